Source: an optimization exercise on an open RTL-to-GDS flow (aim: a short achievable clock period and few clock cycles). Production flows keep margins and buffers that such runs may drop. The RTL was checked by simulation tests, not by an equivalence proof against the original design. Runs are listed by start time; runs that overlapped did not see each other's results, and the first one shown may already differ from the original design. Not every run is shown, and edits may drop behaviour that the tests do not exercise. Power and IR drop assume default switching activity.

==> design.v <==
typedef logic [31:0] word_t;
typedef logic [4:0]  reg_idx_t;
typedef enum logic [4:0] {
    R_TYPE = 5'b00000,
    J      = 5'b00001,
    BNE    = 5'b00010,
    JAL    = 5'b00011,
    JR     = 5'b00100,
    ADDI   = 5'b00101,
    BLT    = 5'b00110,
    SW     = 5'b00111,
    LW     = 5'b01000
} opcode_e;
typedef enum logic [4:0] {
    ADD = 5'b00000,
    SUB = 5'b00001,
    AND = 5'b00010,
    OR  = 5'b00011,
    SLL = 5'b00100,
    SRA = 5'b00101
} alu_op_e;
localparam int OPCODE_LSB  = 27;
localparam int RD_LSB      = 22;
localparam int RS_LSB      = 17;
localparam int RT_LSB      = 12;
localparam int SHAMT_LSB   = 7;
localparam int ALU_OP_LSB  = 2;
localparam int IMM_BITS    = 17;     
localparam int TARGET_BITS = 27;     
localparam reg_idx_t LINK_REG = 5'd31;   
typedef struct packed {
    logic  valid;
    word_t pc;
    word_t insn;
} fd_t;
typedef struct packed {
    logic     valid;
    reg_idx_t rd;
    alu_op_e  alu_op;
    logic [4:0] shamt;
    logic     use_imm;
    logic     writes_rd;
    logic     is_load;
    logic     is_store;
    word_t    a_value;
    word_t    b_value;
    word_t    imm;
} dx_t;
typedef struct packed {
    logic     valid;
    reg_idx_t rd;
    logic     writes_rd;
    logic     is_load;
    logic     is_store;
    word_t    result;
    word_t    store_data;
} xm_t;
typedef struct packed {
    logic     valid;
    reg_idx_t rd;
    logic     writes_rd;
    word_t    wdata;
} mw_t;
typedef struct packed {
    logic     hit_ok;    
    reg_idx_t rd;
    word_t    data;
    logic     is_load;
} fwd_t;
`timescale 1ns/1ps
module fetch_stage #(
    parameter logic [31:0] RESET_PC = '0
) (
    input  logic  clock,
    input  logic  rst_n,
    input  logic  stall,
    input  logic  redirect,
    input  word_t redirect_pc,
    output word_t address_imem,
    input  word_t q_imem,
    output fd_t   fd
);
    word_t pc;
    logic  fd_valid;
    word_t fd_pc;
    word_t fd_insn;
    assign address_imem = pc;
    always_ff @(posedge clock or negedge rst_n) begin
        if (!rst_n) begin
            pc       <= RESET_PC;
            fd_valid <= 1'b0;
        end else if (redirect) begin
            pc       <= redirect_pc;
            fd_valid <= 1'b0;        
        end else if (!stall) begin
            pc       <= pc + 32'd1;
            fd_valid <= 1'b1;
        end
    end
    always_ff @(posedge clock) begin
        if (!stall) begin
            fd_pc   <= pc;
            fd_insn <= q_imem;
        end
    end
    always_comb begin
        fd.valid = fd_valid;
        fd.pc    = fd_pc;
        fd.insn  = fd_insn;
    end
endmodule
`timescale 1ns/1ps
module operand_bypass (
    input  reg_idx_t ctrl_read_reg_a,
    input  reg_idx_t ctrl_read_reg_b,
    input  logic     reads_a,
    input  logic     reads_b,
    input  word_t    data_read_reg_a,
    input  word_t    data_read_reg_b,
    input  fwd_t     ex_fwd,
    input  fwd_t     mem_fwd,
    input  fwd_t     wb_fwd,
    output word_t    a_value,
    output word_t    b_value,
    output logic     stall
);
    logic ex_hit_a, mem_hit_a, wb_hit_a;
    logic ex_hit_b, mem_hit_b, wb_hit_b;
    assign ex_hit_a  = ex_fwd.hit_ok  && (ex_fwd.rd  == ctrl_read_reg_a);
    assign mem_hit_a = mem_fwd.hit_ok && (mem_fwd.rd == ctrl_read_reg_a);
    assign wb_hit_a  = wb_fwd.hit_ok  && (wb_fwd.rd  == ctrl_read_reg_a);
    assign ex_hit_b  = ex_fwd.hit_ok  && (ex_fwd.rd  == ctrl_read_reg_b);
    assign mem_hit_b = mem_fwd.hit_ok && (mem_fwd.rd == ctrl_read_reg_b);
    assign wb_hit_b  = wb_fwd.hit_ok  && (wb_fwd.rd  == ctrl_read_reg_b);
    always_comb begin
        if (ex_hit_a) begin
            a_value = ex_fwd.data;
        end else if (mem_hit_a) begin
            a_value = mem_fwd.data;
        end else if (wb_hit_a) begin
            a_value = wb_fwd.data;
        end else begin
            a_value = data_read_reg_a;
        end
    end
    always_comb begin
        if (ex_hit_b) begin
            b_value = ex_fwd.data;
        end else if (mem_hit_b) begin
            b_value = mem_fwd.data;
        end else if (wb_hit_b) begin
            b_value = wb_fwd.data;
        end else begin
            b_value = data_read_reg_b;
        end
    end
    assign stall = ex_fwd.is_load & ((reads_a & ex_hit_a) | (reads_b & ex_hit_b));
endmodule
`timescale 1ns/1ps
module alu (
    input  word_t      a,
    input  word_t      b,
    input  alu_op_e    op,
    input  logic [4:0] shamt,
    output word_t      result
);
    always_comb begin
        case (op)
            ADD: begin
                result = a + b;
            end
            SUB: begin
                result = a - b;
            end
            AND: begin
                result = a & b;
            end
            OR: begin
                result = a | b;
            end
            SLL: begin
                result = a << shamt;
            end
            SRA: begin
                result = word_t'($signed(a) >>> shamt);    
            end
            default: begin
                result = '0;
            end
        endcase
    end
endmodule
`timescale 1ns/1ps
module decode_stage (
    input  logic     clock,
    input  logic     rst_n,
    input  fd_t      fd,
    output reg_idx_t ctrl_read_reg_a,
    output reg_idx_t ctrl_read_reg_b,
    input  word_t    data_read_reg_a,
    input  word_t    data_read_reg_b,
    input  fwd_t     ex_fwd,
    input  fwd_t     mem_fwd,
    input  fwd_t     wb_fwd,
    output logic     stall,
    output logic     redirect,
    output word_t    redirect_pc,
    output dx_t      dx
);
    opcode_e    opcode;
    reg_idx_t   rd;
    reg_idx_t   rs;
    reg_idx_t   rt;
    word_t      imm;
    word_t      jump_target;
    word_t      pc_plus_1;
    word_t      a_value;
    word_t      b_value;
    logic       is_rtype, is_j, is_bne, is_jal, is_jr;
    logic       is_addi, is_blt, is_sw, is_lw;
    logic       reads_a;
    logic       reads_b;
    logic       branch_taken;
    dx_t        dx_next;
    dx_t        dx_body;
    logic       dx_valid;
    assign opcode      = opcode_e'(fd.insn[OPCODE_LSB +: 5]);
    assign rd          = fd.insn[RD_LSB +: 5];
    assign rs          = fd.insn[RS_LSB +: 5];
    assign rt          = fd.insn[RT_LSB +: 5];
    assign imm         = {{(32 - IMM_BITS){fd.insn[IMM_BITS - 1]}}, fd.insn[IMM_BITS - 1:0]};
    assign jump_target = {{(32 - TARGET_BITS){1'b0}}, fd.insn[TARGET_BITS - 1:0]};
    assign pc_plus_1   = fd.pc + 32'd1;
    assign is_rtype = (opcode == R_TYPE);
    assign is_j     = (opcode == J);
    assign is_bne   = (opcode == BNE);
    assign is_jal   = (opcode == JAL);
    assign is_jr    = (opcode == JR);
    assign is_addi  = (opcode == ADDI);
    assign is_blt   = (opcode == BLT);
    assign is_sw    = (opcode == SW);
    assign is_lw    = (opcode == LW);
    assign ctrl_read_reg_a = (is_bne | is_blt | is_jr) ? rd : rs;
    assign ctrl_read_reg_b = (is_bne | is_blt) ? rs : (is_sw ? rd : rt);
    assign reads_a = fd.valid & (is_rtype | is_addi | is_lw | is_sw | is_bne | is_blt | is_jr);
    assign reads_b = fd.valid & (is_rtype | is_bne | is_blt | is_sw);
    operand_bypass bypass_i (
        .ctrl_read_reg_a (ctrl_read_reg_a),
        .ctrl_read_reg_b (ctrl_read_reg_b),
        .reads_a         (reads_a),
        .reads_b         (reads_b),
        .data_read_reg_a (data_read_reg_a),
        .data_read_reg_b (data_read_reg_b),
        .ex_fwd          (ex_fwd),
        .mem_fwd         (mem_fwd),
        .wb_fwd          (wb_fwd),
        .a_value         (a_value),
        .b_value         (b_value),
        .stall           (stall)
    );
    assign branch_taken = (is_bne & (a_value != b_value)) |
                          (is_blt & ($signed(a_value) < $signed(b_value)));
    assign redirect = fd.valid & ~stall & (branch_taken | is_j | is_jal | is_jr);
    always_comb begin
        if (is_jr) begin
            redirect_pc = a_value;
        end else if (is_j | is_jal) begin
            redirect_pc = jump_target;
        end else begin
            redirect_pc = pc_plus_1 + imm;   
        end
    end
    always_comb begin
        dx_next.valid     = fd.valid & ~stall;   
        dx_next.rd        = is_jal ? LINK_REG : rd;
        dx_next.alu_op    = is_rtype ? alu_op_e'(fd.insn[ALU_OP_LSB +: 5]) : ADD;
        dx_next.shamt     = fd.insn[SHAMT_LSB +: 5];
        dx_next.use_imm   = is_addi | is_lw | is_sw;
        dx_next.writes_rd = is_rtype | is_addi | is_lw | is_jal;
        dx_next.is_load   = is_lw;
        dx_next.is_store  = is_sw;
        dx_next.a_value   = is_jal ? pc_plus_1 : a_value;
        dx_next.b_value   = is_jal ? '0 : b_value;
        dx_next.imm       = imm;
    end
    always_ff @(posedge clock or negedge rst_n) begin
        if (!rst_n) begin
            dx_valid <= 1'b0;
        end else begin
            dx_valid <= dx_next.valid;
        end
    end
    always_ff @(posedge clock) begin
        dx_body <= dx_next;
    end
    always_comb begin
        dx       = dx_body;
        dx.valid = dx_valid;
    end
endmodule
`timescale 1ns/1ps
module execute_stage (
    input  logic clock,
    input  logic rst_n,
    input  dx_t  dx,
    output fwd_t ex_fwd,
    output xm_t  xm
);
    word_t operand_b;
    word_t alu_result;
    xm_t   xm_next;
    xm_t   xm_body;
    logic  xm_valid;
    assign operand_b = dx.use_imm ? dx.imm : dx.b_value;    
    alu alu_i (
        .a      (dx.a_value),
        .b      (operand_b),
        .op     (dx.alu_op),
        .shamt  (dx.shamt),
        .result (alu_result)
    );
    always_comb begin
        ex_fwd.hit_ok  = dx.valid & dx.writes_rd & (dx.rd != '0);
        ex_fwd.rd      = dx.rd;
        ex_fwd.data    = alu_result;
        ex_fwd.is_load = dx.is_load;
    end
    always_comb begin
        xm_next.valid      = dx.valid;
        xm_next.rd         = dx.rd;
        xm_next.writes_rd  = dx.writes_rd;
        xm_next.is_load    = dx.is_load;
        xm_next.is_store   = dx.is_store;
        xm_next.result     = alu_result;
        xm_next.store_data = dx.b_value;
    end
    always_ff @(posedge clock or negedge rst_n) begin
        if (!rst_n) begin
            xm_valid <= 1'b0;
        end else begin
            xm_valid <= xm_next.valid;
        end
    end
    always_ff @(posedge clock) begin
        xm_body <= xm_next;
    end
    always_comb begin
        xm       = xm_body;
        xm.valid = xm_valid;
    end
endmodule
`timescale 1ns/1ps
module mem_wb_stage (
    input  logic     clock,
    input  logic     rst_n,
    input  xm_t      xm,
    output word_t    address_dmem,
    output word_t    data,
    output logic     wren,
    input  word_t    q_dmem,
    output fwd_t     mem_fwd,
    output fwd_t     wb_fwd,
    output logic     ctrl_write_enable,
    output reg_idx_t ctrl_write_reg,
    output word_t    data_write_reg
);
    mw_t  mw_next;
    mw_t  mw_body;
    mw_t  mw;
    logic mw_valid;
    assign address_dmem = xm.result;
    assign data         = xm.store_data;
    assign wren         = xm.valid & xm.is_store;      
    always_comb begin
        mem_fwd.hit_ok  = xm.valid & xm.writes_rd & (xm.rd != '0);
        mem_fwd.rd      = xm.rd;
        mem_fwd.data    = xm.is_load ? q_dmem : xm.result;
        mem_fwd.is_load = xm.is_load;
    end
    always_comb begin
        mw_next.valid     = xm.valid;
        mw_next.rd        = xm.rd;
        mw_next.writes_rd = xm.writes_rd;
        mw_next.wdata     = mem_fwd.data;
    end
    always_ff @(posedge clock or negedge rst_n) begin
        if (!rst_n) begin
            mw_valid <= 1'b0;
        end else begin
            mw_valid <= mw_next.valid;
        end
    end
    always_ff @(posedge clock) begin
        mw_body <= mw_next;
    end
    always_comb begin
        mw       = mw_body;
        mw.valid = mw_valid;
    end
    always_comb begin
        wb_fwd.hit_ok  = mw.valid & mw.writes_rd & (mw.rd != '0);
        wb_fwd.rd      = mw.rd;
        wb_fwd.data    = mw.wdata;
        wb_fwd.is_load = 1'b0;
    end
    assign ctrl_write_enable = wb_fwd.hit_ok;
    assign ctrl_write_reg    = mw.rd;
    assign data_write_reg    = mw.wdata;
endmodule
`timescale 1ns/1ps
module processor #(
    parameter logic [31:0] RESET_PC = '0
) (
    input  logic     clock,
    input  logic     rst_n,
    output word_t    address_imem,
    input  word_t    q_imem,
    output word_t    address_dmem,
    output word_t    data,
    output logic     wren,
    input  word_t    q_dmem,
    output logic     ctrl_write_enable,
    output reg_idx_t ctrl_write_reg,
    output reg_idx_t ctrl_read_reg_a,
    output reg_idx_t ctrl_read_reg_b,
    output word_t    data_write_reg,
    input  word_t    data_read_reg_a,
    input  word_t    data_read_reg_b
);
    fd_t   fd;
    dx_t   dx;
    xm_t   xm;
    fwd_t  ex_fwd;
    fwd_t  mem_fwd;
    fwd_t  wb_fwd;
    logic  stall;
    logic  redirect;
    word_t redirect_pc;
    fetch_stage #(
        .RESET_PC (RESET_PC)
    ) fetch_i (
        .clock        (clock),
        .rst_n        (rst_n),
        .stall        (stall),
        .redirect     (redirect),
        .redirect_pc  (redirect_pc),
        .address_imem (address_imem),
        .q_imem       (q_imem),
        .fd           (fd)
    );
    decode_stage decode_i (
        .clock           (clock),
        .rst_n           (rst_n),
        .fd              (fd),
        .ctrl_read_reg_a (ctrl_read_reg_a),
        .ctrl_read_reg_b (ctrl_read_reg_b),
        .data_read_reg_a (data_read_reg_a),
        .data_read_reg_b (data_read_reg_b),
        .ex_fwd          (ex_fwd),
        .mem_fwd         (mem_fwd),
        .wb_fwd          (wb_fwd),
        .stall           (stall),
        .redirect        (redirect),
        .redirect_pc     (redirect_pc),
        .dx              (dx)
    );
    execute_stage execute_i (
        .clock  (clock),
        .rst_n  (rst_n),
        .dx     (dx),
        .ex_fwd (ex_fwd),
        .xm     (xm)
    );
    mem_wb_stage mem_wb_i (
        .clock             (clock),
        .rst_n             (rst_n),
        .xm                (xm),
        .address_dmem      (address_dmem),
        .data              (data),
        .wren              (wren),
        .q_dmem            (q_dmem),
        .mem_fwd           (mem_fwd),
        .wb_fwd            (wb_fwd),
        .ctrl_write_enable (ctrl_write_enable),
        .ctrl_write_reg    (ctrl_write_reg),
        .data_write_reg    (data_write_reg)
    );
endmodule
==> run.sh <==
#!/bin/bash
# synth_recipe.tcl (not shown) runs the flow's synth.tcl, then flattens the netlist and writes it again
# the make line also repeats each setting of config.mk as NAME=value (left out here)
make -C /OpenROAD-flow-scripts/flow DESIGN_CONFIG=/design/flow/config.mk WORK_HOME=/design/flow/orfs CLKGATE_MAP_FILE= SYNTH_SCRIPT=/design/flow/synth_recipe.tcl finish
==> config.mk <==
export PLATFORM = sky130hd
export DESIGN_NAME = processor
export DESIGN_NICKNAME = processor
export VERILOG_FILES = /design/flow/design.v
export SDC_FILE = /design/flow/constraint.sdc
export NUM_CORES = 4
export LEC_CHECK = 0
export CAP_MARGIN = 20
export CORE_MARGIN = 2
export CORE_UTILIZATION = 40
export SLEW_MARGIN = 20
==> constraint.sdc <==
create_clock -name core_clock -period 9.0 [get_ports {clock}]
set_input_delay 1.8000 -clock core_clock [delete_from_list [all_inputs] [get_ports {clock}]]
set_output_delay 1.8000 -clock core_clock [all_outputs]
set_load 0.01 [all_outputs]
==> results of run 1 <==
==> layout make-up <==
type,count,area share
Clock buffer,53,0.0399
Multi-Input combinational cell,2154,0.544
Sequential cell,305,0.243
Antenna cell,1,0.0000876
Inverter,72,0.00946
Tap cell,782,0.0342
Timing Repair Buffer,374,0.122
Clock inverter,17,0.00753
==> worst reg2reg max path, delay by kind of cell (launching register included) <==
| family | cells | cell delay, ps |
|---|---|---|
| compound gates | 15 | 3800 |
| simple gates | 9 | 2120 |
| fa+ha+maj | 3 | 1070 |
| flops | 1 | 570 |
| mux | 1 | 460 |
| buf+inv | 3 | 450 |
==> through the flow <==
| step | total power [mW] | area (sq um) | util | hold WS (ps) | instances |
|---|---|---|---|---|---|
| 4_1_cts | 6.63 | 28600 | 0.475 | 346 | 3757 |
| 2_1_floorplan | 3.79 | 24200 | - | 310 | 2838 |
| 6_report | 6.67 | 28600 | 0.475 | 348 | 3758 |
| 3_5_place_dp | 4.93 | 27200 | 0.452 | 323 | 3687 |
| 5_1_grt | 6.95 | 28600 | 0.475 | 347 | 3757 |
| 3_3_place_gp | 4.92 | 27200 | 0.452 | 315 | 3687 |
==> worst paths after layout <==
check	start	end	slack, ps	cells after the start
setup / recovery	decode_i.dx_body[99]$_DFF_P_	fetch_i.pc[6]$_DFFE_PN0P_	510	31
hold reg to reg	decode_i.dx_body[96]$_DFF_P_	execute_i.xm_body[64]$_DFF_P_	350	0
hold / removal	decode_i.dx_body[96]$_DFF_P_	execute_i.xm_body[64]$_DFF_P_	350	0
min in group asynchronous	rst_n	fetch_i.pc[31]$_DFFE_PN0P_	1370	1
setup reg to reg	decode_i.dx_body[99]$_DFF_P_	fetch_i.pc[6]$_DFFE_PN0P_	510	31
max in group asynchronous	rst_n	fetch_i.pc[10]$_DFFE_PN0P_	7020	1
==> cells in the mapped netlist, drive strengths merged, types with 20 or more instances <==
library cell | n | area, sq um
nor2 | 285 | 1070
a21oi | 228 | 1140
o21ai | 223 | 1120
nand2 | 207 | 777
dfxtp | 205 | 4100
buf | 158 | 1030
clkbuf | 149 | 559
ha | 99 | 1240
mux2i | 95 | 951
mux4 | 88 | 1980
xnor2 | 80 | 701
nand3 | 77 | 385
inv | 71 | 267
mux2 | 71 | 800
edfxtp | 64 | 1920
o211ai | 53 | 403
nor3 | 45 | 236
a21o | 43 | 323
xor2 | 42 | 368
a211oi | 41 | 313
dfrtp | 36 | 901
nand4 | 35 | 225
and3 | 34 | 213
nand2b | 33 | 206
and2 | 28 | 175
o22ai | 23 | 150
a31oi | 21 | 131
or3 | 20 | 125
==> state kept, by name, indices dropped and copies added (netlist names), 32 cells and up <==
name / count
fetch_i.fd_insn: 32
execute_i.xm_body: 72
decode_i.dx_body: 95
fetch_i.fd_pc: 32
fetch_i.pc: 32
mem_wb_i.mw_body: 38
==> layout by cell type, fill, tap and decap left out, types with 41 or more instances in the layout <==
| cell type | count |
|---|---|
| nor2_1 | 284 |
| clkdlybuf4s50_1 | 273 |
| a21oi_1 | 228 |
| o21ai_0 | 212 |
| nand2_1 | 206 |
| dfxtp_1 | 200 |
| ha_1 | 99 |
| buf_4 | 99 |
| mux2i_1 | 95 |
| mux4_2 | 88 |
| xnor2_1 | 80 |
| nand3_1 | 77 |
| mux2_2 | 71 |
| inv_1 | 67 |
| edfxtp_1 | 64 |
| o211ai_1 | 52 |
| nor3_1 | 43 |
| a21o_1 | 43 |
| xor2_1 | 42 |
| clkbuf_16 | 41 |
==> kinds of logic after synthesis <==
| group | synth area share |
|---|---|
| XOR/XNOR | 0.0441 |
| AND/OR/NAND/NOR | 0.167 |
| AO/OA/AOI/OAI | 0.220 |
| buffers and inverters | 0.0768 |
| adder cells (fa/ha/maj) | 0.0527 |
| flip-flops | 0.286 |
| multiplexers | 0.154 |
==> where the power goes <==
part	internal, mW	switching, mW
logic	1.25	1.59
clock network	0.986	0.696
registers	1.73	0.416
total	3.97	2.71
==> per-layer routing <==
metal	wire length, microns	up-vias
li1	-	10700
met1	47300	12100
met2	52500	1489
met3	10700	292
met4	6290	2
met5	17	-
==> results.toml, run 1 <==
[status]
status = "complete, no violations"

[synthesis]
ys_seq_area_frac = 0.286
avgSynthCellArea_sq_um = 8.54
synth_warnings = 6
synthesis.instances = 2838
synth_edf_count = 64
synth_nets = 3069
ys_async_sr_fraction = 0.118
synth_area_sq_mm = 0.0242
ys_ff_latch = 305
synth_cell_type_count = 89
synth-main-ff-cell = "dfxtp_1"

[clock_tree]
post_cts_resized = 0
htree_num_levels = 2
clk_latency_ps = 580
cts-buffers-inserted = 39
post_cts_buffers = 0
cts_num_sinks = 305
postCtsHoldBufs = 0
cts_buffer_depth = 3
cts.clk_slew.worst_paths_ps = 60
root_buffer = "clkbuf_16"
cts_tree = "built"

[sta]
tightest_slew_ps = 1180
setup_viol = 0
period_needed_ps = 8490
finalClockSkew_ps = 24.3
slew_violations = 0
max-slew-margin-rel = 0.216
fmax_ghz = 0.118
min_period_over_period = 0.943
fin_ws_ps = 511
fin_setup_tns_ps = 0
hold_viol = 0
grt_setup_unrepaired = "no"

[layout]
multi_input_area_sq_mm = 0.0155
nets = 3177
nFillCells = 5853
area_delta_synth_final_pct = 17.9
ff_latch_area_sq_mm = 0.00694
drive_gt1_frac = 0.125

[drt]
wl_per_cell_microns = 31.1
vias = 24600
postRouteWirelength_microns = 117000
viasPerCell = 6.53
drc = 0
ant_nets = 0
drt-initial-drc-count = 2861
first_pass_iters = 8

[floorplan]
initial_utilization = 0.403
coreArea_sq_mm = 0.0601
die_y_microns = 250
io_pins = 275
die-area_sq_mm = 0.0626
fp.dieW_microns = 250
num_rows = 90

[pwr]
p_leak_nw = 11.0
ir_drop_uv = 262
powerDensity_mw_per_mm2 = 234

[global_routing]
grt_busiest_layer = "met2"
met3_usage = 0.0659
use_met2 = 0.571
use_met1 = 0.478
grt_max_degree = 77
antenna_found_initial = 5
grt_pass1_wl_microns = 167000
grt_overflow = 0
grt_usage = 0.361
grt_pass1_vias = 23700

[worst_setup_path]
crit_top_cell = "o21ai_0"
critical-path-max-stage-delay_ps = 590
critPathTopFamily = "compound AO/OA/AOI/OAI gates"
path_max_fanout = 17
slowest_stage = "a2111oi_0"
cp-start-kind = "flop"
end_kind = "flop"
crit_buf_inv = 3
critPathArrivalTime_ps = 9000
worstPathRequired_ps = 9510
critical_path_class = "reg2reg"

[place]
place.gp.congestion = 1.02
io_buffers = 274
dp_slack_ps = 768
dp_hpwl_microns = 89000

[run]
maxCapViolations = 0

[hold_path]
hp-class = "reg2reg"
Testbench counts, summed over its fixed seeds: cycles 112,894.
==> inputs of run 2 (changes only) <==
==> design.v (replaced) <==
typedef logic [31:0] word_t;
typedef logic [4:0]  reg_idx_t;
localparam logic [4:0] OP_R    = 5'd0;
localparam logic [4:0] OP_J    = 5'd1;
localparam logic [4:0] OP_BNE  = 5'd2;
localparam logic [4:0] OP_JAL  = 5'd3;
localparam logic [4:0] OP_JR   = 5'd4;
localparam logic [4:0] OP_ADDI = 5'd5;
localparam logic [4:0] OP_BLT  = 5'd6;
localparam logic [4:0] OP_SW   = 5'd7;
localparam logic [4:0] OP_LW   = 5'd8;
localparam logic [4:0] ALU_ADD = 5'd0;
localparam logic [4:0] ALU_SUB = 5'd1;
localparam logic [4:0] ALU_AND = 5'd2;
localparam logic [4:0] ALU_OR  = 5'd3;
localparam logic [4:0] ALU_SLL = 5'd4;
localparam logic [4:0] ALU_SRA = 5'd5;
localparam reg_idx_t LINK_REG = 5'd31;   
`timescale 1ns/1ps
module fetch_stage #(
    parameter logic [31:0] RESET_PC = '0
) (
    input  logic  clock,
    input  logic  rst_n,
    input  logic  take_jump,     
    input  logic  take_jr,       
    input  logic  take_branch,   
    input  word_t jump_target,
    input  word_t jr_target,
    input  word_t branch_target,
    output word_t pc,
    output word_t pc_plus_1
);
    word_t next_pc;
    assign pc_plus_1 = pc + 32'd1;
    always_comb begin
        if (take_branch) begin
            next_pc = branch_target;
        end else if (take_jr) begin
            next_pc = jr_target;
        end else if (take_jump) begin
            next_pc = jump_target;
        end else begin
            next_pc = pc_plus_1;
        end
    end
    always_ff @(posedge clock or negedge rst_n) begin
        if (!rst_n) begin
            pc <= RESET_PC;
        end else begin
            pc <= next_pc;
        end
    end
endmodule
`timescale 1ns/1ps
module operand_bypass (
    input  reg_idx_t read_reg,
    input  word_t    reg_data,
    input  logic     x_wr,
    input  reg_idx_t x_rd,
    input  word_t    x_data,
    input  logic     w_wr,
    input  reg_idx_t w_rd,
    input  word_t    w_data,
    output word_t    value
);
    logic x_hit;
    logic w_hit;
    assign x_hit = x_wr & (x_rd == read_reg);
    assign w_hit = w_wr & (w_rd == read_reg);
    always_comb begin
        if (x_hit) begin
            value = x_data;
        end else if (w_hit) begin
            value = w_data;
        end else begin
            value = reg_data;
        end
    end
endmodule
`timescale 1ns/1ps
module alu (
    input  word_t      a,
    input  word_t      b,
    input  logic [5:0] sel,      
    input  logic [4:0] shamt,
    output word_t      result
);
    word_t r_add, r_sub, r_and, r_or, r_sll, r_sra;
    assign r_add = a + b;
    assign r_sub = a - b;
    assign r_and = a & b;
    assign r_or  = a | b;
    assign r_sll = a << shamt;
    assign r_sra = word_t'($signed(a) >>> shamt);
    assign result = ({32{sel[0]}} & r_add) |
                    ({32{sel[1]}} & r_sub) |
                    ({32{sel[2]}} & r_and) |
                    ({32{sel[3]}} & r_or)  |
                    ({32{sel[4]}} & r_sll) |
                    ({32{sel[5]}} & r_sra);
endmodule
`timescale 1ns/1ps
module decode_stage (
    input  word_t    insn,           
    input  word_t    pc_plus_1,
    output reg_idx_t ctrl_read_reg_a,
    output reg_idx_t ctrl_read_reg_b,
    input  word_t    data_read_reg_a,
    input  word_t    data_read_reg_b,
    input  logic     x_wr,
    input  reg_idx_t x_rd,
    input  word_t    x_data,
    input  logic     w_wr,
    input  reg_idx_t w_rd,
    input  word_t    w_data,
    output logic     take_jump,
    output logic     take_jr,
    output logic     take_branch,
    output word_t    jump_target,
    output word_t    jr_target,
    output word_t    branch_target,
    output logic     dx_wr,
    output reg_idx_t dx_rd,
    output logic     dx_load,
    output logic     dx_store,
    output logic [5:0] dx_sel,
    output logic [4:0] dx_shamt,
    output word_t    dx_a,
    output word_t    dx_b,
    output word_t    dx_sd
);
    logic [4:0] opcode;
    reg_idx_t   rd;
    reg_idx_t   rs;
    reg_idx_t   rt;
    logic [4:0] alu_op;
    word_t      imm;
    logic       is_rtype, is_j, is_bne, is_jal, is_jr, is_addi, is_blt, is_sw, is_lw;
    word_t      a_value;     
    word_t      b_value;     
    logic       ne;
    logic       lt;
    assign opcode = insn[31:27];
    assign rd     = insn[26:22];
    assign rs     = insn[21:17];
    assign rt     = insn[16:12];
    assign alu_op = insn[6:2];
    assign imm    = {{15{insn[16]}}, insn[16:0]};
    assign is_rtype = (opcode == OP_R);
    assign is_j     = (opcode == OP_J);
    assign is_bne   = (opcode == OP_BNE);
    assign is_jal   = (opcode == OP_JAL);
    assign is_jr    = (opcode == OP_JR);
    assign is_addi  = (opcode == OP_ADDI);
    assign is_blt   = (opcode == OP_BLT);
    assign is_sw    = (opcode == OP_SW);
    assign is_lw    = (opcode == OP_LW);
    assign ctrl_read_reg_a = rs;
    assign ctrl_read_reg_b = (insn[29:27] == 3'b000) ? rt : rd;
    operand_bypass bypass_a (
        .read_reg (ctrl_read_reg_a),
        .reg_data (data_read_reg_a),
        .x_wr     (x_wr),
        .x_rd     (x_rd),
        .x_data   (x_data),
        .w_wr     (w_wr),
        .w_rd     (w_rd),
        .w_data   (w_data),
        .value    (a_value)
    );
    operand_bypass bypass_b (
        .read_reg (ctrl_read_reg_b),
        .reg_data (data_read_reg_b),
        .x_wr     (x_wr),
        .x_rd     (x_rd),
        .x_data   (x_data),
        .w_wr     (w_wr),
        .w_rd     (w_rd),
        .w_data   (w_data),
        .value    (b_value)
    );
    assign ne = (b_value != a_value);
    assign lt = ($signed(b_value) < $signed(a_value));
    assign take_jump     = is_j | is_jal;
    assign take_jr       = is_jr;
    assign take_branch   = (is_bne & ne) | (is_blt & lt);
    assign jump_target   = {5'd0, insn[26:0]};
    assign jr_target     = b_value;
    assign branch_target = pc_plus_1 + imm;
    assign dx_wr    = (is_rtype | is_addi | is_lw | is_jal) & (is_jal | (rd != 5'd0));
    assign dx_rd    = is_jal ? LINK_REG : rd;
    assign dx_load  = is_lw;
    assign dx_store = is_sw;
    assign dx_sel   = is_rtype ? {alu_op == ALU_SRA, alu_op == ALU_SLL, alu_op == ALU_OR,
                                  alu_op == ALU_AND, alu_op == ALU_SUB, alu_op == ALU_ADD}
                               : 6'b000001;
    assign dx_shamt = insn[11:7];
    assign dx_a     = is_jal ? pc_plus_1 : a_value;
    assign dx_b     = (is_addi | is_lw | is_sw) ? imm : (is_jal ? '0 : b_value);
    assign dx_sd    = b_value;
endmodule
`timescale 1ns/1ps
module execute_stage (
    input  logic       clock,
    input  logic       rst_n,
    input  logic       dx_wr,
    input  reg_idx_t   dx_rd,
    input  logic       dx_load,
    input  logic       dx_store,
    input  logic [5:0] dx_sel,
    input  logic [4:0] dx_shamt,
    input  word_t      dx_a,
    input  word_t      dx_b,
    input  word_t      dx_sd,
    output word_t      address_dmem,
    output word_t      data,
    output logic       wren,
    input  word_t      q_dmem,
    output logic       x_wr,
    output reg_idx_t   x_rd,
    output word_t      x_data
);
    logic       x_load;
    logic       x_store;
    logic [5:0] x_sel;
    logic [4:0] x_shamt;
    word_t      x_a;
    word_t      x_b;
    word_t      x_sd;
    word_t      alu_result;
    always_ff @(posedge clock or negedge rst_n) begin
        if (!rst_n) begin
            x_wr    <= 1'b0;
            x_store <= 1'b0;
        end else begin
            x_wr    <= dx_wr;
            x_store <= dx_store;
        end
    end
    always_ff @(posedge clock) begin
        x_rd    <= dx_rd;
        x_load  <= dx_load;
        x_sel   <= dx_sel;
        x_shamt <= dx_shamt;
        x_a     <= dx_a;
        x_b     <= dx_b;
        x_sd    <= dx_sd;
    end
    alu alu_i (
        .a      (x_a),
        .b      (x_b),
        .sel    (x_sel),
        .shamt  (x_shamt),
        .result (alu_result)
    );
    assign address_dmem = x_a + x_b;
    assign data         = x_sd;
    assign wren         = x_store;
    assign x_data = x_load ? q_dmem : alu_result;
endmodule
`timescale 1ns/1ps
module mem_wb_stage (
    input  logic     clock,
    input  logic     rst_n,
    input  logic     x_wr,
    input  reg_idx_t x_rd,
    input  word_t    x_data,
    output logic     w_wr,
    output reg_idx_t w_rd,
    output word_t    w_data
);
    always_ff @(posedge clock or negedge rst_n) begin
        if (!rst_n) begin
            w_wr <= 1'b0;
        end else begin
            w_wr <= x_wr;
        end
    end
    always_ff @(posedge clock) begin
        w_rd   <= x_rd;
        w_data <= x_data;
    end
endmodule
`timescale 1ns/1ps
module processor #(
    parameter logic [31:0] RESET_PC = '0
) (
    input  logic     clock,
    input  logic     rst_n,
    output word_t    address_imem,
    input  word_t    q_imem,
    output word_t    address_dmem,
    output word_t    data,
    output logic     wren,
    input  word_t    q_dmem,
    output logic     ctrl_write_enable,
    output reg_idx_t ctrl_write_reg,
    output reg_idx_t ctrl_read_reg_a,
    output reg_idx_t ctrl_read_reg_b,
    output word_t    data_write_reg,
    input  word_t    data_read_reg_a,
    input  word_t    data_read_reg_b
);
    word_t      pc;
    word_t      pc_plus_1;
    logic       take_jump, take_jr, take_branch;
    word_t      jump_target, jr_target, branch_target;
    logic       dx_wr, dx_load, dx_store;
    reg_idx_t   dx_rd;
    logic [5:0] dx_sel;
    logic [4:0] dx_shamt;
    word_t      dx_a, dx_b, dx_sd;
    logic       x_wr;
    reg_idx_t   x_rd;
    word_t      x_data;
    logic       w_wr;
    reg_idx_t   w_rd;
    word_t      w_data;
    fetch_stage #(
        .RESET_PC (RESET_PC)
    ) fetch_i (
        .clock         (clock),
        .rst_n         (rst_n),
        .take_jump     (take_jump),
        .take_jr       (take_jr),
        .take_branch   (take_branch),
        .jump_target   (jump_target),
        .jr_target     (jr_target),
        .branch_target (branch_target),
        .pc            (pc),
        .pc_plus_1     (pc_plus_1)
    );
    assign address_imem = pc;
    decode_stage decode_i (
        .insn            (q_imem),
        .pc_plus_1       (pc_plus_1),
        .ctrl_read_reg_a (ctrl_read_reg_a),
        .ctrl_read_reg_b (ctrl_read_reg_b),
        .data_read_reg_a (data_read_reg_a),
        .data_read_reg_b (data_read_reg_b),
        .x_wr            (x_wr),
        .x_rd            (x_rd),
        .x_data          (x_data),
        .w_wr            (w_wr),
        .w_rd            (w_rd),
        .w_data          (w_data),
        .take_jump       (take_jump),
        .take_jr         (take_jr),
        .take_branch     (take_branch),
        .jump_target     (jump_target),
        .jr_target       (jr_target),
        .branch_target   (branch_target),
        .dx_wr           (dx_wr),
        .dx_rd           (dx_rd),
        .dx_load         (dx_load),
        .dx_store        (dx_store),
        .dx_sel          (dx_sel),
        .dx_shamt        (dx_shamt),
        .dx_a            (dx_a),
        .dx_b            (dx_b),
        .dx_sd           (dx_sd)
    );
    execute_stage execute_i (
        .clock        (clock),
        .rst_n        (rst_n),
        .dx_wr        (dx_wr),
        .dx_rd        (dx_rd),
        .dx_load      (dx_load),
        .dx_store     (dx_store),
        .dx_sel       (dx_sel),
        .dx_shamt     (dx_shamt),
        .dx_a         (dx_a),
        .dx_b         (dx_b),
        .dx_sd        (dx_sd),
        .address_dmem (address_dmem),
        .data         (data),
        .wren         (wren),
        .q_dmem       (q_dmem),
        .x_wr         (x_wr),
        .x_rd         (x_rd),
        .x_data       (x_data)
    );
    mem_wb_stage mem_wb_i (
        .clock  (clock),
        .rst_n  (rst_n),
        .x_wr   (x_wr),
        .x_rd   (x_rd),
        .x_data (x_data),
        .w_wr   (w_wr),
        .w_rd   (w_rd),
        .w_data (w_data)
    );
    assign ctrl_write_enable = w_wr;
    assign ctrl_write_reg    = w_rd;
    assign data_write_reg    = w_data;
endmodule
==> run 2 against run 1 <==
  * Still clean on timing, DRC and antenna
  * Global-route usage increased by 0.15 points
  * Sequential power decreased by 43%
  * Synthesized area decreased by 18%
  * Hold slack improved by 66 ps
  * Sequential cell count decreased by 120
  * Largest cell class unchanged
  * Highest routed layer unchanged
==> results.toml, run 2 <==
[worst_setup_path]
critPathTopFamily = "compound AO/OA/AOI/OAI gates"
critical_path_class = "in2reg"
worstPathRequired_ps = 9320
rr_endpoint = "fetch_i.pc[6]$_DFF_PN0_"
crit_buf_inv = 3
end_kind = "flop"
critical-path-max-stage-delay_ps = 720
slowest_stage = "nor3_1"
r2r_slack_ps = 1680
critPathArrivalTime_ps = 8100
cp_cell_sequence = "clkdlybuf4s50_1, nor3_1, mux2i_1, xor2_1, o31ai_1, nor4_4, buf_4, mux2_1, nand2_1, o21ai_2, ha_1, nand4_1, a21oi_1, a2111oi_0, o31ai_1, a211oi_1, mux2i_1, a22oi_2, buf_12, a2111oi_0, a31oi_1"
path_max_fanout = 60
r2r_cells = 22
r2r-start = "execute_i.x_a[18]$_DFF_P_"
cp-start-kind = "primary input"

[layout]
nets = 2974
drive_gt1_frac = 0.0865
final_common_cell = "nand2_1"
ff_latch_area_sq_mm = 0.00389
multi_input_area_sq_mm = 0.0146
mostFrequentLayoutCells = "nand2_1, clkdlybuf4s50_1, o21ai_0"
nFillCells = 4805
area_delta_synth_final_pct = 18.9
diodes = 0

[global_routing]
grt_usage = 0.362
antenna_found_initial = 2
grt_overflow = 0
grt_pass1_wl_microns = 137000
grt_pass1_vias = 20500
grt_max_degree = 69

[status]
status = "complete, no violations"

[synthesis]
avgSynthCellArea_sq_um = 7.89
ys_async_sr_fraction = 0.189
synth_cell_type_count = 99
synthesis.instances = 2519
synth_nets = 2811
ys_seq_area_frac = 0.195
synth_warnings = 4
synth-main-ff-cell = "dfxtp_1"
synth_top_cells_by_count = "nand2_1, o21ai_0, nor2_1, a21oi_1, inv_1"
synth.top_cell.area_share = 0.151
synthTopCellsByArea = "dfxtp_1, ha_1, mux4_2, mux2i_1, nand2_1"
synth_top_cell_by_area = "dfxtp_1"
yosysMostFrequentCell = "nand2_1"
synth_area_sq_mm = 0.0199
ys_ff_latch = 185
synth_edf_count = 0

[clock_tree]
clk_latency_ps = 460
post_cts_buffers = 0
cts-buffers-inserted = 17
cts.clk_slew.worst_paths_ps = 80
cts_tree = "built"
root_buffer = "clkbuf_16"
cts_buffer_depth = 2
cts_num_sinks = 185
postCtsHoldBufs = 0
post_cts_resized = 0
htree_num_levels = 4

[floorplan]
num_rows = 81
fp.dieW_microns = 227
die-area_sq_mm = 0.0515
io_pins = 275
initial_utilization = 0.406
die_y_microns = 227
coreArea_sq_mm = 0.0490

[drt]
drt-initial-drc-count = 2897
wl_per_cell_microns = 28.2
vias = 21300
postRouteWirelength_microns = 94600
viasPerCell = 6.35
drc = 0
ant_nets = 0
first_pass_iters = 6

[sta]
setup_viol = 0
slew_violations = 0
finalClockSkew_ps = 14.2
grt_setup_unrepaired = "no"
max-slew-margin-rel = 0.206
fin_ws_ps = 1220
period_needed_ps = 7780
hold_viol = 0
tightest_slew_ps = 1160
fin_setup_tns_ps = 0
min_period_over_period = 0.864
fmax_ghz = 0.129

[place]
dp_hpwl_microns = 74200
io_buffers = 274
place.gp.congestion = 1.02
dp_slack_ps = 837

[hold_path]
hp-class = "reg2reg"
worstHoldPathCells = 0
hold_end = "mem_wb_i.w_rd[4]$_DFF_P_"
worstHoldStart = "execute_i.x_rd[4]$_SDFF_PP1_"

[run]
maxCapViolations = 0

[pwr]
ir_drop_uv = 136
p_leak_nw = 9.74
powerDensity_mw_per_mm2 = 192
==> run 2: cell type report <==
cell class,count,area share
repair buffers,313,0.129
inverters,169,0.0269
clock inverters,14,0.00710
well taps,664,0.0352
clock buffers,18,0.0186
multi-input cells,1996,0.618
flip-flops and latches,185,0.165
==> run 2: power breakdown <==
part | switching (mW) | leakage [nW] | internal, mW
registers | 0.260 | 1.68 | 0.966
clock network | 0.396 | 0.296 | 0.386
logic | 1.44 | 7.76 | 1.08
total | 2.10 | 9.74 | 2.43
==> run 2: worst max-delay path by stage <==
stage | startpoint | end | slack (ps) | depth (start not counted)
2_1_floorplan | q_imem[28] | fetch_i.pc[27]$_DFF_PN0_ | 2470 | 21
3_3_place_gp | q_imem[27] | fetch_i.pc[30]$_DFF_PN0_ | 960 | 21
3_5_place_dp | q_imem[27] | fetch_i.pc[30]$_DFF_PN0_ | 840 | 21
4_1_cts | q_imem[27] | fetch_i.pc[30]$_DFF_PN0_ | 1320 | 21
5_1_grt | q_imem[27] | fetch_i.pc[28]$_DFF_PN0_ | 910 | 21
6_report | q_imem[27] | fetch_i.pc[28]$_DFF_PN0_ | 1220 | 21
==> run 2: cell families (layout without fill, tap and decap cells) <==
family                   after synthesis  in the layout  share of synthesized area
XOR/XNOR                             115            115                     0.0507
AND/OR/NAND/NOR                      735            735                      0.171
buffers and inverters                338            514                     0.0706
flip-flops                           185            185                      0.195
AO/OA/AOI/OAI                        757            757                      0.252
multiplexers                         227            227                      0.157
adder cells (fa/ha/maj)              162            162                      0.103
==> run 2: stage by stage <==
step	area (sq um)	utilization	total power [mW]	std cells	hold slack, ps
4_1_cts	23600	0.483	4.47	3359	413
6_report	23600	0.483	4.53	3359	413
3_5_place_dp	23000	0.470	3.68	3327	398
5_1_grt	23600	0.483	4.76	3359	417
2_1_floorplan	19900	-	2.62	2519	373
3_3_place_gp	23000	0.470	3.67	3327	397
==> run 2: metal layers <==
metal / wire length, microns / share of wire / GRT usage / vias to the layer above
met4: 3630 / 0.038 / 0.142 / 2
met3: 8690 / 0.092 / 0.0691 / 159
met2: 40900 / 0.43 / 0.547 / 1229
li1: - / - / - / 9530
met5: 13 / 0.00014 / 0 / -
met1: 41300 / 0.44 / 0.507 / 10400
Testbench counts for the RTL of run 2, summed over its fixed seeds: cycles 90,686.
==> inputs of run 3 (changes only) <==
==> design.v (replaced) <==
typedef logic [31:0] word_t;
typedef logic [4:0]  reg_idx_t;
localparam logic [4:0] OP_R    = 5'd0;
localparam logic [4:0] OP_J    = 5'd1;
localparam logic [4:0] OP_BNE  = 5'd2;
localparam logic [4:0] OP_JAL  = 5'd3;
localparam logic [4:0] OP_JR   = 5'd4;
localparam logic [4:0] OP_ADDI = 5'd5;
localparam logic [4:0] OP_BLT  = 5'd6;
localparam logic [4:0] OP_SW   = 5'd7;
localparam logic [4:0] OP_LW   = 5'd8;
localparam logic [4:0] ALU_ADD = 5'd0;
localparam logic [4:0] ALU_SUB = 5'd1;
localparam logic [4:0] ALU_AND = 5'd2;
localparam logic [4:0] ALU_OR  = 5'd3;
localparam logic [4:0] ALU_SLL = 5'd4;
localparam logic [4:0] ALU_SRA = 5'd5;
localparam reg_idx_t LINK_REG = 5'd31;   
`timescale 1ns/1ps
module fetch_stage #(
    parameter logic [31:0] RESET_PC = '0
) (
    input  logic  clock,
    input  logic  rst_n,
    input  logic  take_jump,     
    input  logic  take_jr,       
    input  logic  take_branch,   
    input  word_t jump_target,
    input  word_t jr_target,
    input  word_t branch_target,
    output word_t pc,
    output word_t pc_plus_1
);
    word_t next_pc;
    assign pc_plus_1 = pc + 32'd1;
    always_comb begin
        if (take_branch) begin
            next_pc = branch_target;
        end else if (take_jr) begin
            next_pc = jr_target;
        end else if (take_jump) begin
            next_pc = jump_target;
        end else begin
            next_pc = pc_plus_1;
        end
    end
    always_ff @(posedge clock or negedge rst_n) begin
        if (!rst_n) begin
            pc <= RESET_PC;
        end else begin
            pc <= next_pc;
        end
    end
endmodule
`timescale 1ns/1ps
module operand_bypass (
    input  reg_idx_t read_reg,
    input  word_t    reg_data,
    input  logic     m_wr,
    input  reg_idx_t m_rd,
    input  word_t    m_data,
    output logic     hit,
    output word_t    value
);
    assign hit   = m_wr & ~|(m_rd ^ read_reg);
    assign value = hit ? m_data : reg_data;
endmodule
`timescale 1ns/1ps
module ks_add #(
    parameter int W = 32
) (
    input  logic [W-1:0] a,
    input  logic [W-1:0] b,
    input  logic         cin,
    output logic [W-1:0] sum,
    output logic         cout
);
    localparam int L = (W > 16) ? 5 : (W > 8) ? 4 : (W > 4) ? 3 : (W > 2) ? 2 : 1;
    logic [W-1:0] g [0:L];
    logic [W-1:0] p [0:L];
    logic [W-1:0] x;
    assign x    = a ^ b;
    assign g[0] = (a & b) | {{(W-1){1'b0}}, x[0] & cin};
    assign p[0] = x;
    for (genvar l = 0; l < L; l++) begin : level
        for (genvar i = 0; i < W; i++) begin : bit_
            if (i >= (1 << l)) begin : merge
                assign g[l+1][i] = g[l][i] | (p[l][i] & g[l][i - (1 << l)]);
                assign p[l+1][i] = p[l][i] & p[l][i - (1 << l)];
            end else begin : pass
                assign g[l+1][i] = g[l][i];
                assign p[l+1][i] = p[l][i];
            end
        end
    end
    assign sum  = x ^ {g[L][W-2:0], cin};
    assign cout = g[L][W-1];
endmodule
module lt_signed (
    input  word_t a,
    input  word_t b,
    output logic  lt
);
    word_t ax;
    word_t bx;
    word_t unused_sum;
    logic  no_borrow;
    assign ax = {~a[31], a[30:0]};
    assign bx = {~b[31], b[30:0]};
    ks_add #(.W(32)) sub_i (
        .a    (ax),
        .b    (~bx),
        .cin  (1'b1),
        .sum  (unused_sum),
        .cout (no_borrow)
    );
    assign lt = ~no_borrow;
endmodule
module alu (
    input  word_t      a,
    input  word_t      b,
    input  logic [5:0] sel,      
    input  logic [4:0] shamt,
    output word_t      result
);
    word_t r_add, r_sub, r_and, r_or, r_sll, r_sra;
    logic  unused_add_co, unused_sub_co;
    ks_add #(.W(32)) add_i (
        .a    (a),
        .b    (b),
        .cin  (1'b0),
        .sum  (r_add),
        .cout (unused_add_co)
    );
    ks_add #(.W(32)) sub_i (
        .a    (a),
        .b    (~b),
        .cin  (1'b1),
        .sum  (r_sub),
        .cout (unused_sub_co)
    );
    assign r_and = a & b;
    assign r_or  = a | b;
    assign r_sll = a << shamt;
    assign r_sra = word_t'($signed(a) >>> shamt);
    assign result = ({32{sel[0]}} & r_add) |
                    ({32{sel[1]}} & r_sub) |
                    ({32{sel[2]}} & r_and) |
                    ({32{sel[3]}} & r_or)  |
                    ({32{sel[4]}} & r_sll) |
                    ({32{sel[5]}} & r_sra);
endmodule
`timescale 1ns/1ps
module decode_stage (
    input  word_t    insn,           
    input  word_t    pc_plus_1,
    output reg_idx_t ctrl_read_reg_a,
    output reg_idx_t ctrl_read_reg_b,
    input  word_t    data_read_reg_a,
    input  word_t    data_read_reg_b,
    input  logic     m_wr,
    input  reg_idx_t m_rd,
    input  word_t    m_data,
    output logic     take_jump,
    output logic     take_jr,
    output logic     take_branch,
    output word_t    jump_target,
    output word_t    jr_target,
    output word_t    branch_target,
    output logic     dm_wr,
    output reg_idx_t dm_rd,
    output logic     dm_load,
    output logic     dm_store,
    output word_t    dm_result,
    output word_t    dm_addr,
    output word_t    dm_sd
);
    logic [4:0] opcode;
    reg_idx_t   rd;
    reg_idx_t   rs;
    reg_idx_t   rt;
    logic [4:0] alu_op;
    word_t      imm;
    logic       is_rtype, is_j, is_bne, is_jal, is_jr, is_addi, is_blt, is_sw, is_lw;
    logic       b_is_rd;
    logic       hit_a;
    logic       hit_b;
    word_t      a_value;     
    word_t      b_value;     
    word_t      ra;          
    word_t      rb;          
    word_t      rb_alu;
    word_t      m_alu;       
    logic [5:0] alu_sel;
    word_t      alu_rr, alu_mr, alu_rm, alu_mm;
    word_t      alu_result;
    word_t      addr_r, addr_m;
    logic       ne_rr, lt_rr;    
    logic       ne_mr, lt_mr;    
    logic       ne_rm, lt_rm;    
    logic       ne;
    logic       lt;
    logic       unused_target_co;
    logic       unused_addr_r_co;
    logic       unused_addr_m_co;
    assign opcode = insn[31:27];
    assign rd     = insn[26:22];
    assign rs     = insn[21:17];
    assign rt     = insn[16:12];
    assign alu_op = insn[6:2];
    assign imm    = {{15{insn[16]}}, insn[16:0]};
    assign is_rtype = (opcode == OP_R);
    assign is_j     = (opcode == OP_J);
    assign is_bne   = (opcode == OP_BNE);
    assign is_jal   = (opcode == OP_JAL);
    assign is_jr    = (opcode == OP_JR);
    assign is_addi  = (opcode == OP_ADDI);
    assign is_blt   = (opcode == OP_BLT);
    assign is_sw    = (opcode == OP_SW);
    assign is_lw    = (opcode == OP_LW);
    assign b_is_rd         = insn[29] | insn[28];
    assign ctrl_read_reg_a = rs;
    assign ctrl_read_reg_b = b_is_rd ? rd : rt;
    assign ra = data_read_reg_a;
    assign rb = data_read_reg_b;
    operand_bypass bypass_a (
        .read_reg (ctrl_read_reg_a),
        .reg_data (ra),
        .m_wr     (m_wr),
        .m_rd     (m_rd),
        .m_data   (m_data),
        .hit      (hit_a),
        .value    (a_value)
    );
    operand_bypass bypass_b (
        .read_reg (ctrl_read_reg_b),
        .reg_data (rb),
        .m_wr     (m_wr),
        .m_rd     (m_rd),
        .m_data   (m_data),
        .hit      (hit_b),
        .value    (b_value)
    );
    assign ne_rr = |(rb ^ ra);
    assign ne_mr = |(m_data ^ ra);
    assign ne_rm = |(rb ^ m_data);
    lt_signed lt_rr_i (.a(rb),     .b(ra),     .lt(lt_rr));
    lt_signed lt_mr_i (.a(m_data), .b(ra),     .lt(lt_mr));
    lt_signed lt_rm_i (.a(rb),     .b(m_data), .lt(lt_rm));
    always_comb begin
        case ({hit_b, hit_a})
            2'b00:   begin ne = ne_rr; lt = lt_rr; end
            2'b01:   begin ne = ne_rm; lt = lt_rm; end
            2'b10:   begin ne = ne_mr; lt = lt_mr; end
            default: begin ne = 1'b0;  lt = 1'b0;  end    
        endcase
    end
    assign take_jump   = is_j | is_jal;
    assign take_jr     = is_jr;
    assign take_branch = (is_bne & ne) | (is_blt & lt);
    assign jump_target = {5'd0, insn[26:0]};
    assign jr_target   = b_value;
    ks_add #(.W(32)) target_i (
        .a    (pc_plus_1),
        .b    (imm),
        .cin  (1'b0),
        .sum  (branch_target),
        .cout (unused_target_co)
    );
    assign rb_alu  = is_rtype ? rb : imm;
    assign m_alu   = is_rtype ? m_data : imm;
    assign alu_sel = is_rtype ? {alu_op == ALU_SRA, alu_op == ALU_SLL, alu_op == ALU_OR,
                                 alu_op == ALU_AND, alu_op == ALU_SUB, alu_op == ALU_ADD}
                              : 6'b000001;
    alu alu_rr_i (.a(ra),     .b(rb_alu), .sel(alu_sel), .shamt(insn[11:7]), .result(alu_rr));
    alu alu_mr_i (.a(ra),     .b(m_alu),  .sel(alu_sel), .shamt(insn[11:7]), .result(alu_mr));
    alu alu_rm_i (.a(m_data), .b(rb_alu), .sel(alu_sel), .shamt(insn[11:7]), .result(alu_rm));
    alu alu_mm_i (.a(m_data), .b(m_alu),  .sel(alu_sel), .shamt(insn[11:7]), .result(alu_mm));
    always_comb begin
        case ({hit_b & is_rtype, hit_a})
            2'b00:   alu_result = alu_rr;
            2'b01:   alu_result = alu_rm;
            2'b10:   alu_result = alu_mr;
            default: alu_result = alu_mm;
        endcase
    end
    ks_add #(.W(32)) addr_r_i (
        .a    (ra),
        .b    (imm),
        .cin  (1'b0),
        .sum  (addr_r),
        .cout (unused_addr_r_co)
    );
    ks_add #(.W(32)) addr_m_i (
        .a    (m_data),
        .b    (imm),
        .cin  (1'b0),
        .sum  (addr_m),
        .cout (unused_addr_m_co)
    );
    assign dm_addr   = hit_a ? addr_m : addr_r;
    assign dm_wr     = (is_rtype | is_addi | is_lw | is_jal) & (is_jal | (rd != 5'd0));
    assign dm_rd     = is_jal ? LINK_REG : rd;
    assign dm_load   = is_lw;
    assign dm_store  = is_sw;
    assign dm_result = is_jal ? pc_plus_1 : alu_result;     
    assign dm_sd     = b_value;
endmodule
`timescale 1ns/1ps
module execute_stage (
    input  logic     clock,
    input  logic     rst_n,
    input  logic     dm_wr,
    input  reg_idx_t dm_rd,
    input  logic     dm_load,
    input  logic     dm_store,
    input  word_t    dm_result,
    input  word_t    dm_addr,
    input  word_t    dm_sd,
    output word_t    address_dmem,
    output word_t    data,
    output logic     wren,
    input  word_t    q_dmem,
    output logic     m_wr,
    output reg_idx_t m_rd,
    output word_t    m_data
);
    logic  m_load;
    logic  m_store;
    word_t m_result;
    word_t m_addr;
    word_t m_sd;
    always_ff @(posedge clock or negedge rst_n) begin
        if (!rst_n) begin
            m_wr    <= 1'b0;
            m_store <= 1'b0;
        end else begin
            m_wr    <= dm_wr;
            m_store <= dm_store;
        end
    end
    always_ff @(posedge clock) begin
        m_rd     <= dm_rd;
        m_load   <= dm_load;
        m_result <= dm_result;
        m_addr   <= dm_addr;
        m_sd     <= dm_sd;
    end
    assign address_dmem = m_addr;
    assign data         = m_sd;
    assign wren         = m_store;
    assign m_data = m_load ? q_dmem : m_result;
endmodule
`timescale 1ns/1ps
module mem_wb_stage (
    input  logic     m_wr,
    input  reg_idx_t m_rd,
    input  word_t    m_data,
    output logic     ctrl_write_enable,
    output reg_idx_t ctrl_write_reg,
    output word_t    data_write_reg
);
    assign ctrl_write_enable = m_wr;
    assign ctrl_write_reg    = m_rd;
    assign data_write_reg    = m_data;
endmodule
`timescale 1ns/1ps
module processor #(
    parameter logic [31:0] RESET_PC = '0
) (
    input  logic     clock,
    input  logic     rst_n,
    output word_t    address_imem,
    input  word_t    q_imem,
    output word_t    address_dmem,
    output word_t    data,
    output logic     wren,
    input  word_t    q_dmem,
    output logic     ctrl_write_enable,
    output reg_idx_t ctrl_write_reg,
    output reg_idx_t ctrl_read_reg_a,
    output reg_idx_t ctrl_read_reg_b,
    output word_t    data_write_reg,
    input  word_t    data_read_reg_a,
    input  word_t    data_read_reg_b
);
    word_t    pc;
    word_t    pc_plus_1;
    logic     take_jump, take_jr, take_branch;
    word_t    jump_target, jr_target, branch_target;
    logic     dm_wr, dm_load, dm_store;
    reg_idx_t dm_rd;
    word_t    dm_result, dm_addr, dm_sd;
    logic     m_wr;
    reg_idx_t m_rd;
    word_t    m_data;
    fetch_stage #(
        .RESET_PC (RESET_PC)
    ) fetch_i (
        .clock         (clock),
        .rst_n         (rst_n),
        .take_jump     (take_jump),
        .take_jr       (take_jr),
        .take_branch   (take_branch),
        .jump_target   (jump_target),
        .jr_target     (jr_target),
        .branch_target (branch_target),
        .pc            (pc),
        .pc_plus_1     (pc_plus_1)
    );
    assign address_imem = pc;
    decode_stage decode_i (
        .insn            (q_imem),
        .pc_plus_1       (pc_plus_1),
        .ctrl_read_reg_a (ctrl_read_reg_a),
        .ctrl_read_reg_b (ctrl_read_reg_b),
        .data_read_reg_a (data_read_reg_a),
        .data_read_reg_b (data_read_reg_b),
        .m_wr            (m_wr),
        .m_rd            (m_rd),
        .m_data          (m_data),
        .take_jump       (take_jump),
        .take_jr         (take_jr),
        .take_branch     (take_branch),
        .jump_target     (jump_target),
        .jr_target       (jr_target),
        .branch_target   (branch_target),
        .dm_wr           (dm_wr),
        .dm_rd           (dm_rd),
        .dm_load         (dm_load),
        .dm_store        (dm_store),
        .dm_result       (dm_result),
        .dm_addr         (dm_addr),
        .dm_sd           (dm_sd)
    );
    execute_stage mem_i (
        .clock        (clock),
        .rst_n        (rst_n),
        .dm_wr        (dm_wr),
        .dm_rd        (dm_rd),
        .dm_load      (dm_load),
        .dm_store     (dm_store),
        .dm_result    (dm_result),
        .dm_addr      (dm_addr),
        .dm_sd        (dm_sd),
        .address_dmem (address_dmem),
        .data         (data),
        .wren         (wren),
        .q_dmem       (q_dmem),
        .m_wr         (m_wr),
        .m_rd         (m_rd),
        .m_data       (m_data)
    );
    mem_wb_stage wb_i (
        .m_wr              (m_wr),
        .m_rd              (m_rd),
        .m_data            (m_data),
        .ctrl_write_enable (ctrl_write_enable),
        .ctrl_write_reg    (ctrl_write_reg),
        .data_write_reg    (data_write_reg)
    );
endmodule
--- a/config.mk
+++ b/config.mk
@@ -8,4 +8,5 @@
 export CAP_MARGIN = 20
 export CORE_MARGIN = 2
 export CORE_UTILIZATION = 40
+export SETUP_SLACK_MARGIN = 4
 export SLEW_MARGIN = 20
==> run 3 against run 2 <==
  * Still clean on timing, DRC and antenna
  * Core utilization grew 5.8 points
  * Sequential share of layout area shrank 11 points
  * Clock skew grew 13 ps
  * Via count increased by 130%
  * Cell area is 120% higher
  * Sequential cell count fell by 49
  * Non-clock buffer count is 479 higher
==> results.toml, run 3 <==
[layout]
drive_gt1_frac = 0.259
final_cells = 7200
mostFrequentLayoutCells = "nor2_1, a21oi_1, ha_1"
fin_util = 0.541
area_delta_synth_final_pct = 34.5
final_common_cell = "nor2_1"
nFillCells = 9396
nets = 6618

[worst_setup_path]
path_max_fanout = 12
cp_cell_sequence = "buf_6, buf_6, or4_4, nor2_4, buf_12, buf_16, nand2_1, nand2_2, inv_2, ha_4, inv_1, a21oi_1, o31ai_1, a22oi_1, nand3_2, o21ai_2, nand2b_1, a21o_1, a221o_1, a211oi_2, o31ai_1"
worstPathRequired_ps = 9390
crit_start = "q_imem[28]"
critPathArrivalTime_ps = 6100
end_kind = "flop"
cp-start-kind = "primary input"
r2r-start = "mem_i.m_load$_DFF_P_"
critical_path_class = "in2reg"
critPathTopFamily = "compound AO/OA/AOI/OAI gates"
critical-path-max-stage-delay_ps = 520
slowest_stage = "or4_4"
crit_buf_inv = 6

[global_routing]
grt_max_degree = 110
grt_usage = 0.464
grt_pass1_vias = 46100
grt_pass1_wl_microns = 336000
antenna_found_initial = 13
grt_overflow = 0

[place]
place.gp.congestion = 1.11
dp_slack_ps = 1010
io_buffers = 274
placed_cells = 6758
dp_hpwl_microns = 177000

[run]
maxCapViolations = 0

[floorplan]
die_y_microns = 315
die-area_sq_mm = 0.0994
io_pins = 275
fp.dieW_microns = 315
initial_utilization = 0.402
coreArea_sq_mm = 0.0964
num_rows = 114

[synthesis]
synth.top_cell.area_share = 0.184
synth_top_cell_by_area = "ha_1"
ys_async_sr_fraction = 0.250
synth_top_cells_by_count = "ha_1, a21oi_1, nor2_1, nand2_1, o21ai_0"
synth_warnings = 6
synth_nets = 6135
synthesis.instances = 5424
synthTopCellsByArea = "ha_1, a21oi_1, o21ai_0, nor2_1, dfxtp_1"
synth_edf_count = 0
ys_ff_latch = 136
synth-main-ff-cell = "dfxtp_1"
ys_seq_area_frac = 0.0746
synth_area_sq_mm = 0.0388
yosysMostFrequentCell = "ha_1"
avgSynthCellArea_sq_um = 7.15
synth_cell_type_count = 100

[pwr]
p_leak_nw = 21.7
powerDensity_mw_per_mm2 = 170
ir_drop_uv = 187

[sta]
fin_setup_tns_ps = 0
grt_setup_unrepaired = "yes"
period_needed_ps = 5710
fmax_ghz = 0.175
fin_ws_ps = 3290
min_period_over_period = 0.634
setup_viol = 0
tightest_slew_ps = 1210
hold_viol = 0
whs_ps = 671
finalClockSkew_ps = 27.6
max-slew-margin-rel = 0.191
slew_violations = 0

[drt]
postRouteWirelength_microns = 243000
viasPerCell = 6.97
vias = 50100
wl_per_cell_microns = 33.8
drc = 0
ant_nets = 0
first_pass_iters = 10
drt-initial-drc-count = 7366

[clock_tree]
cts_tree = "built"
htree_num_levels = 4
clk_latency_ps = 530
root_buffer = "clkbuf_16"
cts.clk_slew.worst_paths_ps = 80
cts-buffers-inserted = 17
cts_num_sinks = 136
cts_buffer_depth = 2

[hold_path]
worstHoldStart = "fetch_i.pc[5]$_DFF_PN0_"
hp-class = "reg2reg"

[status]
status = "complete, no violations"
[run 3: cell count changes after synthesis, sizes merged, moves of 109 or more]
cell,delta
a21oi,+389
nand2,+192
o21ai,+240
a21o,+109
ha,+411
nor2,+365
inv,+145
[run 3: final cells by class]
type	count	area, sq um	share of cell area
Tap cell	1276	1600	0.0306
Clock inverter	12	116	0.00223
Timing Repair Buffer	792	7510	0.144
Inverter	312	1400	0.0268
Clock buffer	20	468	0.00897
Multi-Input combinational cell	4648	38200	0.732
Sequential cell	136	2900	0.0555
Antenna cell	4	10.0	0.000192
[run 3: logic make-up (layout without fill, tap and decap cells)]
kind of cell,count (synthesis),in the layout,share of synthesized area
AO/OA/AOI/OAI,1996,1997,0.333
AND/OR/NAND/NOR,1601,1604,0.189
buffers and inverters,644,1136,0.0662
adder cells (fa/ha/maj),581,581,0.190
multiplexers,317,317,0.115
XOR/XNOR,149,149,0.0337
flip-flops,136,136,0.0746
other,0,4,0
[run 3: stage by stage]
stage,instance area [sq um],power (mW)
floorplan,39800,4.49
global placement,43500,6.47
detailed placement,43500,6.48
CTS,50200,8.23
global route,52200,9.21
finish,52200,8.88
[run 3: power by group]
part	switching, mW	internal (mW)	total, mW
Clock	0.381	0.407	0.787
Combinational	4.30	2.90	7.20
Sequential	0.152	0.749	0.901
[run 3: tightest hold or removal path, stage by stage (launching register included)]
cell and delay [ps]:
dfrtp_1 390, xnor2_1 130, o21ai_1 120
[run 3: what timing repair did]
action	in CTS	in global routing
pin swaps	220	185
gates cloned	12	3
hold buffers	0	0
setup endpoints to repair	122	77
setup buffers	307	83
hold endpoints to repair	0	0
resized for setup	870	330
[run 3: path summary, 6_finish.rpt]
path | end | slack, ps | depth (start not counted)
max in group asynchronous | fetch_i.pc[21]$_DFF_PN0_ | 6960 | 1
hold / removal | mem_i.m_result[5]$_DFF_P_ | 670 | 2
setup / recovery | mem_i.m_result[26]$_DFF_P_ | 3290 | 21
min in group asynchronous | fetch_i.pc[2]$_DFF_PN0_ | 1420 | 1
setup reg to reg | mem_i.m_result[30]$_DFF_P_ | 3710 | 17
hold reg to reg | mem_i.m_result[5]$_DFF_P_ | 670 | 2
[run 3: routing by layer]
layer | vias up | wire length [microns] | GRT usage
met4 | 8 | 26700 | 0.399
met5 | - | 202 | 0.00473
met3 | 1168 | 30000 | 0.132
li1 | 21200 | - | -
met2 | 3989 | 97100 | 0.667
met1 | 23800 | 89200 | 0.568
Testbench counts for the RTL of run 3, summed over its fixed seeds: cycles 90,449.
==> inputs of run 4 (changes only) <==
--- a/design.v
+++ b/design.v
@@ -172,6 +172,7 @@
     output logic     dm_load,
     output logic     dm_store,
     output word_t    dm_result,
+    output logic     dm_link,
     output word_t    dm_addr,
     output word_t    dm_sd
 );
@@ -189,11 +190,9 @@
     word_t      b_value;     
     word_t      ra;          
     word_t      rb;          
-    word_t      rb_alu;
-    word_t      m_alu;       
     logic [5:0] alu_sel;
     word_t      alu_rr, alu_mr, alu_rm, alu_mm;
-    word_t      alu_result;
+    logic [5:0] pick;
     word_t      addr_r, addr_m;
     logic       ne_rr, lt_rr;    
     logic       ne_mr, lt_mr;    
@@ -267,23 +266,12 @@
         .sum  (branch_target),
         .cout (unused_target_co)
     );
-    assign rb_alu  = is_rtype ? rb : imm;
-    assign m_alu   = is_rtype ? m_data : imm;
-    assign alu_sel = is_rtype ? {alu_op == ALU_SRA, alu_op == ALU_SLL, alu_op == ALU_OR,
-                                 alu_op == ALU_AND, alu_op == ALU_SUB, alu_op == ALU_ADD}
-                              : 6'b000001;
-    alu alu_rr_i (.a(ra),     .b(rb_alu), .sel(alu_sel), .shamt(insn[11:7]), .result(alu_rr));
-    alu alu_mr_i (.a(ra),     .b(m_alu),  .sel(alu_sel), .shamt(insn[11:7]), .result(alu_mr));
-    alu alu_rm_i (.a(m_data), .b(rb_alu), .sel(alu_sel), .shamt(insn[11:7]), .result(alu_rm));
-    alu alu_mm_i (.a(m_data), .b(m_alu),  .sel(alu_sel), .shamt(insn[11:7]), .result(alu_mm));
-    always_comb begin
-        case ({hit_b & is_rtype, hit_a})
-            2'b00:   alu_result = alu_rr;
-            2'b01:   alu_result = alu_rm;
-            2'b10:   alu_result = alu_mr;
-            default: alu_result = alu_mm;
-        endcase
-    end
+    assign alu_sel = {alu_op == ALU_SRA, alu_op == ALU_SLL, alu_op == ALU_OR,
+                      alu_op == ALU_AND, alu_op == ALU_SUB, alu_op == ALU_ADD};
+    alu alu_rr_i (.a(ra),     .b(rb),     .sel(alu_sel), .shamt(insn[11:7]), .result(alu_rr));
+    alu alu_mr_i (.a(ra),     .b(m_data), .sel(alu_sel), .shamt(insn[11:7]), .result(alu_mr));
+    alu alu_rm_i (.a(m_data), .b(rb),     .sel(alu_sel), .shamt(insn[11:7]), .result(alu_rm));
+    alu alu_mm_i (.a(m_data), .b(m_data), .sel(alu_sel), .shamt(insn[11:7]), .result(alu_mm));
     ks_add #(.W(32)) addr_r_i (
         .a    (ra),
         .b    (imm),
@@ -298,12 +286,24 @@
         .sum  (addr_m),
         .cout (unused_addr_m_co)
     );
-    assign dm_addr   = hit_a ? addr_m : addr_r;
+    assign dm_addr = hit_a ? addr_m : addr_r;
+    assign pick[0] = is_rtype & ~hit_a & ~hit_b;
+    assign pick[1] = is_rtype &  hit_a & ~hit_b;
+    assign pick[2] = is_rtype & ~hit_a &  hit_b;
+    assign pick[3] = is_rtype &  hit_a &  hit_b;
+    assign pick[4] = ~is_rtype & ~hit_a;
+    assign pick[5] = ~is_rtype &  hit_a;
+    assign dm_result = ({32{pick[0]}} & alu_rr) |
+                       ({32{pick[1]}} & alu_rm) |
+                       ({32{pick[2]}} & alu_mr) |
+                       ({32{pick[3]}} & alu_mm) |
+                       ({32{pick[4]}} & addr_r) |
+                       ({32{pick[5]}} & addr_m);
     assign dm_wr     = (is_rtype | is_addi | is_lw | is_jal) & (is_jal | (rd != 5'd0));
     assign dm_rd     = is_jal ? LINK_REG : rd;
     assign dm_load   = is_lw;
     assign dm_store  = is_sw;
-    assign dm_result = is_jal ? pc_plus_1 : alu_result;     
+    assign dm_link   = is_jal;      
     assign dm_sd     = b_value;
 endmodule
 `timescale 1ns/1ps
@@ -315,6 +315,8 @@
     input  logic     dm_load,
     input  logic     dm_store,
     input  word_t    dm_result,
+    input  logic     dm_link,
+    input  word_t    pc_plus_1,
     input  word_t    dm_addr,
     input  word_t    dm_sd,
     output word_t    address_dmem,
@@ -328,6 +330,8 @@
     logic  m_load;
     logic  m_store;
     word_t m_result;
+    logic  m_link;
+    word_t m_pc_plus_1;
     word_t m_addr;
     word_t m_sd;
     always_ff @(posedge clock or negedge rst_n) begin
@@ -343,13 +347,23 @@
         m_rd     <= dm_rd;
         m_load   <= dm_load;
         m_result <= dm_result;
+        m_link   <= dm_link;
+        m_pc_plus_1 <= pc_plus_1;
         m_addr   <= dm_addr;
         m_sd     <= dm_sd;
     end
     assign address_dmem = m_addr;
     assign data         = m_sd;
     assign wren         = m_store;
-    assign m_data = m_load ? q_dmem : m_result;
+    always_comb begin
+        if (m_load) begin
+            m_data = q_dmem;
+        end else if (m_link) begin
+            m_data = m_pc_plus_1;        
+        end else begin
+            m_data = m_result;
+        end
+    end
 endmodule
 `timescale 1ns/1ps
 module mem_wb_stage (
@@ -388,7 +402,7 @@
     word_t    pc_plus_1;
     logic     take_jump, take_jr, take_branch;
     word_t    jump_target, jr_target, branch_target;
-    logic     dm_wr, dm_load, dm_store;
+    logic     dm_wr, dm_load, dm_store, dm_link;
     reg_idx_t dm_rd;
     word_t    dm_result, dm_addr, dm_sd;
     logic     m_wr;
@@ -430,6 +444,7 @@
         .dm_load         (dm_load),
         .dm_store        (dm_store),
         .dm_result       (dm_result),
+        .dm_link         (dm_link),
         .dm_addr         (dm_addr),
         .dm_sd           (dm_sd)
     );
@@ -441,6 +456,8 @@
         .dm_load      (dm_load),
         .dm_store     (dm_store),
         .dm_result    (dm_result),
+        .dm_link      (dm_link),
+        .pc_plus_1    (pc_plus_1),
         .dm_addr      (dm_addr),
         .dm_sd        (dm_sd),
         .address_dmem (address_dmem),
==> run 4 against run 3 <==
  * Total power shrank 1.6%
  * Combinational power fell by 5.7%
  * Critical path type unchanged
  * Synthesized cell count down 11%
  * Highest routed layer unchanged
  * Sequential cell count grew 33
  * Wire length fell by 8.3%
  * Global-route usage fell by 0.47 points
==> results.toml, run 4 <==
[synthesis]
synth.top_cell.area_share = 0.176
synthesis.instances = 4803
synth_warnings = 6
yosysMostFrequentCell = "ha_1"
ys_async_sr_fraction = 0.201
ys_seq_area_frac = 0.0987
synth_top_cell_by_area = "ha_1"
synthTopCellsByArea = "ha_1, dfxtp_1, mux4_2, a21oi_1, o21ai_0"
synth_area_sq_mm = 0.0360
avgSynthCellArea_sq_um = 7.50
synth_top_cells_by_count = "ha_1, nor2_1, a21oi_1, nand2_1, o21ai_0"
synth_edf_count = 0
ys_ff_latch = 169
synth_cell_type_count = 99
synth_nets = 5449
synth-main-ff-cell = "dfxtp_1"

[sta]
tightest_slew_ps = 1110
grt_setup_unrepaired = "yes"
period_needed_ps = 5180
finalClockSkew_ps = 28.3
setup_viol = 0
min_period_over_period = 0.576
fin_setup_tns_ps = 0
max-slew-margin-rel = 0.244
fin_ws_ps = 3820
whs_ps = 579
fmax_ghz = 0.193
hold_viol = 0
slew_violations = 0

[hold_path]
worstHoldStart = "fetch_i.pc[10]$_DFF_PN0_"
hp-class = "reg2reg"

[worst_setup_path]
critical_path_class = "in2reg"
critPathTopFamily = "simple AND/OR/NAND/NOR gates"
cp-start-kind = "primary input"
end_kind = "flop"
worstPathRequired_ps = 9360
critical-path-max-stage-delay_ps = 500
crit_start = "q_dmem[12]"
slowest_stage = "nor4_4"
crit_buf_inv = 5
cp_cell_sequence = "buf_8, mux2i_4, buf_8, ha_4, clkinvlp_4, nand4_1, nor4_4, nand4_1, nor4_4, a311oi_4, o2111ai_2, nand4b_1, buf_6, buf_12, mux2_4"
critPathArrivalTime_ps = 5540
r2r-start = "mem_i.m_link$_DFF_P_"
path_max_fanout = 8

[floorplan]
io_pins = 275
die-area_sq_mm = 0.0924
num_rows = 110
initial_utilization = 0.402
fp.dieW_microns = 304
coreArea_sq_mm = 0.0896
die_y_microns = 304

[place]
dp_hpwl_microns = 164000
dp_slack_ps = 1740
placed_cells = 6043
postPlaceCellArea_sq_mm = 0.0398
place.gp.congestion = 1.09
io_buffers = 274

[clock_tree]
htree_num_levels = 4
cts_buffer_depth = 2
clk_latency_ps = 490
postCtsHoldBufs = 0
cts_tree = "built"
cts.clk_slew.worst_paths_ps = 80
cts_num_sinks = 169
root_buffer = "clkbuf_16"
cts-buffers-inserted = 17

[global_routing]
antenna_found_initial = 9
grt_pass1_wl_microns = 308000
grt_pass1_vias = 41700
grt_usage = 0.460
grt_overflow = 0
grt_max_degree = 87

[layout]
multi_input_area_sq_mm = 0.0337
final_common_cell = "nor2_1"
ff_latch_area_sq_mm = 0.00356
drive_gt1_frac = 0.268
area_delta_synth_final_pct = 33.5
final_cells = 6480
mostFrequentLayoutCells = "nor2_1, buf_4, nand2_1"
final_area_sq_mm = 0.0481
nFillCells = 8656
nets = 5933

[drt]
viasPerCell = 6.83
wl_per_cell_microns = 34.4
drc = 0
postRouteWirelength_microns = 223000
vias = 44300
first_pass_iters = 6
ant_nets = 0
drt-initial-drc-count = 6278

[run]
maxCapViolations = 0

[status]
status = "complete, no violations"

[pwr]
powerDensity_mw_per_mm2 = 182
ir_drop_uv = 141
p_leak_nw = 19.3
## run 4: changes by cell type in the layout (fill, tap and decap cells not counted), moves of 29 or more
cell / previous run / this run
o21ai_0: 361 / 323
xnor2_1: 96 / 139
nor2_1: 522 / 445
ha_1: 442 / 387
a21o_1: 139 / 76
a21oi_2: 79 / 32
a211oi_1: 77 / 48
dfxtp_1: 101 / 133
a21oi_1: 456 / 397
clkdlybuf4s50_1: 181 / 151
inv_1: 206 / 159
## run 4: power by group
group	switching [mW]	internal (mW)
logic	4.00	2.79
clock network	0.377	0.441
registers	0.158	0.971
total	4.54	4.20
## run 4: final cells by class
type | instances | share of cell area
Multi-Input combinational cell | 4043 | 0.700
Timing Repair Buffer | 792 | 0.155
Sequential cell | 169 | 0.0740
Tap cell | 1176 | 0.0306
Inverter | 264 | 0.0277
Clock buffer | 19 | 0.00901
Clock inverter | 13 | 0.00351
Antenna cell | 4 | 0.000208
## run 4: cell families after synthesis
family,synth area share
AO/OA/AOI/OAI,0.290
XOR/XNOR,0.0545
adder cells (fa/ha/maj),0.181
buffers and inverters,0.0684
flip-flops,0.0987
multiplexers,0.139
AND/OR/NAND/NOR,0.168
## run 4: worst paths after layout
kind / end / slack [ps] / cells past startpoint
worst max-delay path: fetch_i.pc[1]$_DFF_PN0_ / 3820 / 15
worst min-delay path: mem_i.m_pc_plus_1[10]$_DFF_P_ / 580 / 1
worst max register to register: fetch_i.pc[1]$_DFF_PN0_ / 3950 / 16
worst min register to register: mem_i.m_pc_plus_1[10]$_DFF_P_ / 580 / 1
max in group asynchronous: mem_i.m_store$_DFF_PN0_ / 7040 / 1
min in group asynchronous: fetch_i.pc[1]$_DFF_PN0_ / 1420 / 1
## run 4: layer usage
metal,vias up,GRT usage,part of all wire
met2,3420,0.659,0.40
met5,-,0,0.00038
li1,18700,-,-
met3,765,0.187,0.15
met1,21400,0.584,0.38
met4,14,0.247,0.066
## run 4: per-stage QoR
| step | util | total power, mW |
|---|---|---|
| floorplan | - | 4.38 |
| global placement | 0.444 | 6.31 |
| detailed placement | 0.444 | 6.29 |
| CTS | 0.514 | 8.11 |
| global route | 0.536 | 9.04 |
| finish | 0.536 | 8.74 |
## run 4: what timing repair did
action,4_1_cts,5_1_grt
endpoints found under the setup margin,125,79
pin swaps,166,122
gates resized for setup,943,346
cloned,5,2
setup buffers,300,93
Testbench counts for the RTL of run 4, summed over its fixed seeds: cycles 90,449.

==> port drivers added, routing unchanged <==
How much do the figures lean on ideal ports? The routed layouts below were timed once more, with nothing changed but the port constraints.
Step 1 (the two cells are an assumption about what drives the block):
set clk [get_ports {clock}]
set_driving_cell -lib_cell sky130_fd_sc_hd__clkbuf_16 $clk
set_driving_cell -lib_cell sky130_fd_sc_hd__buf_2 [delete_from_list [all_inputs] $clk]
Step 2 times the ports against the registers' clock, not the clock port: input delays grow and output delays shrink by t, the midpoint of the rising clock arrivals with the driver on.
a / b / c = no drivers / after step 1 / after step 2; a / b = the first two.
run	t, ns	setup WS [ns]	slew at the worst register clock pin (ns)	worst slew at a driven data input, ns
run 1	0.627	0.511 / 0.511 / 0.511	0.08 / 0.08	0.07
run 2	0.503	1.220 / 1.249 / 0.746	0.08 / 0.08	0.07
run 3	0.579	3.290 / 3.316 / 2.737	0.09 / 0.09	0.06
run 4	0.534	3.820 / 3.840 / 3.305	0.09 / 0.09	0.09
After both steps every run listed still meets setup and hold. The setup slack of run 3, which loses most, moves by +0.026 ns with the drivers and by -0.553 ns with both steps.
